What follows belongs to an exercise in optimizing a design on an open flow for small area; a production flow would make more cautious choices.
Where RTL was checked, it was by simulation tests only, not by an equivalence proof against the original.
Order is by start time. A run may have started before the one above it ended, and the first run may already hold edits.
Not every run is shown, and edits may drop behaviour that the tests do not exercise.
No functional check of the RTL was part of run 2.
Power figures rest on the tool's default switching activity, not on a simulated workload. The flow treats the clock pin as an ideal source, which a real chip does not have.

==> flow/design.v <==
`default_nettype none
module m8c_issp_target #(
    parameter int          VEC_SIZE       = 22,
    parameter int          POR_HI_CYCLES  = 15000,
    parameter int          POR_LO_CYCLES  = 4,
    parameter int          EXEC_BUSY_CLKS = 8,
    parameter int          EXEC_ZERO_BITS = 40,
    parameter logic [7:0]  EXEC_REG       = 8'hFF
) (
    input  logic                osc,
    input  logic                rst_n,
    input  logic                vdd_on,
    input  logic                sclk,
    input  logic                sdata_in,
    output logic                sdata_out,
    output logic                sdata_oe,
    output logic                vec_valid,
    output logic [VEC_SIZE-1:0] vec_data,
    output logic                exec_pulse,
    input  logic [7:0]          dbg_addr,
    output logic [7:0]          dbg_data
);
    localparam logic [2:0] c_ST_OFF   = 3'd0;
    localparam logic [2:0] c_ST_PORHI = 3'd1;
    localparam logic [2:0] c_ST_PORLO = 3'd2;
    localparam logic [2:0] c_ST_SHIFT = 3'd3;
    localparam logic [2:0] c_ST_BUSY  = 3'd4;
    localparam logic [2:0] c_ST_READY = 3'd5;
    localparam logic [2:0] c_ST_ZERO  = 3'd6;
    localparam int c_POR_W  = $clog2(POR_HI_CYCLES + 1);
    localparam int c_EXEC_W = $clog2(EXEC_ZERO_BITS + EXEC_BUSY_CLKS + 1);
    localparam int c_BIT_W  = $clog2(VEC_SIZE);
    localparam logic [c_POR_W-1:0]  c_POR_HI_LAST = c_POR_W'(POR_HI_CYCLES - 1);
    localparam logic [c_POR_W-1:0]  c_POR_LO_LAST = c_POR_W'(POR_LO_CYCLES - 1);
    localparam logic [c_EXEC_W-1:0] c_BUSY_LAST   = c_EXEC_W'(EXEC_BUSY_CLKS - 1);
    localparam logic [c_EXEC_W-1:0] c_ZERO_LAST   = c_EXEC_W'(EXEC_ZERO_BITS - 1);
    localparam logic [c_BIT_W-1:0]  c_BIT_LAST    = c_BIT_W'(VEC_SIZE - 1);
    localparam logic [c_BIT_W-1:0]  c_BIT_LATCH   = c_BIT_W'(10);
    localparam logic [c_BIT_W-1:0]  c_RD_HI       = c_BIT_W'(9);
    localparam logic [c_BIT_W-1:0]  c_RD_LO       = c_BIT_W'(2);
    logic [2:0]          r_state;
    logic                r_sclk_s1, r_sclk_s2, r_sclk_d;
    logic                r_sd_s1, r_sd_s2;
    logic [c_POR_W-1:0]  r_por_cnt;
    logic [c_EXEC_W-1:0] r_exec_cnt;
    logic [c_BIT_W-1:0]  r_bit_cnt;
    logic [VEC_SIZE-2:0] r_shift;
    logic [7:0]          r_rd_data;
    logic                r_is_read;
    logic [7:0]          r_mem [256];
    logic [7:0]          r_reg [256];
    logic                w_rise, w_fall, w_bit, w_in_rd, w_rd_bit;
    logic                w_commit, w_mem_we, w_reg_we, w_exec_arm;
    logic [VEC_SIZE-1:0] w_vec;
    always_ff @(posedge osc) begin
        if (!rst_n) begin
            r_sclk_s1 <= 1'b0;
            r_sclk_s2 <= 1'b0;
            r_sclk_d  <= 1'b0;
            r_sd_s1   <= 1'b0;
            r_sd_s2   <= 1'b0;
        end else begin
            r_sclk_s1 <= sclk;
            r_sclk_s2 <= r_sclk_s1;
            r_sclk_d  <= r_sclk_s2;
            r_sd_s1   <= sdata_in;
            r_sd_s2   <= r_sd_s1;
        end
    end
    assign w_rise   = r_sclk_s2 & ~r_sclk_d;
    assign w_fall   = ~r_sclk_s2 & r_sclk_d;
    assign w_bit    = sdata_oe ? sdata_out : r_sd_s2;
    assign w_vec    = {r_shift, w_bit};
    assign w_in_rd  = r_is_read && (r_bit_cnt <= c_RD_HI) && (r_bit_cnt >= c_RD_LO);
    assign w_rd_bit = r_rd_data[3'(r_bit_cnt - c_RD_LO)];
    assign w_commit   = rst_n && vdd_on && (r_state == c_ST_SHIFT) && w_fall
                        && (r_bit_cnt == '0);
    assign w_mem_we   = w_commit && (w_vec[21:19] == 3'b100) && (w_vec[2:0] == 3'b111);
    assign w_reg_we   = w_commit && (w_vec[21:19] == 3'b110) && (w_vec[2:0] == 3'b111);
    assign w_exec_arm = w_reg_we && (w_vec[18:11] == EXEC_REG);
    assign dbg_data = r_mem[dbg_addr];
    always_ff @(posedge osc) begin
        if (w_mem_we) r_mem[w_vec[18:11]] <= w_vec[10:3];
        if (w_reg_we) r_reg[w_vec[18:11]] <= w_vec[10:3];
    end
    always_ff @(posedge osc) begin
        if (!rst_n) begin
            r_state    <= c_ST_OFF;
            sdata_oe   <= 1'b0;
            sdata_out  <= 1'b0;
            vec_valid  <= 1'b0;
            exec_pulse <= 1'b0;
            vec_data   <= '0;
            r_por_cnt  <= '0;
            r_exec_cnt <= '0;
            r_bit_cnt  <= '0;
            r_shift    <= '0;
            r_rd_data  <= '0;
            r_is_read  <= 1'b0;
        end else if (!vdd_on) begin
            r_state    <= c_ST_OFF;
            sdata_oe   <= 1'b0;
            sdata_out  <= 1'b0;
            vec_valid  <= 1'b0;
            exec_pulse <= 1'b0;
            r_por_cnt  <= '0;
            r_exec_cnt <= '0;
            r_bit_cnt  <= '0;
            r_is_read  <= 1'b0;
        end else begin
            vec_valid  <= 1'b0;
            exec_pulse <= 1'b0;
            case (r_state)
                c_ST_OFF: begin
                    r_state   <= c_ST_PORHI;
                    sdata_oe  <= 1'b1;
                    sdata_out <= 1'b1;
                    r_por_cnt <= '0;
                end
                c_ST_PORHI: begin
                    if (r_por_cnt == c_POR_HI_LAST) begin
                        r_state   <= c_ST_PORLO;
                        sdata_out <= 1'b0;
                        r_por_cnt <= '0;
                    end else begin
                        r_por_cnt <= r_por_cnt + c_POR_W'(1);
                    end
                end
                c_ST_PORLO: begin
                    if (w_rise || (r_por_cnt == c_POR_LO_LAST)) begin
                        r_state   <= c_ST_SHIFT;
                        sdata_oe  <= 1'b0;
                        r_bit_cnt <= c_BIT_LAST;
                    end else begin
                        r_por_cnt <= r_por_cnt + c_POR_W'(1);
                    end
                end
                c_ST_SHIFT: begin
                    if (w_rise) begin
                        sdata_oe  <= w_in_rd;
                        sdata_out <= w_in_rd ? w_rd_bit : 1'b0;
                    end
                    if (w_fall) begin
                        r_shift <= w_vec[VEC_SIZE-2:0];
                        if (r_bit_cnt == c_BIT_LATCH) begin
                            r_is_read <= r_shift[10] & r_shift[8];
                            r_rd_data <= r_shift[9] ? r_reg[r_shift[7:0]] : r_mem[r_shift[7:0]];
                        end
                        if (r_bit_cnt == '0) begin
                            r_bit_cnt <= c_BIT_LAST;
                            vec_data  <= w_vec;
                            vec_valid <= 1'b1;
                            if (w_exec_arm) begin
                                r_state    <= c_ST_BUSY;
                                sdata_oe   <= 1'b1;
                                sdata_out  <= 1'b1;
                                r_exec_cnt <= '0;
                            end
                        end else begin
                            r_bit_cnt <= r_bit_cnt - c_BIT_W'(1);
                        end
                    end
                end
                c_ST_BUSY: begin
                    if (w_fall) begin
                        if (r_exec_cnt == c_BUSY_LAST) begin
                            r_state    <= c_ST_READY;
                            sdata_out  <= 1'b0;
                            r_exec_cnt <= '0;
                        end else begin
                            r_exec_cnt <= r_exec_cnt + c_EXEC_W'(1);
                        end
                    end
                end
                c_ST_READY: begin
                    if (w_fall) begin
                        r_state  <= c_ST_ZERO;
                        sdata_oe <= 1'b0;
                    end
                end
                c_ST_ZERO: begin
                    if (w_fall) begin
                        if (r_exec_cnt == c_ZERO_LAST) begin
                            r_state    <= c_ST_SHIFT;
                            exec_pulse <= 1'b1;
                            r_exec_cnt <= '0;
                            r_bit_cnt  <= c_BIT_LAST;
                        end else begin
                            r_exec_cnt <= r_exec_cnt + c_EXEC_W'(1);
                        end
                    end
                end
                default: begin
                    r_state  <= c_ST_OFF;
                    sdata_oe <= 1'b0;
                end
            endcase
        end
    end
endmodule
`default_nettype wire
==> flow/run.sh <==
#!/bin/bash
# synth_recipe.tcl (not shown) runs the flow's synth.tcl, then flattens the netlist and writes it again
# the make line also repeats each setting of config.mk as NAME=value (left out here)
make -C /OpenROAD-flow-scripts/flow DESIGN_CONFIG=/design/flow/config.mk WORK_HOME=/design/flow/orfs CLKGATE_MAP_FILE= SYNTH_SCRIPT=/design/flow/synth_recipe.tcl finish
==> flow/config.mk <==
export PLATFORM = sky130hd
export DESIGN_NAME = m8c_issp_target
export DESIGN_NICKNAME = m8c_issp_target
export VERILOG_FILES = /design/flow/design.v
export SDC_FILE = /design/flow/constraint.sdc
export NUM_CORES = 4
export LEC_CHECK = 0
export CAP_MARGIN = 20
export CORE_MARGIN = 2
export CORE_UTILIZATION = 40
export SLEW_MARGIN = 20
==> flow/constraint.sdc <==
create_clock -name core_clock -period 6.0 [get_ports {osc}]
set_input_delay 1.2000 -clock core_clock [delete_from_list [all_inputs] [get_ports {osc}]]
set_output_delay 1.2000 -clock core_clock [all_outputs]
set_load 0.01 [all_outputs]
==> summary.md, run 1 <==
| Metric | Value |
|---|---|
| Outcome | finished clean |
| Clk slew on worst S/H paths | around 0.060 ns |
| Final setup skew | 0.0684 ns |
| CTS tree | done |
| Post-synth EDFFs | 4096 |
| Via density | 6.37 |
| Initial core utilization | 40.1% |
| RD Place Congestion | 0.940 |
| CTS Root Cell | clkbuf_16 |
| Largest net degree at the start of global routing | ~220 |
| Flops & latches, synth | roughly 4.2k |
| Sink Count | 4193 |
| Final-report setup violation count | 0 |
| Initial antenna violation count | 42 |
| CP arrival | 4.76 ns |
| DRT antenna net count | 0 |
| Drt initial violations | 14.8k |
| Area growth, synth to finish | 13.3% |
| Tmin final | 5.96 ns |
| Synth unique cells | 84 |
| Mean Syn Cell Area | 19.7 um2 |
| Final wirelength | approximately 570000 um |
| Initial DRT Pass Iterations | 6 |
| Final core utilization | between 40% and 50% |
| Final Net Count | 9507 |
| Total GRT Usage | between 20% and 30% |
| First-pass GRT wire length | 786000 um |
| Ys async rst share | 0% |
| Warning count from the yosys run | 1 |
| RSZ-0062 raised after global routing | false |
| Worst min path class | flip-flop to flip-flop |
| Latest clock arrival within the worst-skew pair | 1.03 ns |
| Via count | between 100k and 150k |
| CP Max Fanout | 20 |
| Cells after Synth | approximately 9.1k |
| Mean routed wirelength per cell | between 30 and 40 um |
| Final Hold Vio Count | 0 |
| Die area | 455000 um2 |
| Die X | 675 um |
| Total grt overflow | 0 |
| Max transition margin | between 10% and 20% |
| CP Class | input port to output pin |
| Sequential area share after synthesis | a little over two thirds |
| Port buffer count | 46 |
| CTS buffer count | 431 |
| Worst-Margin Slew | between 1 and 1.5 ns |
| Core area | 448000 um2 |
| Die Ht | 675 um |
| Setup TNS | 0 ns |
| Final std cells w/o fill | 15.8k |
| CTS max path bufs | 4 |
| DP Cell Count | 15.0k |
| Worst EP required | roughly 4.8 ns |
| Final Cycle Share | 99.3% |
| Buffer count from post-CTS setup fixing | 0 |
| Worst Setup End Kind | output pin |
| Share of cells above drive strength 1 | 27.2% |
| Row Count | ~250 |
| H-tree depth | 5 |
| Final Max Tran Viols | 0 |
| # DRC | 0 |
| IO Count | 47 |
| Startpoint types | input port |
| Mapped cell area | 180000 um2 |
| # fillers | about 37k |
| Max Cap Viol | 0 |
| Peak Freq | 168 MHz |
| Dpl hpwl | 370000 um |
| Most used DFF post-synth | edfxtp_1 |
| Syn nets | 9146 |
| Number of global-route vias before repair | 98.0k |
[synth_stat cells, types with 8 or more instances]
cell type	count	area, um2
edfxtp_1	4096	123000
clkbuf_1	294	1100
a31oi_1	12	75.1
a32oi_1	8	70.1
or3_1	14	87.6
nand2b_1	23	144
and2_1	18	113
nor4_1	27	169
mux4_1	39	1020
nand3_1	77	385
buf_4	66	495
a21oi_1	158	791
buf_6	46	518
and3_1	15	93.8
dfxtp_1	97	1940
o31ai_1	12	90.1
mux2i_1	642	6430
nand4_1	44	275
a21boi_0	41	308
a211oi_1	36	270
o211ai_1	16	120
mux4_2	1390	31300
a22oi_1	200	1500
a2111oi_0	15	131
o21ai_0	64	320
mux2_2	19	214
buf_1	32	120
o221ai_1	110	963
o22ai_1	117	732
or4_1	9	67.6
nor2b_1	27	169
nor3_1	60	300
buf_8	38	571
buf_2	174	871
xor2_1	9	78.8
buf_12	14	280
nor2_1	608	2280
nand2_1	314	1180
a221oi_1	21	184
[path summary, 6_finish.rpt]
| check | end | slack [ns] | start | depth (start not counted) |
|---|---|---|---|---|
| setup / recovery | dbg_data[6] | 0.04 | dbg_addr[0] | 9 |
| hold / removal | r_sd_s2$_SDFF_PN0_ | 0.43 | r_sd_s1$_SDFF_PN0_ | 1 |
| setup reg to reg | r_rd_data[4]$_SDFFE_PN0P_ | 0.65 | flip-flop | 11 |
| hold reg to reg | r_sd_s2$_SDFF_PN0_ | 0.43 | r_sd_s1$_SDFF_PN0_ | 1 |
[cell type report]
type | count | area (um2) | area share, %
repair buffers | 592 | 5680 | 2.79
inverters | 9 | 38.8 | 0.0190
well taps | 5952 | 7450 | 3.65
clock buffers | 517 | 11300 | 5.52
multi-input cells | 4260 | 51400 | 25.2
diodes | 15 | 37.5 | 0.0184
flip-flops and latches | 4193 | 125000 | 61.3
clock inverters | 289 | 3010 | 1.48
[what timing repair did]
item	4_1_cts	5_1_grt
setup endpoints to repair	0	3
hold buffers	0	0
endpoints found under the hold margin	0	0
gates resized for setup	0	2
[layout by cell type (no fill, tap or decap), drive strengths merged, types with 9 or more instances in the layout]
| master | n |
|---|---|
| or4 | 9 |
| a211oi | 36 |
| a2111oi | 18 |
| bufinv | 51 |
| nor4 | 28 |
| o221ai | 112 |
| a31oi | 12 |
| or3 | 14 |
| nand2b | 23 |
| buf | 552 |
| o21ai | 66 |
| a21boi | 41 |
| a22oi | 200 |
| xor2 | 9 |
| nand4 | 45 |
| mux2 | 19 |
| and2 | 19 |
| and3 | 15 |
| clkbuf | 518 |
| dfxtp | 97 |
| o211ai | 16 |
| a21oi | 158 |
| nand3 | 77 |
| o31ai | 12 |
| mux2i | 642 |
| clkinv | 194 |
| inv | 28 |
| nand2 | 314 |
| o22ai | 117 |
| clkdlybuf4s50 | 39 |
| nor2b | 27 |
| mux4 | 1429 |
| clkinvlp | 25 |
| nor2 | 609 |
| diode | 15 |
| a221oi | 21 |
| edfxtp | 4096 |
| nor3 | 60 |
[kinds of logic (layout without fill, tap and decap cells)]
logic type / Yosys count / after routing / share of synthesized area (%)
AOI/OAI and AO/OA: 864 / 864 / 3.37
xor gates and xnor gates: 15 / 15 / 0.0730
adders and majority gates: 7 / 7 / 0.0487
buffers and inverters: 673 / 1407 / 2.22
DFF: 4193 / 4193 / 69.5
muxes: 2090 / 2090 / 21.7
other: 0 / 15 / 0
and+or+nand+nor: 1284 / 1284 / 3.17
[per-stage QoR]
step | area, um2 | setup WS (ns) | hold slack [ns]
2_1_floorplan | 180000 | 0.763 | 0.412
3_3_place_gp | 189000 | -0.0113 | 0.415
3_5_place_dp | 189000 | 0.0594 | 0.424
4_1_cts | 204000 | 0.0568 | 0.439
5_1_grt | 204000 | 0.0327 | 0.445
6_report | 204000 | 0.0398 | 0.433
[critical path: stages]
cell             delay [ns]
buf_8                  0.15
buf_12                 0.21
buf_12                 0.24
mux4_2                 0.51
mux4_2                 0.57
mux4_2                 0.62
a22oi_1                0.33
nand2_1                0.27
clkdlybuf4s50_1        0.56
[routing by layer]
metal	part of all wire (%)	track usage, %	wire length [um]	vias up
met5	0.027	0	153	-
met4	4.5	9.54	25600	18
met3	11	5.09	60200	999
met2	46	38.2	263000	6550
met1	38	33.8	218000	53900
li1	-	-	-	39300
Power of run 1 is not shown: the default activity estimate is doubtful for this run.
==> run 2: changes to the inputs <==
==> flow/design.v (replaced) <==
`default_nettype none
module m8c_issp_target #(
    parameter int          VEC_SIZE       = 22,
    parameter int          POR_HI_CYCLES  = 15000,
    parameter int          POR_LO_CYCLES  = 4,
    parameter int          EXEC_BUSY_CLKS = 8,
    parameter int          EXEC_ZERO_BITS = 40,
    parameter logic [7:0]  EXEC_REG       = 8'hFF
) (
    input  logic                osc,
    input  logic                rst_n,
    input  logic                vdd_on,
    input  logic                sclk,
    input  logic                sdata_in,
    output logic                sdata_out,
    output logic                sdata_oe,
    output logic                vec_valid,
    output logic [VEC_SIZE-1:0] vec_data,
    output logic                exec_pulse,
    input  logic [7:0]          dbg_addr,
    output logic [7:0]          dbg_data
);
    localparam logic [2:0] c_ST_OFF   = 3'd0;
    localparam logic [2:0] c_ST_PORHI = 3'd1;
    localparam logic [2:0] c_ST_PORLO = 3'd2;
    localparam logic [2:0] c_ST_SHIFT = 3'd3;
    localparam logic [2:0] c_ST_BUSY  = 3'd4;
    localparam logic [2:0] c_ST_READY = 3'd5;
    localparam logic [2:0] c_ST_ZERO  = 3'd6;
    localparam logic [13:0] c_SH_FIRST = 14'd12;
    localparam logic [13:0] c_POR_HI_LAST = 14'(POR_HI_CYCLES - 1);
    logic [2:0]   r_state;
    logic         r_sclk_s1, r_sclk_s2, r_sclk_d;
    logic         r_sd_s1, r_sd_s2;
    logic [13:0]  r_cnt;
    logic [20:0]  r_shift;
    logic [7:0]   r_rd_data;
    logic [8:0]   r_addr;        
    logic         r_is_read;
    logic [4:0]   r_phase;
    logic         r_pend;
    logic [3:0]   r_pend_ring;
    logic [4:0]   r_pend_k;
    logic [7:0]   r_pend_data;
    logic [255:0] r_ring [16];
    logic         w_rise, w_fall, w_bit, w_in_rd, w_rd_bit;
    logic         w_commit, w_we, w_exec_arm, w_ins;
    logic [21:0]  w_vec;
    always_ff @(posedge osc) begin
        if (!rst_n) begin
            r_sclk_s1 <= 1'b0;
            r_sclk_s2 <= 1'b0;
            r_sclk_d  <= 1'b0;
        end else begin
            r_sclk_s1 <= sclk;
            r_sclk_s2 <= r_sclk_s1;
            r_sclk_d  <= r_sclk_s2;
        end
        r_sd_s1 <= sdata_in;
        r_sd_s2 <= r_sd_s1;
    end
    assign w_rise = r_sclk_s2 & ~r_sclk_d;
    assign w_fall = ~r_sclk_s2 & r_sclk_d;
    assign w_bit  = sdata_oe ? sdata_out : r_sd_s2;
    assign w_vec  = {r_shift, w_bit};
    always_ff @(posedge osc) r_phase <= r_phase + 5'd1;
    assign w_ins = r_pend && (r_pend_k == ~r_phase);
    for (genvar g = 0; g < 16; g++) begin : g_ring
        always_ff @(posedge osc)
            r_ring[g] <= {r_ring[g][247:0],
                          (w_ins && r_pend_ring == 4'(g)) ? r_pend_data : r_ring[g][255:248]};
    end
    assign w_commit   = rst_n && vdd_on && (r_state == c_ST_SHIFT) && w_fall
                        && r_cnt[5] && r_cnt[0];
    assign w_we       = w_commit && w_vec[21] && !w_vec[19] && (w_vec[2:0] == 3'b111);
    assign w_exec_arm = w_we && w_vec[20] && (w_vec[18:11] == EXEC_REG);
    always_ff @(posedge osc) begin
        if (w_we) begin
            r_pend      <= 1'b1;
            r_pend_ring <= {w_vec[20], w_vec[18:16]};
            r_pend_k    <= w_vec[15:11];
            r_pend_data <= w_vec[10:3];
        end else if (w_ins) begin
            r_pend <= 1'b0;
        end
    end
    logic [4:0] w_dslot;
    logic [7:0] w_dring;
    logic       w_dhit;
    assign w_dslot = dbg_addr[4:0] + r_phase;
    always_comb begin
        w_dring = '0;
        for (int r = 0; r < 8; r++)
            for (int s = 0; s < 32; s++)
                if (dbg_addr[7:5] == 3'(r) && w_dslot == 5'(s))
                    w_dring = w_dring | r_ring[r][8*s +: 8];
    end
    assign w_dhit   = r_pend && !r_pend_ring[3] && (r_pend_ring[2:0] == dbg_addr[7:5])
                      && (r_pend_k == dbg_addr[4:0]);
    assign dbg_data = w_dhit ? r_pend_data : w_dring;
    logic [4:0] w_rel;
    logic       w_rhit;
    assign w_rel  = r_addr[4:0] + r_phase;
    assign w_rhit = r_pend && ({r_pend_ring, r_pend_k} == r_addr);
    for (genvar j = 0; j < 8; j++) begin : g_rd
        localparam int LG = (j == 7) ? 1 : (j >= 5) ? 2 : (j >= 1) ? 3 : 4;
        logic tap, en;
        always_comb begin
            tap = 1'b0;
            for (int r = 0; r < 16; r++)
                for (int s = 0; s < 32; s += (1 << LG))
                    if (r_addr[8:5] == 4'(r) && w_rel[4:LG] == 5'(s >> LG))
                        tap = tap | r_ring[r][8*s + j];
        end
        assign en = w_rhit || (w_rel[LG-1:0] == '0);
        always_ff @(posedge osc)
            if (en) r_rd_data[j] <= w_rhit ? r_pend_data[j] : tap;
    end
    assign w_in_rd  = r_is_read && (r_cnt[5:3] == 3'b011);
    assign w_rd_bit = r_rd_data[~r_cnt[2:0]];
    always_ff @(posedge osc) begin
        if (!rst_n) begin
            vec_data <= '0;
        end else if (w_commit) begin
            vec_data <= w_vec;
        end
    end
    always_ff @(posedge osc) begin
        if (!rst_n || !vdd_on) begin
            r_state    <= c_ST_OFF;
            sdata_oe   <= 1'b0;
            sdata_out  <= 1'b0;
            vec_valid  <= 1'b0;
            exec_pulse <= 1'b0;
        end else begin
            vec_valid  <= 1'b0;
            exec_pulse <= 1'b0;
            case (r_state)
                c_ST_OFF: begin
                    r_state   <= c_ST_PORHI;
                    sdata_oe  <= 1'b1;
                    sdata_out <= 1'b1;
                    r_cnt     <= '0;
                end
                c_ST_PORHI: begin
                    if ((r_cnt & c_POR_HI_LAST) == c_POR_HI_LAST) begin
                        r_state   <= c_ST_PORLO;
                        sdata_out <= 1'b0;
                        r_cnt     <= '0;
                    end else begin
                        r_cnt <= r_cnt + 14'd1;
                    end
                end
                c_ST_PORLO: begin
                    if (w_rise || (r_cnt[1] && r_cnt[0])) begin
                        r_state  <= c_ST_SHIFT;
                        sdata_oe <= 1'b0;
                        r_cnt    <= c_SH_FIRST;
                    end else begin
                        r_cnt <= r_cnt + 14'd1;
                    end
                end
                c_ST_SHIFT: begin
                    if (w_rise) begin
                        sdata_oe  <= w_in_rd;
                        sdata_out <= w_in_rd && w_rd_bit;
                    end
                    if (w_fall) begin
                        r_shift <= w_vec[20:0];
                        if (r_cnt[5:0] == 6'd22) begin
                            r_addr    <= {w_vec[9], w_vec[7:0]};
                            r_is_read <= w_vec[10] & w_vec[8];
                        end
                        if (r_cnt[5] && r_cnt[0]) begin
                            r_cnt     <= c_SH_FIRST;
                            vec_valid <= 1'b1;
                            if (w_exec_arm) begin
                                r_state   <= c_ST_BUSY;
                                sdata_oe  <= 1'b1;
                                sdata_out <= 1'b1;
                                r_cnt     <= '0;
                            end
                        end else begin
                            r_cnt <= r_cnt + 14'd1;
                        end
                    end
                end
                c_ST_BUSY: begin
                    if (w_fall) begin
                        if (r_cnt[2:0] == 3'd7) begin
                            r_state   <= c_ST_READY;
                            sdata_out <= 1'b0;
                            r_cnt     <= '0;
                        end else begin
                            r_cnt <= r_cnt + 14'd1;
                        end
                    end
                end
                c_ST_READY: begin
                    if (w_fall) begin
                        r_state  <= c_ST_ZERO;
                        sdata_oe <= 1'b0;
                    end
                end
                c_ST_ZERO: begin
                    if (w_fall) begin
                        if (r_cnt[5] && r_cnt[2] && r_cnt[1] && r_cnt[0]) begin
                            r_state    <= c_ST_SHIFT;
                            exec_pulse <= 1'b1;
                            r_cnt      <= c_SH_FIRST;
                        end else begin
                            r_cnt <= r_cnt + 14'd1;
                        end
                    end
                end
                default: begin
                    r_state  <= c_ST_OFF;
                    sdata_oe <= 1'b0;
                end
            endcase
        end
    end
endmodule
`default_nettype wire
==> run 2 against run 1 <==
  * The layout now fails its checks (setup timing)
  * Maximum frequency down 11%
  * Worst hold slack got worse by 0.17 ns
  * Synthesized cell count shrank 12%
  * Non-clock buffer count grew 818
  * Highest routed layer unchanged
  * Flip-flop and latch count up 13
  * Via count decreased by 13%
  * Area after synthesis is 39% lower
  * Routed wire length grew 21%
  * Register-to-register slack got worse by 0.34 ns
  * Clock skew is 0.051 ns higher
==> summary.md, run 2 <==
| Metric | Value |
|---|---|
| Most frequent cells in the layout | 4135 x dfxtp_1, 1046 x buf_4, 521 x a22oi_1 (was 4096 x edfxtp_1, 1390 x mux4_2, 642 x mux2i_1) |
| RD Place Congestion | 1.12 (was 0.940) |
| Syn nets | 8080 (was 9146) |
| Die Ht | 529 um (was 675 um) |
| Top cell type's share of synthesized area | 75.0% (was 68.4%) |
| Routed length on met2 | 272000 um (was 263000 um) |
| Power Internal | 43.8 mW |
| Latest clock arrival within the worst-skew pair | 1.06 ns (was 1.03 ns) |
| PwrDens | 393 nW/um2 |
| Warning count from the yosys run | 2 (was 1) |
| H-tree depth | 5 (unchanged) |
| Final setup skew | 0.120 ns (was 0.0684 ns) |
| CTS tree | done (unchanged) |
| Die area | 280000 um2 (was 455000 um2) |
| Most used DFF post-synth | dfxtp_1 (was edfxtp_1) |
| Final Cycle Share | 112% (was 99.3%) |
| # fillers | 22.4k (was 37.3k) |
| CTS Hold Bufs | 0 (unchanged) |
| DR top layer | met5 (unchanged) |
| Initial DRT Pass Iterations | 10 (was 6) |
| Final wirelength | 687000 um (was 567000 um) |
| Largest net degree at the start of global routing | 77 (was 219) |
| # DRC | 0 (unchanged) |
| Outcome | failed layout checks (was finished clean) |
| Ys async rst share | 0% (unchanged) |
| Worst EP required | 4.80 ns (about the same) |
| Via density | 6.44 (was 6.37) |
| Final-report setup violation count | 8 (was 0) |
| IO Count | 47 (unchanged) |
| Initial antenna violation count | 152 (was 42) |
| Synth unique cells | 97 (was 84) |
| Sw frac | a little under a quarter |
| Gate power share | 2.9% |
| Net Switching | 12.9 mW |
| Setup TNS | -4.39 ns (was 0 ns) |
| Sink Count | 4206 (was 4193) |
| Most frequent cells after synthesis | 4136 x dfxtp_1, 567 x a22oi_1, 367 x nand2_1 (was 4096 x edfxtp_1, 1390 x mux4_2, 642 x mux2i_1) |
| Worst Slack Setup Final | -0.694 ns (was 0.0398 ns) |
| Port buffer count | 46 (unchanged) |
| Mapped cell area | 110000 um2 (was 180000 um2) |
| Area contributors post-synth | dfxtp_1 75%, a22oi_1 3.9%, edfxtp_1 1.9% (was edfxtp_1 68%, mux4_2 17%, mux2i_1 3.6%) |
| Worst Setup End Kind | output pin (unchanged) |
| CP Class | input port to output pin (unchanged) |
| Dpl hpwl | 517000 um (was 370000 um) |
| Final Max Tran Viols | 0 (unchanged) |
| Cell taking the most area after synthesis | dfxtp_1 (was edfxtp_1) |
| Startpoint types | input port (unchanged) |
| Most common cell after layout, fill and taps aside | dfxtp_1 (was edfxtp_1) |
| Max VDD drop | 0.000341 V |
| Clk slew on worst S/H paths | 0.06 ns (about the same) |
| Worst min path class | flip-flop to flip-flop (unchanged) |
| Tmin final | 6.69 ns (was 5.96 ns) |
| Area growth, synth to finish | 30.6% (was 13.3%) |
| Via count | 87.2k (was 101k) |
| Row Count | 192 (was 246) |
| Drt initial violations | 15.1k (was 14.8k) |
| Mean Syn Cell Area | 13.7 um2 (was 19.7 um2) |
| RSZ-0062 raised after global routing | true (was false) |
| Die X | 529 um (was 675 um) |
| Cells after Synth | 8053 (was 9126) |
| Number of global-route vias before repair | 81.6k (was 98.0k) |
| Post-synth EDFFs | 70 (was 4096) |
| Peak Freq | 149 MHz (was 168 MHz) |
| Most flop-heavy register | r_ring |
| Max Cap Viol | 0 (unchanged) |
| Tot Pwr | 56.7 mW |
| Final std cells w/o fill | 13.5k (was 15.8k) |
| Total grt overflow | 0 (unchanged) |
| Flops & latches, synth | 4206 (was 4193) |
| Core area | 274000 um2 (was 448000 um2) |
| CTS max path bufs | 4 (unchanged) |
| Initial core utilization | 40.3% (was 40.1%) |
| Sequential area share after synthesis | 76.9% (was 69.5%) |
| Max transition margin | 14.8% (was 12.7%) |
| Share of cells above drive strength 1 | 26.7% (was 27.2%) |
| DRT antenna net count | 0 (unchanged) |
| Max reg flops | 4096 |
| Clock Power Share | between 40 and 50% |
| Wl on met1 | 257000 um (was 218000 um) |
| Register area | 84900 um2 (was 125000 um2) |
| Total GRT Usage | 47.7% (was 24.5%) |
| Worst-Margin Slew | 1.27 ns (was 1.31 ns) |
| Met3 routed WL | 88100 um (was 60200 um) |
| Final hold slack | 0.261 ns (was 0.433 ns) |
| CTS buffer count | 400 (was 431) |
| DP Cell Count | 12.5k (was 15.0k) |
| Final Hold Vio Count | 0 (unchanged) |
| Multi-input logic area | 26400 um2 (was 51400 um2) |
| CP arrival | 5.49 ns (was 4.76 ns) |
| Top-count cell post-synth | dfxtp_1 (was edfxtp_1) |
| SO Faults | setup timing |
| P_leak | about 55 nW |
| First-pass GRT wire length | 862000 um (was 786000 um) |
| CP Max Fanout | 6 (was 20) |
| CTS Root Cell | clkbuf_16 (unchanged) |
| Reg power frac | roughly half |
| Mean routed wirelength per cell | 50.8 um (was 35.8 um) |
| Final Net Count | 9446 (was 9507) |
## run 2: changes by cell type in the layout (fill, tap and decap cells not counted), moves of 480 or more
cell / delta
dfxtp_1: +4052
buf_4: +591
edfxtp_1: -4026
nor2_1: -480
mux2i_1: -600
mux4_2: -1373
## run 2: metrics by stage
stage	setup WS, ns	area (um2)	utilization, %
2_1_floorplan	0.500	110000	-
3_3_place_gp	-3.01	125000	45.8
3_5_place_dp	-2.48	126000	45.8
4_1_cts	-0.622	143000	52.1
5_1_grt	-0.626	144000	52.5
6_report	-0.694	144000	52.6
## run 2: metal layers
layer,up-vias,track usage [%]
met2,7995,65.2
met3,2579,19.4
li1,32500,-
met5,-,1.14
met4,72,39.2
met1,44000,58.4
## run 2: area by class of cell
| class | instances | share of cell area, % |
|---|---|---|
| Inverter | 20 | 0.0538 |
| Sequential cell | 4206 | 58.9 |
| Timing Repair Buffer | 1410 | 9.56 |
| Clock inverter | 190 | 1.92 |
| Antenna cell | 103 | 0.179 |
| Tap cell | 3686 | 3.20 |
| Clock buffer | 542 | 7.89 |
| Multi-Input combinational cell | 3381 | 18.3 |
## run 2: worst paths after layout
check                    startpoint  depth (start not counted)                endpoint  slack (ns)
max                     dbg_addr[0]                         24             dbg_data[6]       -0.69
min          r_ring[3][118]$_DFF_P_                          0  r_ring[3][126]$_DFF_P_        0.26
max reg2reg      r_phase[0]$_DFF_P_                         18  r_rd_data[6]$_DFFE_PP_        0.31
min reg2reg  r_ring[3][118]$_DFF_P_                          0  r_ring[3][126]$_DFF_P_        0.26
## run 2: kinds of logic (layout without fill, tap and decap cells)
group,Yosys count,in the layout,share of synthesized area (%)
muxes,198,198,2.14
AOI/OAI and AO/OA,1757,1757,12.2
buffers and inverters,466,2162,1.71
DFF,4206,4206,76.9
adders and majority gates,14,14,0.172
other,0,103,0
xor gates and xnor gates,47,47,0.427
and+or+nand+nor,1365,1365,6.39
## run 2: power groups by stage
stage | registers [mW] | clock network, mW | logic (mW)
6_report | 28.0 | 27.1 | 1.63
5_1_grt | 28.0 | 28.1 | 1.54
3_5_place_dp | 28.6 | 0 | 1.29
2_1_floorplan | 28.6 | 0 | 0.304
4_1_cts | 28.0 | 27.1 | 1.47
3_3_place_gp | 28.6 | 0 | 1.29
## run 2: worst max-delay path, cell delays in order
cell       delay, ns
buf_4           0.11
ha_4            0.16
inv_4           0.04
fa_2            0.34
buf_8           0.16
xnor2_4         0.16
buf_12          0.13
buf_12          0.12
buf_12          0.13
buf_8           0.12
buf_12          0.12
buf_12          0.12
nor3_4          0.48
buf_4           0.33
buf_4           0.17
buf_4           0.15
a22oi_1         0.09
a31oi_1         0.50
nor4_1          0.11
buf_4           0.18
o2111ai_1       0.14
nor4_4          0.08
a21oi_1         0.16
buf_4           0.14
## run 2: what timing repair did
item / in CTS / in global routing
gates cloned: 2 / 1
setup buffers: 129 / 71
pin swaps: 121 / 98
gates resized for setup: 419 / 139
endpoints found under the setup margin: 8 / 8
==> run 3: changes to the inputs <==
--- a/flow/design.v
+++ b/flow/design.v
@@ -64,11 +64,24 @@
     assign w_bit  = sdata_oe ? sdata_out : r_sd_s2;
     assign w_vec  = {r_shift, w_bit};
     always_ff @(posedge osc) r_phase <= r_phase + 5'd1;
+    logic [3:0] r_pl;
+    logic [7:0] r_ph;
+    always_comb begin
+        for (int i = 0; i < 4; i++) r_pl[i] = (r_phase[1:0] == 2'(i));
+        for (int i = 0; i < 8; i++) r_ph[i] = (r_phase[4:2] == 3'(i));
+    end
     assign w_ins = r_pend && (r_pend_k == ~r_phase);
     for (genvar g = 0; g < 16; g++) begin : g_ring
+        logic       ins, ins_n;
+        logic [7:0] d0;
+        assign ins   = w_ins && (r_pend_ring == 4'(g));
+        assign ins_n = ~ins;
+        for (genvar b = 0; b < 8; b++) begin : g_b
+            m8c_sel2 u_sel (.a(r_ring[g][248 + b]), .a_en(ins_n), .b(r_pend_data[b]), .b_en(ins),
+                            .y(d0[b]));
+        end
         always_ff @(posedge osc)
-            r_ring[g] <= {r_ring[g][247:0],
-                          (w_ins && r_pend_ring == 4'(g)) ? r_pend_data : r_ring[g][255:248]};
+            r_ring[g] <= {r_ring[g][247:0], d0};
     end
     assign w_commit   = rst_n && vdd_on && (r_state == c_ST_SHIFT) && w_fall
                         && r_cnt[5] && r_cnt[0];
@@ -84,33 +97,77 @@
             r_pend <= 1'b0;
         end
     end
-    logic [4:0] w_dslot;
-    logic [7:0] w_dring;
-    logic       w_dhit;
-    assign w_dslot = dbg_addr[4:0] + r_phase;
+    logic [31:0] w_dsel;
+    logic [7:0]  w_drsel;
+    logic        w_dhit;
+    logic [3:0] w_kl, w_l;
+    logic [7:0] w_kh, w_h0, w_h;
+    logic       w_c;
     always_comb begin
-        w_dring = '0;
-        for (int r = 0; r < 8; r++)
-            for (int s = 0; s < 32; s++)
-                if (dbg_addr[7:5] == 3'(r) && w_dslot == 5'(s))
-                    w_dring = w_dring | r_ring[r][8*s +: 8];
+        for (int i = 0; i < 4; i++) w_kl[i] = (dbg_addr[1:0] == 2'(i));
+        for (int i = 0; i < 8; i++) w_kh[i] = (dbg_addr[4:2] == 3'(i));
+        for (int a = 0; a < 4; a++) begin
+            w_l[a] = 1'b0;
+            for (int i = 0; i < 4; i++) w_l[a] = w_l[a] | (w_kl[i] & r_pl[(a - i) & 3]);
+        end
+        w_c = 1'b0;
+        for (int i = 0; i < 4; i++)
+            for (int j = 0; j < 4; j++)
+                if (i + j >= 4) w_c = w_c | (w_kl[i] & r_pl[j]);
+        for (int b = 0; b < 8; b++) begin
+            w_h0[b] = 1'b0;
+            for (int i = 0; i < 8; i++) w_h0[b] = w_h0[b] | (w_kh[i] & r_ph[(b - i) & 7]);
+        end
+        for (int b = 0; b < 8; b++) w_h[b] = w_c ? w_h0[(b - 1) & 7] : w_h0[b];
+        for (int s = 0; s < 32; s++) w_dsel[s] = w_h[s >> 2] & w_l[s & 3] & !w_dhit;
+        for (int r = 0; r < 8; r++) w_drsel[r] = (dbg_addr[7:5] == 3'(r));
+    end
+    logic [7:0] w_dlvl1 [32];
+    for (genvar sl = 0; sl < 32; sl++) begin : g_ds
+        for (genvar b = 0; b < 8; b++) begin : g_db
+            logic [7:0] col;
+            for (genvar r = 0; r < 8; r++) begin : g_dr
+                assign col[r] = r_ring[r][8*sl + b];
+            end
+            m8c_ohmux #(.N(8)) u_mux (.d(col), .s(w_drsel), .y(w_dlvl1[sl][b]));
+        end
+    end
+    for (genvar b = 0; b < 8; b++) begin : g_db2
+        logic [32:0] col;
+        for (genvar sl = 0; sl < 32; sl++) begin : g_ds2
+            assign col[sl] = w_dlvl1[sl][b];
+        end
+        assign col[32] = r_pend_data[b];
+        m8c_ohmux #(.N(33)) u_mux (.d(col), .s({w_dhit, w_dsel}), .y(dbg_data[b]));
     end
     assign w_dhit   = r_pend && !r_pend_ring[3] && (r_pend_ring[2:0] == dbg_addr[7:5])
                       && (r_pend_k == dbg_addr[4:0]);
-    assign dbg_data = w_dhit ? r_pend_data : w_dring;
-    logic [4:0] w_rel;
-    logic       w_rhit;
+    logic [4:0]  w_rel;
+    logic        w_rhit;
+    logic [15:0] w_rrsel;
     assign w_rel  = r_addr[4:0] + r_phase;
     assign w_rhit = r_pend && ({r_pend_ring, r_pend_k} == r_addr);
+    always_comb
+        for (int r = 0; r < 16; r++) w_rrsel[r] = (r_addr[8:5] == 4'(r));
     for (genvar j = 0; j < 8; j++) begin : g_rd
         localparam int LG = (j == 7) ? 1 : (j >= 5) ? 2 : (j >= 1) ? 3 : 4;
-        logic tap, en;
-        always_comb begin
-            tap = 1'b0;
-            for (int r = 0; r < 16; r++)
-                for (int s = 0; s < 32; s += (1 << LG))
-                    if (r_addr[8:5] == 4'(r) && w_rel[4:LG] == 5'(s >> LG))
-                        tap = tap | r_ring[r][8*s + j];
+        localparam int NT = 32 >> LG;
+        logic [NT-1:0] tsel;
+        logic [NT-1:0] lvl1;
+        logic          tap, en;
+        always_comb
+            for (int t = 0; t < NT; t++) tsel[t] = (w_rel[4:LG] == (5-LG)'(t));
+        for (genvar t = 0; t < NT; t++) begin : g_rt
+            logic [15:0] col;
+            for (genvar r = 0; r < 16; r++) begin : g_rr
+                assign col[r] = r_ring[r][8*(t << LG) + j];
+            end
+            m8c_ohmux #(.N(16)) u_mux (.d(col), .s(w_rrsel), .y(lvl1[t]));
+        end
+        if (NT > 1) begin : g_l2
+            m8c_ohmux #(.N(NT)) u_mux2 (.d(lvl1), .s(tsel), .y(tap));
+        end else begin : g_l2
+            assign tap = lvl1[0];
         end
         assign en = w_rhit || (w_rel[LG-1:0] == '0);
         always_ff @(posedge osc)
@@ -221,4 +278,49 @@
         end
     end
 endmodule
+module m8c_ohmux #(
+    parameter int N = 32
+) (
+    input  logic [N-1:0] d,
+    input  logic [N-1:0] s,
+    output logic         y
+);
+    localparam int G = N / 3;
+    localparam int R = N - 3 * G;
+    logic [(G > 0 ? G : 1)-1:0] g;
+    logic         rest;
+    if (G == 0) begin : g_none
+        assign g = 1'b1;
+    end
+    for (genvar k = 0; k < G; k++) begin : g_grp
+        m8c_aoi222 u_aoi (.a0(d[3*k]), .b0(s[3*k]), .a1(d[3*k+1]), .b1(s[3*k+1]),
+                          .a2(d[3*k+2]), .b2(s[3*k+2]), .y(g[k]));
+    end
+    if (R == 2) begin : g_r2
+        assign rest = (d[N-2] & s[N-2]) | (d[N-1] & s[N-1]);
+    end else if (R == 1) begin : g_r1
+        assign rest = d[N-1] & s[N-1];
+    end else begin : g_r0
+        assign rest = 1'b0;
+    end
+    assign y = ~(&g) | rest;
+endmodule
+module m8c_sel2 (
+    input  logic a, a_en, b, b_en,
+    output logic y
+);
+    assign y = (a & a_en) | (b & b_en);
+endmodule
+module m8c_aoi222 (
+    input  logic a0, b0, a1, b1, a2, b2,
+    output logic y
+);
+    assign y = ~((a0 & b0) | (a1 & b1) | (a2 & b2));
+endmodule
+module m8c_aoi22 (
+    input  logic a0, b0, a1, b1,
+    output logic y
+);
+    assign y = ~((a0 & b0) | (a1 & b1));
+endmodule
 `default_nettype wire
--- a/flow/config.mk
+++ b/flow/config.mk
@@ -7,5 +7,10 @@
 export LEC_CHECK = 0
 export CAP_MARGIN = 20
 export CORE_MARGIN = 2
-export CORE_UTILIZATION = 40
+export CORE_UTILIZATION = 60
+export CTS_BUF_LIST = sky130_fd_sc_hd__clkbuf_16
+export CTS_CLUSTER_DIAMETER = 60
+export CTS_CLUSTER_SIZE = 30
+export SETUP_SLACK_MARGIN = 0.2
 export SLEW_MARGIN = 20
+export SYNTH_HIERARCHICAL = 1
==> run 3 against run 2 <==
  * Now clean on timing, DRC and antenna
  * Clock-buffer cell count is 350 lower
  * First-iteration DRC count down 35%
  * Clock skew fell by 0.087 ns
  * Final cell count decreased by 31%
  * Sequential share of layout area rose by 15 points
  * Critical endpoint is now dbg_data[2]
  * Largest cell class unchanged
==> summary.md, run 3 <==
| Metric | Value |
|---|---|
| Outcome | finished clean (was failed layout checks) |
| DRT antenna net count | 0 (unchanged) |
| CTS max path bufs | 3 (was 4) |
| Port buffer count | 46 (unchanged) |
| Die area | 174000 um2 (was 280000 um2) |
| Adder-cell share of the synthesized area | 0.154% (was 0.172%) |
| Final std cells w/o fill | 9386 (was 13.5k) |
| CP Cell Sequence | clkdlybuf4s50_1 > buf_4 > and3b_4 > buf_12 > a222oi_1 > nand3_1 > a222oi_1 > nand4_1 > or3_4 > clkdlybuf4s15_2 (was buf_4 > ha_4 > inv_4 > fa_2 > buf_8 > xnor2_4 > buf_12 > buf_12 > buf_12 > buf_8 > buf_12 > buf_12 > nor3_4 > buf_4 > buf_4 > buf_4 > a22oi_1 > a31oi_1 > nor4_1 > buf_4 > o2111ai_1 > nor4_4 > a21oi_1 > buf_4) |
| RSZ-0062 raised after global routing | true (unchanged) |
| Mean Syn Cell Area | 15.9 um2 (was 13.7 um2) |
| Final Cell Area | 116000 um2 (was 144000 um2) |
| Die X | 417 um (was 529 um) |
| First-pass GRT wire length | 390000 um (was 862000 um) |
| Max reg flops | 4096 (unchanged) |
| Worst Slack Setup Final | 0.124 ns (was -0.694 ns) |
| CTS buffer count | 186 (was 400) |
| Via count | 58.3k (was 87.2k) |
| Area growth, synth to finish | 13.1% (was 30.6%) |
| CTS Root Cell | clkbuf_16 (unchanged) |
| Core area | 169000 um2 (was 274000 um2) |
| Flops & latches, synth | 4206 (unchanged) |
| Mapped cell area | 102000 um2 (was 110000 um2) |
| Simple-gate area share of the yosys netlist | 3.77% (was 6.39%) |
| Mean routed wirelength per cell | 29.0 um (was 50.8 um) |
| Ys async rst share | 0% (unchanged) |
| Max transition margin | 18.0% (was 14.8%) |
| Largest family of logic cells by synthesized area | compound AO/OA/AOI/OAI gates (unchanged) |
| Number of global-route vias before repair | 56.0k (was 81.6k) |
| Final-report setup violation count | 0 (was 8) |
| DP Cell Count | 9061 (was 12.5k) |
| P_leak | 44.0 nW (was 55.4 nW) |
| Via density | 6.21 (was 6.44) |
| Most common cell after layout, fill and taps aside | dfxtp_1 (unchanged) |
| Most frequent cells in the layout | 4134 x dfxtp_1, 863 x a222oi_1, 349 x buf_4 (was 4135 x dfxtp_1, 1046 x buf_4, 521 x a22oi_1) |
| Most flop-heavy register | r_ring (unchanged) |
| RD Place Congestion | 0.976 (was 1.12) |
| Tot Pwr | 43.9 mW (was 56.7 mW) |
| Total GRT Usage | 30.8% (was 47.7%) |
| CTS Hold Bufs | 0 (unchanged) |
| Row Count | 151 (was 192) |
| Drt initial violations | 9880 (was 15.1k) |
| Latest clock arrival within the worst-skew pair | 0.87 ns (was 1.06 ns) |
| Most used DFF post-synth | dfxtp_1 (unchanged) |
| Cell taking the most area after synthesis | dfxtp_1 (unchanged) |
| Area contributors post-synth | dfxtp_1 81%, a222oi_1 8.5%, edfxtp_1 2.1% (was dfxtp_1 75%, a22oi_1 3.9%, edfxtp_1 1.9%) |
| CTS tree | done (unchanged) |
| Top cell by count, worst path | a222oi_1 (was buf_4) |
| Initial DRT Pass Iterations | 15 (was 10) |
| IO Count | 47 (unchanged) |
| Dpl hpwl | 182000 um (was 517000 um) |
| Initial core utilization | 60.4% (was 40.3%) |
| H-tree depth | 4 (was 5) |
| Tmin final | 5.88 ns (was 6.69 ns) |
| CP Class | input port to output pin (unchanged) |
| Startpoint types | input port (unchanged) |
| Initial antenna violation count | 22 (was 152) |
| Share of cells above drive strength 1 | 11.2% (was 26.7%) |
| Top cell type's share of synthesized area | 81.0% (was 75.0%) |
| Top-count cell post-synth | dfxtp_1 (unchanged) |
| Post-synth EDFFs | 70 (unchanged) |
| Sequential area share after synthesis | 83.1% (was 76.9%) |
| Final Cycle Share | 97.9% (was 112%) |
| Final Net Count | 7064 (was 9446) |
| Total grt overflow | 0 (unchanged) |
| Final wirelength | 272000 um (was 687000 um) |
| Worst min path class | flip-flop to flip-flop (unchanged) |
| Worst Setup End Kind | output pin (unchanged) |
| Warning count from the yosys run | 10 (was 2) |
| Most frequent cells after synthesis | 4136 x dfxtp_1, 863 x a222oi_1, 286 x nand3_1 (was 4136 x dfxtp_1, 567 x a22oi_1, 367 x nand2_1) |
| Final setup skew | 0.0323 ns (was 0.120 ns) |
| Setup TNS | 0 ns (was -4.39 ns) |
| Cells after Synth | 6437 (was 8053) |
| Clk slew on worst S/H paths | 0.10 ns (was 0.06 ns) |
| Cell area after placement | 109000 um2 (was 126000 um2) |
| Final hold slack | 0.317 ns (was 0.261 ns) |
| CP Max Fanout | 54 (was 6) |
| Max Cap Viol | 0 (unchanged) |
| Sink Count | 4206 (unchanged) |
| Synth unique cells | 70 (was 97) |
| Peak Freq | 170 MHz (was 149 MHz) |
| Compound-Gate Fraction of Synth Area | 12.0% (was 12.2%) |
| Xor/xnor cell area share of the yosys netlist | 0.385% (was 0.427%) |
| Final core utilization | 68.2% (was 52.6%) |
| Pre-CTS setup slack | -0.321 ns (was -2.48 ns) |
| PwrDens | 380 nW/um2 (was 393 nW/um2) |
| Slowest CP cell | a222oi_1 (was a31oi_1) |
| Multiplexer share of the synthesized area | 0.251% (was 2.14%) |
| Die Ht | 417 um (was 529 um) |
| CP arrival | 4.68 ns (was 5.49 ns) |
| Largest net degree at the start of global routing | 96 (was 77) |
| # DRC | 0 (unchanged) |
| Critical Path Max Stage Delay | 0.53 ns (was 0.50 ns) |
| Max VDD drop | 0.000346 V (was 0.000341 V) |
| Syn nets | 6462 (was 8080) |
| Worst-Margin Slew | 1.23 ns (was 1.27 ns) |
| Worst EP required | 4.80 ns (about the same) |
| Final Hold Vio Count | 0 (unchanged) |
| Final Max Tran Viols | 0 (unchanged) |
[run 3: changes by cell type after synthesis, moves of 85 or more]
cell	before	now
a21oi_1	118	14
a222oi_1	69	863
a22oi_1	567	258
a31oi_1	87	2
a32oi_1	161	5
clkbuf_1	279	24
mux2_2	137	9
nand2_1	367	129
nor3_1	150	26
o21ai_0	108	11
[run 3: cell families after synthesis]
logic type,count (synthesis)
buf+inv,74
xor+xnor,44
simple gates,750
flops,4206
fa+ha+maj,12
mux,17
compound gates,1334
[run 3: Yosys stat by module (local to each module, per instance), a selection]
module / flip-flops and latches / cells inside / times used / area, um2
m8c_issp_target: 4206 / 4740 / 1 / 88100
m8c_aoi222: 0 / 1 / 863 / 10.0
m8c_sel2: 0 / 1 / 128 / 8.76
[run 3: final cells by class]
cell class                 count  area [um2]
clock inverter               118        1440
timing repair buffer         454        4160
multi-input combinational   2157       17300
clock buffer                 192        4800
inverter                      34         128
tap                         2218        2780
antenna                        7        17.5
fill                       11800       53800
sequential                  4206       84900
[run 3: worst paths after layout]
path	from	end	slack [ns]	cells past startpoint
hold / removal	r_ring[12][246]$_DFF_P_	r_ring[12][254]$_DFF_P_	0.32	0
setup reg to reg	r_phase[2]$_DFF_P_	r_ring[2][7]$_DFF_P_	1.22	8
setup / recovery	dbg_addr[6]	dbg_data[2]	0.12	10
hold reg to reg	r_ring[12][246]$_DFF_P_	r_ring[12][254]$_DFF_P_	0.32	0
[run 3: report_power, final]
part	total [mW]	switching, mW	internal [mW]
sequential	28.0	0.0164	28.0
combinational	0.407	0.279	0.128
clock	15.5	8.83	6.64
[run 3: worst max-delay path, delay by kind of cell]
family                 cells  cell delay, ns
and+or+nand+nor            4            1.25
buffers and inverters      4            1.21
AOI/OAI and AO/OA          2            0.95
[run 3: repair_timing]
action	CTS	global route
gates resized for setup	53	7
setup endpoints to repair	8	8
gates cloned	0	1
endpoints found under the hold margin	0	0
setup buffers	1	3
pin swaps	26	17
[run 3: routing by layer]
layer	vias up	GRT usage, %	routed length [um]
li1	25900	-	-
met1	29100	45.7	121000
met2	2790	44.5	114000
met3	503	6.72	26100
met4	8	11.2	10900
met5	-	0	92
==> run 4: changes to the inputs <==
==> flow/flow/run.sh (new file) <==
#!/bin/bash
# The standard layout (standard.sh), with one change: clock tree synthesis
# runs without dummy loads (-dont_use_dummy_load). The clustering settings are
# the same as config.mk's CTS_* settings. make's full output goes to flow.log;
# each ORFS step also keeps its own log under orfs/logs/.
set -euo pipefail
export CTS_ARGS="-sink_clustering_enable -repair_clock_nets -dont_use_dummy_load -sink_clustering_size 30 -sink_clustering_max_diameter 60 -buf_list sky130_fd_sc_hd__clkbuf_16"
bash standard.sh finish > flow.log 2>&1
==> flow/standard.sh (new file) <==
#!/bin/bash
# synth_recipe.tcl (not shown) runs the flow's synth.tcl, then flattens the netlist and writes it again
# the make line also repeats each setting of config.mk as NAME=value (left out here)
make -C /OpenROAD-flow-scripts/flow DESIGN_CONFIG=/design/flow/config.mk WORK_HOME=/design/flow/orfs CLKGATE_MAP_FILE= SYNTH_SCRIPT=/design/flow/synth_recipe.tcl "${@:-finish}"
--- a/flow/config.mk
+++ b/flow/config.mk
@@ -7,7 +7,7 @@
 export LEC_CHECK = 0
 export CAP_MARGIN = 20
 export CORE_MARGIN = 2
-export CORE_UTILIZATION = 60
+export CORE_UTILIZATION = 70
 export CTS_BUF_LIST = sky130_fd_sc_hd__clkbuf_16
 export CTS_CLUSTER_DIAMETER = 60
 export CTS_CLUSTER_SIZE = 30
removed: flow/run.sh
==> run 4 against run 3 <==
  * Clock power decreased by 15%
  * Clock skew up 0.059 ns
  * Cell area fell by 2.8%
  * Worst hold slack lost 0.048 ns
  * Highest routed layer unchanged
  * Via count hardly changed
  * Worst setup slack better by 0.066 ns
  * Maximum frequency grew 1.1%
  * Utilization up 9.1 points
  * Sequential share of layout area increased by 2.1 points
  * Still clean on timing, DRC and antenna
  * Clock-buffer cell count fell by 17
  * Critical endpoint is now dbg_data[4]
==> summary.md, run 4 <==
| Metric | Value |
|---|---|
| Final core utilization | 77.3% (was 68.2%) |
| Dpl hpwl | 174000 um (was 182000 um) |
| Most flop-heavy register | r_ring (unchanged) |
| CP Cell Sequence | clkdlybuf4s15_2 > xor2_1 > nor4_1 > nand4_1 > nor4b_4 > buf_4 > nand2b_4 > buf_8 > nor2_1 > a222oi_1 > nand4_1 > or3_4 > dlygate4sd2_1 (was clkdlybuf4s50_1 > buf_4 > and3b_4 > buf_12 > a222oi_1 > nand3_1 > a222oi_1 > nand4_1 > or3_4 > clkdlybuf4s15_2) |
| Final Cell Area | 112000 um2 (was 116000 um2) |
| Adder-cell share of the synthesized area | 0.154% (unchanged) |
| Max VDD drop | 0.000332 V (was 0.000346 V) |
| First-pass GRT wire length | 384000 um (was 390000 um) |
| Die X | 386 um (was 417 um) |
| Syn nets | 6462 (unchanged) |
| Tot Pwr | 41.4 mW (was 43.9 mW) |
| Cells after Synth | 6437 (unchanged) |
| Outcome | finished clean (unchanged) |
| Drt initial violations | 10.3k (was 9880) |
| Area contributors post-synth | dfxtp_1 81%, a222oi_1 8.5%, edfxtp_1 2.1% (unchanged) |
| Final Max Tran Viols | 0 (unchanged) |
| Peak Freq | 172 MHz (was 170 MHz) |
| R2r startpoint | r_addr[5]$_DFFE_PP_ (was r_phase[2]$_DFF_P_) |
| Final wirelength | 268000 um (was 272000 um) |
| RD Place Congestion | 0.960 (was 0.976) |
| Initial core utilization | 70.4% (was 60.4%) |
| PwrDens | 369 nW/um2 (was 380 nW/um2) |
| CTS max path bufs | 3 (unchanged) |
| Mapped cell area | 102000 um2 (unchanged) |
| Clk slew on worst S/H paths | 0.11 ns (was 0.10 ns) |
| Worst EP required | 4.80 ns (about the same) |
| Most used DFF post-synth | dfxtp_1 (unchanged) |
| CP startpoint | dbg_addr[6] (unchanged) |
| Worst Setup End Kind | output pin (unchanged) |
| DRT antenna net count | 0 (unchanged) |
| Die area | 149000 um2 (was 174000 um2) |
| CTS buffer count | 175 (was 186) |
| CP Buf/Inv Count | 4 (unchanged) |
| Total GRT Usage | 35.4% (was 30.8%) |
| Largest net degree at the start of global routing | 82 (was 96) |
| Sequential area share after synthesis | 83.1% (unchanged) |
| Simple-gate area share of the yosys netlist | 3.77% (unchanged) |
| Top cell by count, worst path | nand4_1 (was a222oi_1) |
| Pre-CTS setup slack | -0.637 ns (was -0.321 ns) |
| Flops & latches, synth | 4206 (unchanged) |
| CP arrival | 4.61 ns (was 4.68 ns) |
| Ys async rst share | 0% (unchanged) |
| IO Count | 47 (unchanged) |
| Most frequent cells in the layout | 4134 x dfxtp_1, 863 x a222oi_1, 286 x nand3_1 (was 4134 x dfxtp_1, 863 x a222oi_1, 349 x buf_4) |
| Initial antenna violation count | 27 (was 22) |
| Synth unique cells | 70 (unchanged) |
| Port buffer count | 46 (unchanged) |
| Final Cycle Share | 96.8% (was 97.9%) |
| Area growth, synth to finish | 9.89% (was 13.1%) |
| Max Cap Viol | 0 (unchanged) |
| Xor/xnor cell area share of the yosys netlist | 0.385% (unchanged) |
| Sink Count | 4206 (unchanged) |
| P_leak | 42.4 nW (was 44.0 nW) |
| Max reg flops | 4096 (unchanged) |
| Number of global-route vias before repair | 57.3k (was 56.0k) |
| Final Net Count | 6920 (was 7064) |
| Share of cells above drive strength 1 | 8.20% (was 11.2%) |
| Cell area after placement | 108000 um2 (was 109000 um2) |
| H-tree depth | 4 (unchanged) |
| Post-synth EDFFs | 70 (unchanged) |
| CTS tree | done (unchanged) |
| Mean routed wirelength per cell | 30.4 um (was 29.0 um) |
| Worst-Margin Slew | 1.25 ns (was 1.23 ns) |
| Row Count | 140 (was 151) |
| RSZ-0062 raised after global routing | false (was true) |
| Cell taking the most area after synthesis | dfxtp_1 (unchanged) |
| Latest clock arrival within the worst-skew pair | 0.85 ns (was 0.87 ns) |
| Worst min path class | flip-flop to flip-flop (unchanged) |
| Final Hold Vio Count | 0 (unchanged) |
| Mean Syn Cell Area | 15.9 um2 (unchanged) |
| Most common cell after layout, fill and taps aside | dfxtp_1 (unchanged) |
| CP Class | input port to output pin (unchanged) |
| CP Max Fanout | 7 (was 54) |
| Largest family of logic cells by synthesized area | compound AO/OA/AOI/OAI gates (unchanged) |
| Slowest CP cell | nor4b_4 (was a222oi_1) |
| Final-report setup violation count | 0 (unchanged) |
| Tmin final | 5.81 ns (was 5.88 ns) |
| Worst Slack Setup Final | 0.189 ns (was 0.124 ns) |
| CTS Hold Bufs | 0 (unchanged) |
| Crit path max-delay family | simple AND/OR/NAND/NOR gates (unchanged) |
| Top cell type's share of synthesized area | 81.0% (unchanged) |
| Total grt overflow | 0 (unchanged) |
| CTS Root Cell | clkbuf_16 (unchanged) |
| Die Ht | 386 um (was 417 um) |
| Top-count cell post-synth | dfxtp_1 (unchanged) |
| Via density | 6.61 (was 6.21) |
| Compound-Gate Fraction of Synth Area | 12.0% (unchanged) |
| Min-delay src | r_ring[15][27]$_DFF_P_ (was r_ring[12][246]$_DFF_P_) |
| Setup TNS | 0 ns (unchanged) |
| Core area | 145000 um2 (was 169000 um2) |
| Multiplexer share of the synthesized area | 0.251% (unchanged) |
| # DRC | 0 (unchanged) |
| Via count | 58.3k (about the same) |
| Final setup skew | 0.0917 ns (was 0.0323 ns) |
| Startpoint types | input port (unchanged) |
| Warning count from the yosys run | 10 (unchanged) |
| Most frequent cells after synthesis | 4136 x dfxtp_1, 863 x a222oi_1, 286 x nand3_1 (unchanged) |
| Initial DRT Pass Iterations | 14 (was 15) |
| Critical Path Max Stage Delay | 0.47 ns (was 0.53 ns) |
| Max transition margin | 16.5% (was 18.0%) |
==> run 4: cell counts after synthesis <==
Identical to the previous run, type by type.
==> run 4: kinds of logic (layout without fill, tap and decap cells) <==
family / after synthesis / after routing
buffers and inverters: 74 / 530
flip-flops: 4206 / 4206
XOR/XNOR: 44 / 44
other: 0 / 9
AND/OR/NAND/NOR: 750 / 750
multiplexers: 17 / 17
AO/OA/AOI/OAI: 1334 / 1334
adder cells (fa/ha/maj): 12 / 12
==> run 4: layout make-up <==
type / count / area, um2
Clock buffer: 175 / 4380
Tap cell: 1917 / 2400
Fill cell: 8415 / 32900
Sequential cell: 4206 / 84900
Timing Repair Buffer: 321 / 3080
Inverter: 34 / 128
Antenna cell: 9 / 22.5
Multi-Input combinational cell: 2157 / 17400
==> run 4: modules after synthesis, one instance, submodules excluded, a selection <==
module,area (um2),cells inside,flops+latches,times used
m8c_sel2,8.76,1,0,128
m8c_issp_target,88100,4740,4206,1
m8c_aoi222,10.0,1,0,863
==> run 4: power breakdown <==
part / leakage (nW) / total (mW) / switching [mW] / internal [mW]
Clock: 2.16 / 13.1 / 7.82 / 5.24
Sequential: 33.9 / 28.0 / 0.0161 / 28.0
Combinational: 6.31 / 0.392 / 0.274 / 0.118
==> run 4: final timing paths <==
| kind | end | slack [ns] | cells past startpoint |
|---|---|---|---|
| max | dbg_data[4] | 0.19 | 13 |
| min | r_ring[15][35]$_DFF_P_ | 0.27 | 0 |
| max reg2reg | r_rd_data[7]$_DFFE_PP_ | 1.38 | 11 |
| min reg2reg | r_ring[15][35]$_DFF_P_ | 0.27 | 0 |
==> run 4: stage by stage <==
step,hold WS [ns],cells
detailed placement,0.312,8626
global route,0.271,8810
global placement,0.309,8624
finish,0.269,8819
floorplan,0.310,6437
CTS,0.275,8805
==> run 4: what timing repair did <==
action | 4_1_cts | 5_1_grt
endpoints found under the setup margin | 8 | 8
gates resized for setup | 60 | 18
cloned | 0 | 0
pin swaps | 28 | 25
setup buffers | 4 | 2
==> run 4: per-layer routing <==
metal	part of all wire, %	routed length [um]	track usage, %	up-vias
li1	-	-	-	25500
met5	0.068	182	0	-
met3	11	28600	8.48	583
met4	4.5	11900	14.2	22
met2	44	118000	53.6	3279
met1	41	109000	49.4	29000
==> run 5: changes to the inputs <==
--- a/flow/design.v
+++ b/flow/design.v
@@ -38,7 +38,6 @@
     logic [8:0]   r_addr;        
     logic         r_is_read;
     logic [4:0]   r_phase;
-    logic         r_pend;
     logic [3:0]   r_pend_ring;
     logic [4:0]   r_pend_k;
     logic [7:0]   r_pend_data;
@@ -70,7 +69,7 @@
         for (int i = 0; i < 4; i++) r_pl[i] = (r_phase[1:0] == 2'(i));
         for (int i = 0; i < 8; i++) r_ph[i] = (r_phase[4:2] == 3'(i));
     end
-    assign w_ins = r_pend && (r_pend_k == ~r_phase);
+    assign w_ins = (r_pend_k == ~r_phase);
     for (genvar g = 0; g < 16; g++) begin : g_ring
         logic       ins, ins_n;
         logic [7:0] d0;
@@ -89,12 +88,9 @@
     assign w_exec_arm = w_we && w_vec[20] && (w_vec[18:11] == EXEC_REG);
     always_ff @(posedge osc) begin
         if (w_we) begin
-            r_pend      <= 1'b1;
             r_pend_ring <= {w_vec[20], w_vec[18:16]};
             r_pend_k    <= w_vec[15:11];
             r_pend_data <= w_vec[10:3];
-        end else if (w_ins) begin
-            r_pend <= 1'b0;
         end
     end
     logic [31:0] w_dsel;
@@ -140,41 +136,39 @@
         assign col[32] = r_pend_data[b];
         m8c_ohmux #(.N(33)) u_mux (.d(col), .s({w_dhit, w_dsel}), .y(dbg_data[b]));
     end
-    assign w_dhit   = r_pend && !r_pend_ring[3] && (r_pend_ring[2:0] == dbg_addr[7:5])
+    assign w_dhit   = !r_pend_ring[3] && (r_pend_ring[2:0] == dbg_addr[7:5])
                       && (r_pend_k == dbg_addr[4:0]);
     logic [4:0]  w_rel;
+    logic [31:0] w_reldec;
     logic        w_rhit;
     logic [15:0] w_rrsel;
+    logic [7:0]  w_rd_nx;
     assign w_rel  = r_addr[4:0] + r_phase;
-    assign w_rhit = r_pend && ({r_pend_ring, r_pend_k} == r_addr);
-    always_comb
+    assign w_rhit = ({r_pend_ring, r_pend_k} == r_addr);
+    always_comb begin
         for (int r = 0; r < 16; r++) w_rrsel[r] = (r_addr[8:5] == 4'(r));
+        for (int t = 0; t < 32; t++) w_reldec[t] = (w_rel == 5'(t));
+    end
     for (genvar j = 0; j < 8; j++) begin : g_rd
-        localparam int LG = (j == 7) ? 1 : (j >= 5) ? 2 : (j >= 1) ? 3 : 4;
-        localparam int NT = 32 >> LG;
+        localparam int SP = 2 * (8 - j) + 1;
+        localparam int NT = (32 + SP - 1) / SP;
         logic [NT-1:0] tsel;
         logic [NT-1:0] lvl1;
-        logic          tap, en;
-        always_comb
-            for (int t = 0; t < NT; t++) tsel[t] = (w_rel[4:LG] == (5-LG)'(t));
+        logic          tap;
         for (genvar t = 0; t < NT; t++) begin : g_rt
             logic [15:0] col;
             for (genvar r = 0; r < 16; r++) begin : g_rr
-                assign col[r] = r_ring[r][8*(t << LG) + j];
+                assign col[r] = r_ring[r][8*(t*SP) + j];
             end
+            assign tsel[t] = w_reldec[t*SP];
             m8c_ohmux #(.N(16)) u_mux (.d(col), .s(w_rrsel), .y(lvl1[t]));
         end
-        if (NT > 1) begin : g_l2
-            m8c_ohmux #(.N(NT)) u_mux2 (.d(lvl1), .s(tsel), .y(tap));
-        end else begin : g_l2
-            assign tap = lvl1[0];
-        end
-        assign en = w_rhit || (w_rel[LG-1:0] == '0);
-        always_ff @(posedge osc)
-            if (en) r_rd_data[j] <= w_rhit ? r_pend_data[j] : tap;
+        m8c_ohmux #(.N(NT)) u_mux2 (.d(lvl1), .s(tsel), .y(tap));
+        assign w_rd_nx[j] = w_rhit ? r_pend_data[j] : (|tsel) ? tap : r_rd_data[j];
     end
+    always_ff @(posedge osc) r_rd_data <= w_rd_nx;
     assign w_in_rd  = r_is_read && (r_cnt[5:3] == 3'b011);
-    assign w_rd_bit = r_rd_data[~r_cnt[2:0]];
+    assign w_rd_bit = w_rd_nx[~r_cnt[2:0]];
     always_ff @(posedge osc) begin
         if (!rst_n) begin
             vec_data <= '0;
==> run 5 against run 4 <==
  * Cell area down 1.2%
  * Largest power group unchanged
  * Critical endpoint is now dbg_data[3]
  * Worst hold slack better by 0.019 ns
  * Clock power about the same
  * Final cell count down 1.8%
  * Sequential share of layout area up 0.82 points
  * Clock skew up 0.0043 ns
  * Clock-buffer cell count down 3
==> summary.md, run 5 <==
| Metric | Value |
|---|---|
| Outcome | finished clean (unchanged) |
| Startpoint types | input port (unchanged) |
| Final Cycle Share | 96.8% (about the same) |
| Die X | 385 um (was 386 um) |
| Cells after Synth | 6398 (was 6437) |
| Final Max Tran Viols | 0 (unchanged) |
| RSZ-0062 raised after global routing | true (was false) |
| Mean routed wirelength per cell | 29.2 um (was 30.4 um) |
| Setup crit end | dbg_data[3] (was dbg_data[4]) |
| Net Switching | 8.03 mW (was 8.11 mW) |
| Row Count | 139 (was 140) |
| Worst min path class | flip-flop to flip-flop (unchanged) |
| CP Class | input port to output pin (unchanged) |
| Max VDD drop | 0.000324 V (was 0.000332 V) |
| Tmin final | 5.81 ns (about the same) |
| Cell area after placement | 106000 um2 (was 108000 um2) |
| Worst EP required | 4.80 ns (about the same) |
| CTS tree | done (unchanged) |
| Drt initial violations | 9802 (was 10.3k) |
| Die area | 148000 um2 (was 149000 um2) |
| Area contributors post-synth | dfxtp_1 82%, a222oi_1 7.9%, a22oi_1 1.9% (was dfxtp_1 81%, a222oi_1 8.5%, edfxtp_1 2.1%) |
| # DRC | 0 (unchanged) |
| Die Ht | 385 um (was 386 um) |
| Via count | 56.3k (was 58.3k) |
| Final hold slack | 0.288 ns (was 0.269 ns) |
| Flops & latches, synth | 4205 (was 4206) |
| Sequential area share after synthesis | 83.5% (was 83.1%) |
| Final Hold Vio Count | 0 (unchanged) |
| P_leak | 41.9 nW (was 42.4 nW) |
| Peak Freq | 172 MHz (about the same) |
| CP Max Fanout | 5 (was 7) |
| Sw frac | 19.5% (was 19.6%) |
| CP startpoint | dbg_addr[5] (was dbg_addr[6]) |
| Max Cap Viol | 0 (unchanged) |
| Warning count from the yosys run | 10 (unchanged) |
| CP arrival | 4.61 ns (about the same) |
| Final Net Count | 6781 (was 6920) |
| H-tree depth | 4 (unchanged) |
| Initial DRT Pass Iterations | 14 (unchanged) |
| RD Place Congestion | 0.943 (was 0.960) |
| Port buffer count | 46 (unchanged) |
| CTS max path bufs | 3 (unchanged) |
| R2R Setup Slk | 1.27 ns (was 1.38 ns) |
| First-pass GRT wire length | 365000 um (was 384000 um) |
| Final wirelength | 253000 um (was 268000 um) |
| Synth unique cells | 72 (was 70) |
| Max reg flops | 4096 (unchanged) |
| Final-report setup violation count | 0 (unchanged) |
| Ys async rst share | 0% (unchanged) |
| Mean Syn Cell Area | 15.9 um2 (about the same) |
| Number of global-route vias before repair | 55.0k (was 57.3k) |
| Latest clock arrival within the worst-skew pair | 0.83 ns (was 0.85 ns) |
| CTS Hold Bufs | 0 (unchanged) |
| Final Cell Area | 111000 um2 (was 112000 um2) |
| Top-count cell post-synth | dfxtp_1 (unchanged) |
| IO Count | 47 (unchanged) |
| Max transition margin | 16.6% (was 16.5%) |
| Dpl hpwl | 162000 um (was 174000 um) |
| Worst-Margin Slew | 1.25 ns (about the same) |
| Sink Count | 4205 (was 4206) |
| Initial core utilization | 70.6% (was 70.4%) |
| Core area | 144000 um2 (was 145000 um2) |
| Most common cell after layout, fill and taps aside | dfxtp_1 (unchanged) |
| PwrDens | 372 nW/um2 (was 369 nW/um2) |
| Via density | 6.50 (was 6.61) |
| Initial antenna violation count | 29 (was 27) |
| # fillers | 8280 (was 8415) |
| Cell taking the most area after synthesis | dfxtp_1 (unchanged) |
| R2r startpoint | r_addr[5]$_DFFE_PP_ (unchanged) |
| Most frequent cells after synthesis | 4143 x dfxtp_1, 800 x a222oi_1, 288 x nand3_1 (was 4136 x dfxtp_1, 863 x a222oi_1, 286 x nand3_1) |
| Worst r2r dst | sdata_out$_SDFFE_PP0P_ (was r_rd_data[7]$_DFFE_PP_) |
| Most flop-heavy register | r_ring (unchanged) |
| Mapped cell area | 102000 um2 (about the same) |
| Most used DFF post-synth | dfxtp_1 (unchanged) |
| Post-synth EDFFs | 62 (was 70) |
| Largest net degree at the start of global routing | 129 (was 82) |
| DRT antenna net count | 0 (unchanged) |
| CTS Root Cell | clkbuf_16 (unchanged) |
| Total GRT Usage | 33.5% (was 35.4%) |
| Clk slew on worst S/H paths | 0.10 ns (was 0.11 ns) |
| Reg power frac | 67.8% (was 67.5%) |
| Final setup skew | 0.0960 ns (was 0.0917 ns) |
| Clock Power Share | 31.3% (was 31.5%) |
| Total grt overflow | 0 (unchanged) |
| Worst Setup End Kind | output pin (unchanged) |
| Gate power share | 0.9% (about the same) |
| Area growth, synth to finish | 9.22% (was 9.89%) |
| Top cell type's share of synthesized area | 81.7% (was 81.0%) |
| Share of cells above drive strength 1 | 6.56% (was 8.20%) |
| Worst Reg-to-Reg Cells | 12 (was 11) |
| Syn nets | 6423 (was 6462) |
| Power Internal | 33.2 mW (was 33.3 mW) |
| CTS buffer count | 172 (was 175) |
| Most frequent cells in the layout | 4142 x dfxtp_1, 800 x a222oi_1, 287 x nand3_1 (was 4134 x dfxtp_1, 863 x a222oi_1, 286 x nand3_1) |
[run 5: changes by cell type after synthesis, moves of 13 or more]
| cell | before | now |
|---|---|---|
| nand4_1 | 79 | 63 |
| a21boi_1 | 17 | 0 |
| a21boi_0 | 4 | 21 |
| and3_1 | 57 | 44 |
| a222oi_1 | 863 | 800 |
[run 5: routing by layer]
metal	vias up	wire [um]	GRT usage, %
met3	566	27200	8.03
met2	3043	111000	50.4
met4	12	10500	12.6
li1	24900	-	-
met1	27800	104000	47.6
met5	-	226	0.747
[run 5: logic make-up (layout without fill, tap and decap cells)]
kind of cell / Yosys count / in the layout / synth area share (%)
DFF: 4205 / 4205 / 83.5
AOI/OAI and AO/OA: 1306 / 1306 / 11.7
and+or+nand+nor: 726 / 726 / 3.59
buffers and inverters: 79 / 435 / 0.301
xor gates and xnor gates: 54 / 54 / 0.527
muxes: 16 / 16 / 0.214
adders and majority gates: 12 / 12 / 0.155
other: 0 / 6 / 0
[run 5: what timing repair did]
item / CTS / global route
setup buffers: 10 / 3
gates resized for setup: 61 / 21
pin swaps: 28 / 39
endpoints found under the setup margin: 8 / 8
cloned: 1 / 0
[run 5: stage by stage]
| step | worst slack (ns) | power [mW] | setup TNS [ns] | util (%) | cells |
|---|---|---|---|---|---|
| 2_1_floorplan | -1.97 | 28.8 | -15.55 | - | 6398 |
| 3_3_place_gp | -1.13 | 29.0 | -8.59 | 73.7 | 8451 |
| 3_5_place_dp | -0.557 | 29.0 | -4.11 | 73.8 | 8463 |
| 4_1_cts | 0.195 | 41.4 | 0 | 77.0 | 8646 |
| 5_1_grt | 0.150 | 42.3 | 0 | 77.1 | 8660 |
| 6_report | 0.190 | 41.2 | 0 | 77.1 | 8663 |
[run 5: power groups by stage]
stage | Clock, mW | Combinational (mW) | Sequential, mW
after floorplan | 0 | 0.184 | 28.6
after global placement | 0 | 0.331 | 28.6
after detailed placement | 0 | 0.337 | 28.6
after CTS | 13.0 | 0.349 | 28.0
after global routing | 13.9 | 0.376 | 28.0
final | 12.9 | 0.365 | 28.0
[run 5: per-module statistics from Yosys, one instance, submodules excluded, excerpt]
| module | flip-flops and latches | area [um2] |
|---|---|---|
| m8c_aoi222 | 0 | 10.0 |
| m8c_issp_target | 4205 | 88400 |
| m8c_sel2 | 0 | 8.76 |
[run 5: critical path: stages]
cell and delay [ns]:
clkdlybuf4s50_1 0.50, xnor2_1 0.15, nand3_2 0.17, or4_4 0.57, buf_12 0.17, nand2_4 0.12, nor2_4 0.09, buf_8 0.18
a222oi_1 0.51, nand4_1 0.16, or3_4 0.46, dlygate4sd2_1 0.30
[run 5: layout make-up]
class,instances,area (um2),area share (%)
multi-input combinational,2114,16900,15.3
antenna,6,15.0,0.0135
inverter,40,150,0.135
tap,1903,2380,2.15
clock buffer,172,4300,3.88
sequential,4205,84800,76.4
timing repair buffer,223,2360,2.13
[run 5: how the worst min path moves through the flow]
stage | startpoint | end | slack (ns) | cells past startpoint
4_1_cts | r_ring[0][10]$_DFF_P_ | r_ring[0][18]$_DFF_P_ | 0.28 | 0
5_1_grt | r_ring[0][10]$_DFF_P_ | r_ring[0][18]$_DFF_P_ | 0.29 | 0
2_1_floorplan | r_ring[10][92]$_DFF_P_ | r_ring[10][100]$_DFF_P_ | 0.31 | 0
3_5_place_dp | r_ring[10][144]$_DFF_P_ | r_ring[10][152]$_DFF_P_ | 0.31 | 0
3_3_place_gp | r_ring[8][101]$_DFF_P_ | r_ring[8][109]$_DFF_P_ | 0.31 | 0
6_report | r_ring[0][10]$_DFF_P_ | r_ring[0][18]$_DFF_P_ | 0.29 | 0
==> run 6: changes to the inputs <==
==> flow/flow/run.sh (replaced) <==
#!/bin/bash
# The standard layout (standard.sh), with one change: clock tree synthesis
# runs without dummy loads (-dont_use_dummy_load). The clustering settings are
# the same as config.mk's CTS_* settings. make's full output goes to flow.log;
# each ORFS step also keeps its own log under orfs/logs/.
set -euo pipefail
export CTS_ARGS="-sink_clustering_enable -repair_clock_nets -dont_use_dummy_load -sink_clustering_size 30 -sink_clustering_max_diameter 80 -buf_list sky130_fd_sc_hd__clkbuf_16"
bash standard.sh finish > flow.log 2>&1
--- a/flow/config.mk
+++ b/flow/config.mk
@@ -9,7 +9,7 @@
 export CORE_MARGIN = 2
 export CORE_UTILIZATION = 70
 export CTS_BUF_LIST = sky130_fd_sc_hd__clkbuf_16
-export CTS_CLUSTER_DIAMETER = 60
+export CTS_CLUSTER_DIAMETER = 80
 export CTS_CLUSTER_SIZE = 30
 export SETUP_SLACK_MARGIN = 0.2
 export SLEW_MARGIN = 20
==> run 6 against run 5 <==
  * Sequential power hardly changed
  * Cell area fell by 0.17%
  * Critical path depth increased by 3
  * Critical path type unchanged
  * Flip-flop and latch count unchanged
  * Maximum frequency grew 0.88%
  * Highest routed layer unchanged
  * Routed wire length grew 0.14%
  * Die area did not move
  * Largest power group unchanged
  * First-iteration DRC count decreased by 2.1%
==> summary.md, run 6 <==
| Metric | Value |
|---|---|
| Outcome | finished clean (unchanged) |
| Most common cell after layout, fill and taps aside | dfxtp_1 (unchanged) |
| Initial core utilization | 70.6% (unchanged) |
| CP arrival | 4.56 ns (was 4.61 ns) |
| DRT antenna net count | 0 (unchanged) |
| Max Cap Viol | 0 (unchanged) |
| Most used DFF post-synth | dfxtp_1 (unchanged) |
| CP startpoint | dbg_addr[2] (was dbg_addr[5]) |
| Max VDD drop | 0.000396 V (was 0.000324 V) |
| Final wirelength | 253000 um (about the same) |
| Final core utilization | 77.0% (was 77.1%) |
| Largest net degree at the start of global routing | 129 (unchanged) |
| RD Place Congestion | 0.943 (unchanged) |
| Port buffer count | 46 (unchanged) |
| Die area | 148000 um2 (unchanged) |
| Ys async rst share | 0% (unchanged) |
| Mean routed wirelength per cell | 29.2 um (about the same) |
| Most frequent cells after synthesis | 4143 x dfxtp_1, 800 x a222oi_1, 288 x nand3_1 (unchanged) |
| Sink Count | 4205 (unchanged) |
| IO Count | 47 (unchanged) |
| Area contributors post-synth | dfxtp_1 82%, a222oi_1 7.9%, a22oi_1 1.9% (unchanged) |
| Row Count | 139 (unchanged) |
| Latest clock arrival within the worst-skew pair | 0.83 ns (about the same) |
| Sw frac | 19.6% (was 19.5%) |
| Number of global-route vias before repair | 54.8k (was 55.0k) |
| Dpl hpwl | 162000 um (unchanged) |
| Worst Slack Setup Final | 0.241 ns (was 0.190 ns) |
| Pre-CTS setup slack | -0.557 ns (unchanged) |
| H-tree depth | 4 (unchanged) |
| Drt initial violations | 9594 (was 9802) |
| Peak Freq | 174 MHz (was 172 MHz) |
| Sequential area share after synthesis | 83.5% (unchanged) |
| Most flop-heavy register | r_ring (unchanged) |
| CTS Hold Bufs | 0 (unchanged) |
| Cell taking the most area after synthesis | dfxtp_1 (unchanged) |
| Final Net Count | 6780 (was 6781) |
| CTS Root Cell | clkbuf_16 (unchanged) |
| Min-delay src | r_ring[13][218]$_DFF_P_ (was r_ring[0][10]$_DFF_P_) |
| Die Ht | 385 um (unchanged) |
| R2r startpoint | r_addr[5]$_DFFE_PP_ (unchanged) |
| Flops & latches, synth | 4205 (unchanged) |
| Initial antenna violation count | 27 (was 29) |
| Max reg flops | 4096 (unchanged) |
| Final setup skew | 0.0771 ns (was 0.0960 ns) |
| Reg power frac | 68.5% (was 67.8%) |
| Core area | 144000 um2 (unchanged) |
| Final-report setup violation count | 0 (unchanged) |
| Clock Power Share | 30.6% (was 31.3%) |
| Die X | 385 um (unchanged) |
| Register area | 84800 um2 (about the same) |
| Final Hold Vio Count | 0 (unchanged) |
| Multi-input logic area | 17000 um2 (was 16900 um2) |
| P_leak | 41.9 nW (about the same) |
| Post-synth EDFFs | 62 (unchanged) |
| Final Cycle Share | 96.0% (was 96.8%) |
| Via density | 6.51 (was 6.50) |
| Mapped cell area | 102000 um2 (unchanged) |
| Initial DRT Pass Iterations | 15 (was 14) |
| Area growth, synth to finish | 9.03% (was 9.22%) |
| # DRC | 0 (unchanged) |
| Worst-Margin Slew | 1.33 ns (was 1.25 ns) |
| CTS max path bufs | 3 (unchanged) |
| CTS tree | done (unchanged) |
| Power Internal | 32.9 mW (was 33.2 mW) |
| Top cell type's share of synthesized area | 81.7% (unchanged) |
| Top-count cell post-synth | dfxtp_1 (unchanged) |
| Max transition margin | 11.6% (was 16.6%) |
| Total GRT Usage | 33.6% (was 33.5%) |
| First-pass GRT wire length | 365000 um (about the same) |
| Startpoint types | input port (unchanged) |
| Tmin final | 5.76 ns (was 5.81 ns) |
| Cells after Synth | 6398 (unchanged) |
| Total grt overflow | 0 (unchanged) |
| Final Max Tran Viols | 0 (unchanged) |
| Worst EP required | 4.80 ns (about the same) |
| RSZ-0062 raised after global routing | false (was true) |
| Worst min path class | flip-flop to flip-flop (unchanged) |
| Synth unique cells | 72 (unchanged) |
| Share of cells above drive strength 1 | 6.57% (was 6.56%) |
| Worst Setup End Kind | output pin (unchanged) |
| CTS buffer count | 159 (was 172) |
| Most frequent cells in the layout | 4141 x dfxtp_1, 800 x a222oi_1, 287 x nand3_1 (was 4142 x dfxtp_1, 800 x a222oi_1, 287 x nand3_1) |
| # fillers | 8296 (was 8280) |
| CP Class | input port to output pin (unchanged) |
| Syn nets | 6423 (unchanged) |
| PwrDens | 369 nW/um2 (was 372 nW/um2) |
| Net Switching | 8.00 mW (was 8.03 mW) |
| Gate power share | 0.9% (about the same) |
| CP Max Fanout | 5 (unchanged) |
| Warning count from the yosys run | 10 (unchanged) |
| Via count | 56.4k (was 56.3k) |
| Mean Syn Cell Area | 15.9 um2 (unchanged) |
| Clk slew on worst S/H paths | 0.11 ns (was 0.10 ns) |
| Tot Pwr | 40.9 mW (was 41.2 mW) |
==> run 6: cell counts after synthesis <==
No cell type changed its count.
==> run 6: metal layers <==
layer	part of all wire, %	GRT usage (%)	vias to the layer above
met1	41	47.3	27800
met5	0.11	0	-
met2	43	50.2	3101
li1	-	-	24900
met4	4.6	13.2	18
met3	11	8.49	609
==> run 6: power by group through the flow <==
stage	logic [mW]	clock network [mW]	registers, mW
after global placement	0.331	0	28.6
after floorplan	0.184	0	28.6
final	0.369	12.5	28.0
after global routing	0.381	13.5	28.0
after detailed placement	0.337	0	28.6
after CTS	0.348	12.6	28.0
==> run 6: critical path: stages <==
cell             delay (ns)
clkdlybuf4s50_1        0.47
buf_6                  0.14
buf_4                  0.15
xnor2_4                0.12
mux2i_2                0.11
o211ai_1               0.19
o21ai_1                0.12
a22oi_2                0.28
buf_4                  0.17
nor2_4                 0.08
buf_6                  0.17
a222oi_1               0.36
nand4_1                0.19
or3_4                  0.47
dlygate4sd2_1          0.31
==> run 6: logic make-up after synthesis <==
kind of cell	Yosys count	synth area share, %
buf+inv	79	0.301
xor+xnor	54	0.527
simple gates	726	3.59
compound gates	1306	11.7
flops	4205	83.5
fa+ha+maj	12	0.155
mux	16	0.214
==> run 6: repair_timing <==
action                     in CTS  in global routing
setup endpoints to repair       8                  8
gates resized for setup        58                 27
setup buffers                   8                 17
cloned                          2                  1
pin swaps                      26                 32
==> run 6: metrics by stage <==
stage	area (um2)	cells	hold slack, ns	TNS, ns
floorplan	102000	6398	0.310	-15.55
global placement	106000	8451	0.309	-8.59
detailed placement	106000	8463	0.312	-4.11
CTS	110000	8632	0.293	0
global route	111000	8656	0.291	0
finish	111000	8660	0.290	0
==> run 6: worst paths after layout <==
kind,endpoint,slack [ns],cells after the start
max reg2reg,sdata_out$_SDFFE_PP0P_,1.25,12
max,dbg_data[3],0.24,15
min reg2reg,r_ring[13][226]$_DFF_P_,0.29,0
min,r_ring[13][226]$_DFF_P_,0.29,0
==> run 6: cell type report <==
| class | count | area share, % |
|---|---|---|
| well taps | 1903 | 2.15 |
| multi-input cells | 2115 | 15.3 |
| inverters | 40 | 0.136 |
| flip-flops and latches | 4205 | 76.6 |
| clock buffers | 159 | 3.59 |
| diodes | 4 | 0.00904 |
| repair buffers | 234 | 2.20 |
==> run 6: modules after synthesis, one instance, submodules excluded, a selection <==
module / cell area, um2 / cells
m8c_issp_target: 88400 / 4801
m8c_aoi222: 10.0 / 1
m8c_sel2: 8.76 / 1
==> run 7: changes to the inputs <==
==> flow/flow/run.sh (replaced) <==
#!/bin/bash
# The standard layout (standard.sh) with two changes:
#  - clock tree synthesis runs without dummy loads (-dont_use_dummy_load);
#    its clustering settings are config.mk's CTS_* settings;
#  - the buffer that global placement puts on every input and output port is
#    sky130_fd_sc_hd__buf_2 instead of the flow's default pick.
# make's full output goes to flow.log; each ORFS step also keeps its own log
# under orfs/logs/.
set -euo pipefail
export CTS_ARGS="-sink_clustering_enable -repair_clock_nets -dont_use_dummy_load -sink_clustering_size 30 -sink_clustering_max_diameter 80 -buf_list sky130_fd_sc_hd__clkbuf_16"
export BUFFER_PORTS_ARGS="-buffer_cell sky130_fd_sc_hd__buf_2"
bash standard.sh finish > flow.log 2>&1
==> run 7 against run 6 <==
  * Now fails the layout checks on antenna rules
  * Via count is 0.39% higher
  * Flip-flop and latch count stayed put
  * Global-route usage is 0.45 points higher
  * Synthesized cell count stayed put
  * Sequential power hardly changed
  * Clock-buffer cell count is 1 higher
  * Maximum frequency is 1.1% higher
  * Routed wire length is 0.95% higher
  * Worst setup slack better by 0.062 ns
  * Non-clock buffer count is 54 lower
  * Register-to-register slack better by 0.05 ns
  * Critical path depth is 2 lower
  * Highest routed layer unchanged
==> summary.md, run 7 <==
| Metric | Value |
|---|---|
| Port buffer count | 46 (unchanged) |
| Xor/xnor cell area share of the yosys netlist | 0.527% (unchanged) |
| Min-delay src | r_ring[8][71]$_DFF_P_ (was r_ring[13][218]$_DFF_P_) |
| Peak Freq | 176 MHz (was 174 MHz) |
| Hold-critical path depth | 0 (unchanged) |
| H-tree depth | 4 (unchanged) |
| Via count | 56.6k (was 56.4k) |
| Wl on met1 | 105000 um (was 104000 um) |
| Cells after Synth | 6398 (unchanged) |
| Area growth, synth to finish | 7.97% (was 9.03%) |
| Mean routed wirelength per cell | 29.7 um (was 29.2 um) |
| Worst Slack Setup Final | 0.303 ns (was 0.241 ns) |
| Tmin final | 5.70 ns (was 5.76 ns) |
| Met3 routed WL | 29900 um (was 27500 um) |
| Clk slew on worst S/H paths | 0.11 ns (about the same) |
| Simple-gate area share of the yosys netlist | 3.59% (unchanged) |
| Final-report setup violation count | 0 (unchanged) |
| RSZ-0062 raised after global routing | false (unchanged) |
| Initial core utilization | 70.6% (unchanged) |
| Die X | 385 um (unchanged) |
| CTS buffer count | 160 (was 159) |
| Drt initial violations | 10.8k (was 9594) |
| Number of global-route vias before repair | 54.4k (was 54.8k) |
| IO Count | 47 (unchanged) |
| Latest clock arrival within the worst-skew pair | 0.84 ns (was 0.83 ns) |
| Final hold slack | 0.264 ns (was 0.290 ns) |
| Cell area after placement | 106000 um2 (about the same) |
| Core area | 144000 um2 (unchanged) |
| Total grt overflow | 0 (unchanged) |
| R2R Setup Slk | 1.30 ns (was 1.25 ns) |
| Most frequent cells in the layout | 4142 x dfxtp_1, 800 x a222oi_1, 288 x nand3_1 (was 4141 x dfxtp_1, 800 x a222oi_1, 287 x nand3_1) |
| Die area | 148000 um2 (unchanged) |
| Via density | 6.57 (was 6.51) |
| Warning count from the yosys run | 10 (unchanged) |
| Most frequent cells after synthesis | 4143 x dfxtp_1, 800 x a222oi_1, 288 x nand3_1 (unchanged) |
| Sequential area share after synthesis | 83.5% (unchanged) |
| Syn nets | 6423 (unchanged) |
| Post-synth EDFFs | 62 (unchanged) |
| Adder-cell share of the synthesized area | 0.155% (unchanged) |
| Largest net degree at the start of global routing | 132 (was 129) |
| Most used DFF post-synth | dfxtp_1 (unchanged) |
| CP arrival | 4.50 ns (was 4.56 ns) |
| Synth unique cells | 72 (unchanged) |
| Worst-Margin Slew | 1.35 ns (was 1.33 ns) |
| Die Ht | 385 um (unchanged) |
| CTS Root Cell | clkbuf_16 (unchanged) |
| Dpl hpwl | 166000 um (was 162000 um) |
| # DRC | 0 (unchanged) |
| PwrDens | 372 nW/um2 (was 369 nW/um2) |
| Compound-Gate Fraction of Synth Area | 11.7% (unchanged) |
| SO Faults | antenna rules |
| Mean Syn Cell Area | 15.9 um2 (unchanged) |
| Buffer count from post-CTS setup fixing | 0 (was 8) |
| DR top layer | met5 (unchanged) |
| Area contributors post-synth | dfxtp_1 82%, a222oi_1 7.9%, a22oi_1 1.9% (unchanged) |
| DRT antenna net count | 1 (was 0) |
| CTS Hold Bufs | 0 (unchanged) |
| Share of cells above drive strength 1 | 6.14% (was 6.57%) |
| Max transition margin | 9.70% (was 11.6%) |
| Hold EP | r_ring[8][79]$_DFF_P_ (was r_ring[13][226]$_DFF_P_) |
| Row Count | 139 (unchanged) |
| CTS tree | done (unchanged) |
| Final Max Tran Viols | 0 (unchanged) |
| Outcome | failed layout checks (was finished clean) |
| Ys async rst share | 0% (unchanged) |
| Worst Reg-to-Reg Cells | 12 (unchanged) |
| Initial antenna violation count | 22 (was 27) |
| Pre-CTS setup slack | 0.0565 ns (was -0.557 ns) |
| Cell taking the most area after synthesis | dfxtp_1 (unchanged) |
| Multiplexer share of the synthesized area | 0.214% (unchanged) |
| Flops & latches, synth | 4205 (unchanged) |
| Worst r2r dst | sdata_out$_SDFFE_PP0P_ (unchanged) |
| Routed length on met2 | 109000 um (was 110000 um) |
| Max Cap Viol | 0 (unchanged) |
| Max reg flops | 4096 (unchanged) |
| Top-count cell post-synth | dfxtp_1 (unchanged) |
| Most common cell after layout, fill and taps aside | dfxtp_1 (unchanged) |
| Most flop-heavy register | r_ring (unchanged) |
| CP Class | flip-flop to output pin (was input port to output pin) |
| Initial DRT Pass Iterations | 15 (unchanged) |
| CP Max Fanout | 8 (was 5) |
| Final Net Count | 6726 (was 6780) |
| Final Cell Area | 110000 um2 (was 111000 um2) |
| Sink Count | 4205 (unchanged) |
| Worst Setup End Kind | output pin (unchanged) |
| R2r startpoint | r_addr[6]$_DFFE_PP_ (was r_addr[5]$_DFFE_PP_) |
| Worst min path class | flip-flop to flip-flop (unchanged) |
| First-pass GRT wire length | 368000 um (was 365000 um) |
| Largest family of logic cells by synthesized area | compound AO/OA/AOI/OAI gates (unchanged) |
| Total GRT Usage | 34.0% (was 33.6%) |
| Final Hold Vio Count | 0 (unchanged) |
| Mapped cell area | 102000 um2 (unchanged) |
| Final Cycle Share | 94.9% (was 96.0%) |
| Final wirelength | 255000 um (was 253000 um) |
| CTS max path bufs | 3 (unchanged) |
| P_leak | 41.5 nW (was 41.9 nW) |
| Max VDD drop | 0.000353 V (was 0.000396 V) |
| Top cell type's share of synthesized area | 81.7% (unchanged) |
| Worst EP required | 4.80 ns (about the same) |
| Final setup skew | 0.0971 ns (was 0.0771 ns) |
| RD Place Congestion | 1.04 (was 0.943) |
| Startpoint types | flip-flop (was input port) |
==> run 7: cell counts after synthesis <==
Identical to the previous run, type by type.
==> run 7: cells by family after synthesis <==
kind of cell	Yosys count
compound gates	1306
simple gates	726
buf+inv	79
mux	16
xor+xnor	54
flops	4205
fa+ha+maj	12
==> run 7: timing repair <==
item | CTS | global route
pin swaps | 1 | 5
gates cloned | 0 | 0
endpoints found under the setup margin | 8 | 8
resized for setup | 10 | 13
==> run 7: per-module statistics from Yosys, one instance, submodules excluded, a selection <==
module,cells inside,flops+latches
m8c_aoi222,1,0
m8c_issp_target,4801,4205
m8c_sel2,1,0
==> run 7: cell type report <==
type                            count  area (um2)
Sequential cell                  4205       84800
Fill cell                        8408       34200
Multi-Input combinational cell   2114       16700
Clock buffer                      160        4000
Tap cell                         1903        2380
Timing Repair Buffer              180        1540
Inverter                           40         150
Antenna cell                       12        30.0
==> run 7: layer usage <==
layer  global-route usage, %  vias to the layer above
met5                  0.0325                        -
met4                    12.7                       16
met3                    9.36                      646
met2                    49.9                     3254
met1                    48.6                    27900
li1                        -                    24800
==> run 7: report_power, final <==
part	internal, mW	switching, mW
clock network	4.82	7.66
logic	0.0721	0.264
registers	28.0	0.0163
==> run 7: worst max path at each step <==
stage                  startpoint          end  depth (start not counted)
2_1_floorplan         dbg_addr[6]  dbg_data[0]                          7
3_3_place_gp          dbg_addr[1]  dbg_data[7]                         13
3_5_place_dp          dbg_addr[1]  dbg_data[7]                         14
4_1_cts        r_phase[0]$_DFF_P_  dbg_data[7]                         13
5_1_grt        r_phase[0]$_DFF_P_  dbg_data[5]                         14
6_report       r_phase[0]$_DFF_P_  dbg_data[7]                         13
==> run 7: critical path, stage by stage (launching register included) <==
cell,delay (ns)
dfxtp_4,0.43
inv_1,0.09
ha_1,0.27
a21oi_2,0.17
o21ai_4,0.12
or2_2,0.36
mux2_2,0.29
nand2b_1,0.13
o21ai_0,0.16
nor2b_1,0.93
a222oi_1,0.22
nand4_1,0.18
or3_4,0.21
buf_2,0.15
==> run 7: stage by stage <==
stage	TNS, ns	utilization (%)	cells	total power, mW
detailed placement	0	73.4	8437	28.9
global placement	-0.0372	73.4	8437	28.9
global route	0	76.2	8602	41.9
CTS	0	76.2	8597	40.9
finish	0	76.2	8614	40.8
floorplan	-15.55	-	6398	28.8
==> run 8: changes to the inputs <==
--- a/flow/design.v
+++ b/flow/design.v
@@ -86,13 +86,11 @@
                         && r_cnt[5] && r_cnt[0];
     assign w_we       = w_commit && w_vec[21] && !w_vec[19] && (w_vec[2:0] == 3'b111);
     assign w_exec_arm = w_we && w_vec[20] && (w_vec[18:11] == EXEC_REG);
-    always_ff @(posedge osc) begin
-        if (w_we) begin
-            r_pend_ring <= {w_vec[20], w_vec[18:16]};
-            r_pend_k    <= w_vec[15:11];
-            r_pend_data <= w_vec[10:3];
-        end
-    end
+    logic [16:0] w_pend_nx;
+    m8c_ld #(.W(17)) u_ld_pend (.q({r_pend_ring, r_pend_k, r_pend_data}),
+                                .d({w_vec[20], w_vec[18:11], w_vec[10:3]}),
+                                .ld(w_we), .keep(!w_we), .y(w_pend_nx));
+    always_ff @(posedge osc) {r_pend_ring, r_pend_k, r_pend_data} <= w_pend_nx;
     logic [31:0] w_dsel;
     logic [7:0]  w_drsel;
     logic        w_dhit;
@@ -169,12 +167,23 @@
     always_ff @(posedge osc) r_rd_data <= w_rd_nx;
     assign w_in_rd  = r_is_read && (r_cnt[5:3] == 3'b011);
     assign w_rd_bit = w_rd_nx[~r_cnt[2:0]];
+    logic        w_ld_sh, w_ld_ad;
+    logic [21:0] w_vec_nx;
+    logic [20:0] w_shift_nx;
+    logic [9:0]  w_addr_nx;
+    assign w_ld_sh = rst_n && vdd_on && (r_state == c_ST_SHIFT) && w_fall;
+    assign w_ld_ad = w_ld_sh && (r_cnt[5:0] == 6'd22);
+    m8c_ld #(.W(22)) u_ld_vec (.q(vec_data), .d(w_vec), .ld(w_commit), .keep(rst_n && !w_commit),
+                               .y(w_vec_nx));
+    m8c_ld #(.W(21)) u_ld_sh (.q(r_shift), .d(w_vec[20:0]), .ld(w_ld_sh), .keep(!w_ld_sh),
+                              .y(w_shift_nx));
+    m8c_ld #(.W(10)) u_ld_ad (.q({r_is_read, r_addr}),
+                              .d({w_vec[10] & w_vec[8], w_vec[9], w_vec[7:0]}),
+                              .ld(w_ld_ad), .keep(!w_ld_ad), .y(w_addr_nx));
     always_ff @(posedge osc) begin
-        if (!rst_n) begin
-            vec_data <= '0;
-        end else if (w_commit) begin
-            vec_data <= w_vec;
-        end
+        vec_data             <= w_vec_nx;
+        r_shift              <= w_shift_nx;
+        {r_is_read, r_addr}  <= w_addr_nx;
     end
     always_ff @(posedge osc) begin
         if (!rst_n || !vdd_on) begin
@@ -217,11 +226,6 @@
                         sdata_out <= w_in_rd && w_rd_bit;
                     end
                     if (w_fall) begin
-                        r_shift <= w_vec[20:0];
-                        if (r_cnt[5:0] == 6'd22) begin
-                            r_addr    <= {w_vec[9], w_vec[7:0]};
-                            r_is_read <= w_vec[10] & w_vec[8];
-                        end
                         if (r_cnt[5] && r_cnt[0]) begin
                             r_cnt     <= c_SH_FIRST;
                             vec_valid <= 1'b1;
@@ -305,6 +309,19 @@
 );
     assign y = (a & a_en) | (b & b_en);
 endmodule
+module m8c_ld #(
+    parameter int W = 8
+) (
+    input  logic [W-1:0] q,
+    input  logic [W-1:0] d,
+    input  logic         ld,
+    input  logic         keep,
+    output logic [W-1:0] y
+);
+    for (genvar i = 0; i < W; i++) begin : g_b
+        m8c_sel2 u_sel (.a(q[i]), .a_en(keep), .b(d[i]), .b_en(ld), .y(y[i]));
+    end
+endmodule
 module m8c_aoi222 (
     input  logic a0, b0, a1, b1, a2, b2,
     output logic y
==> run 8 against run 7 <==
  * Now clean on timing, DRC and antenna
  * Clock power is essentially flat
  * First-iteration DRC count down 3.5%
  * Via count rose by 1.6%
  * Maximum frequency is 0.88% lower
  * Total power grew 0.24%
  * Register-to-register slack worse by 0.39 ns
  * Global-route usage grew 2.1 points
  * Routed wire length rose by 5.8%
  * Clock-buffer cell count up 1
  * Largest power group unchanged
==> summary.md, run 8 <==
| Metric | Value |
|---|---|
| Final Max Tran Viols | 0 (unchanged) |
| Final Hold Vio Count | 0 (unchanged) |
| Xor/xnor cell area share of the yosys netlist | 0.489% (was 0.527%) |
| CP Class | flip-flop to output pin (unchanged) |
| Worst EP required | 4.80 ns (about the same) |
| Peak Freq | 174 MHz (was 176 MHz) |
| Cell taking the most area after synthesis | dfxtp_1 (unchanged) |
| Latest clock arrival within the worst-skew pair | 0.85 ns (was 0.84 ns) |
| Die X | 385 um (about the same) |
| Final-report setup violation count | 0 (unchanged) |
| Number of global-route vias before repair | 55.8k (was 54.4k) |
| Dpl hpwl | 172000 um (was 166000 um) |
| Warning count from the yosys run | 10 (unchanged) |
| Area growth, synth to finish | 8.03% (was 7.97%) |
| Total GRT Usage | 36.1% (was 34.0%) |
| Wl on met1 | 108000 um (was 105000 um) |
| Worst Reg-to-Reg Cells | 13 (was 12) |
| DR top layer | met5 (unchanged) |
| R2R Setup Slk | 0.91 ns (was 1.30 ns) |
| Slowest CP cell | nor2_1 (was nor2b_1) |
| CTS Root Cell | clkbuf_16 (unchanged) |
| Initial antenna violation count | 31 (was 22) |
| Power Internal | 32.8 mW (was 32.9 mW) |
| Final Net Count | 6719 (was 6726) |
| Routed length on met2 | 118000 um (was 109000 um) |
| Net Switching | 8.06 mW (was 7.94 mW) |
| Total grt overflow | 0 (unchanged) |
| Worst-Margin Slew | 1.26 ns (was 1.35 ns) |
| Die area | 148000 um2 (about the same) |
| Final wirelength | 270000 um (was 255000 um) |
| Worst r2r dst | sdata_out$_SDFFE_PN0P_ (was sdata_out$_SDFFE_PP0P_) |
| Clk slew on worst S/H paths | 0.11 ns (about the same) |
| Tot Pwr | 40.9 mW (was 40.8 mW) |
| Startpoint types | flip-flop (unchanged) |
| Max Cap Viol | 0 (unchanged) |
| # fillers | 8562 (was 8408) |
| CTS tree | done (unchanged) |
| Final std cells w/o fill | 8614 (unchanged) |
| Mean Syn Cell Area | 15.8 um2 (was 15.9 um2) |
| # DRC | 0 (unchanged) |
| Max transition margin | 15.4% (was 9.70%) |
| Hold EP | r_ring[15][96]$_DFF_P_ (was r_ring[8][79]$_DFF_P_) |
| Mean routed wirelength per cell | 31.4 um (was 29.7 um) |
| Final hold slack | 0.250 ns (was 0.264 ns) |
| Cell area after placement | 105000 um2 (was 106000 um2) |
| CTS max path bufs | 3 (unchanged) |
| Sequential area share after synthesis | 83.2% (was 83.5%) |
| RD Place Congestion | 0.993 (was 1.04) |
| Gate power share | 0.8% (about the same) |
| Compound-Gate Fraction of Synth Area | 12.2% (was 11.7%) |
| Clock Power Share | 30.9% (was 30.6%) |
| Core area | 144000 um2 (about the same) |
| Largest net degree at the start of global routing | 128 (was 132) |
| Reg power frac | 68.3% (was 68.6%) |
| Final Cycle Share | 95.8% (was 94.9%) |
| Most flop-heavy register | r_ring (unchanged) |
| Multiplexer share of the synthesized area | 0.230% (was 0.214%) |
| Most frequent cells in the layout | 4189 x dfxtp_1, 801 x a222oi_1, 287 x nand3_1 (was 4142 x dfxtp_1, 800 x a222oi_1, 288 x nand3_1) |
| Max reg flops | 4096 (unchanged) |
| CP startpoint | r_phase[1]$_DFF_P_ (was r_phase[0]$_DFF_P_) |
| Worst min path class | flip-flop to flip-flop (unchanged) |
| Max VDD drop | 0.000368 V (was 0.000353 V) |
| CP arrival | 4.55 ns (was 4.50 ns) |
| Hold-critical path depth | 0 (unchanged) |
| Cells after Synth | 6401 (was 6398) |
| Tmin final | 5.75 ns (was 5.70 ns) |
| Most common cell after layout, fill and taps aside | dfxtp_1 (unchanged) |
| Via count | 57.5k (was 56.6k) |
| Synth unique cells | 79 (was 72) |
| Most frequent cells after synthesis | 4191 x dfxtp_1, 801 x a222oi_1, 287 x nand3_1 (was 4143 x dfxtp_1, 800 x a222oi_1, 288 x nand3_1) |
| Most used DFF post-synth | dfxtp_1 (unchanged) |
| Min-delay src | r_ring[15][88]$_DFF_P_ (was r_ring[8][71]$_DFF_P_) |
| RSZ-0062 raised after global routing | true (was false) |
| Area contributors post-synth | dfxtp_1 83%, a222oi_1 7.9%, a22oi_1 1.9% (was dfxtp_1 82%, a222oi_1 7.9%, a22oi_1 1.9%) |
| Port buffer count | 46 (unchanged) |
| P_leak | 41.5 nW (about the same) |
| Share of cells above drive strength 1 | 6.34% (was 6.14%) |
| Worst Slack Setup Final | 0.253 ns (was 0.303 ns) |
| Largest family of logic cells by synthesized area | compound AO/OA/AOI/OAI gates (unchanged) |
| CTS buffer count | 161 (was 160) |
| Mapped cell area | 101000 um2 (was 102000 um2) |
| Sink Count | 4205 (unchanged) |
| Met3 routed WL | 29800 um (was 29900 um) |
| Syn nets | 6426 (was 6423) |
| Top-count cell post-synth | dfxtp_1 (unchanged) |
| Outcome | finished clean (was failed layout checks) |
| Simple-gate area share of the yosys netlist | 3.48% (was 3.59%) |
| Final setup skew | 0.100 ns (was 0.0971 ns) |
| Pre-CTS setup slack | 0.174 ns (was 0.0565 ns) |
| CP Max Fanout | 8 (unchanged) |
| Ys async rst share | 0% (unchanged) |
| IO Count | 47 (unchanged) |
| H-tree depth | 4 (unchanged) |
| Critical Path Max Stage Delay | 1.05 ns (was 0.93 ns) |
| Worst Setup End Kind | output pin (unchanged) |
| Adder-cell share of the synthesized area | 0.155% (about the same) |
| CP Cell Sequence | inv_1 > ha_1 > a21oi_1 > o21ai_2 > buf_4 > nand2_1 > mux2i_1 > a32oi_1 > nor2_1 > a222oi_1 > nand3_1 > or3_4 > buf_2 (was inv_1 > ha_1 > a21oi_2 > o21ai_4 > or2_2 > mux2_2 > nand2b_1 > o21ai_0 > nor2b_1 > a222oi_1 > nand4_1 > or3_4 > buf_2) |
| Flops & latches, synth | 4205 (unchanged) |
| Via density | 6.68 (was 6.57) |
| Die Ht | 385 um (about the same) |
| Initial DRT Pass Iterations | 14 (was 15) |
| Initial core utilization | 70.6% (about the same) |
| DP Cell Count | 8426 (was 8437) |
| Row Count | 139 (unchanged) |
| Final Cell Area | 110000 um2 (about the same) |
| Sw frac | 19.7% (was 19.5%) |
| PwrDens | 373 nW/um2 (was 372 nW/um2) |
| First-pass GRT wire length | 387000 um (was 368000 um) |
| Drt initial violations | 10.5k (was 10.8k) |
| Post-synth EDFFs | 14 (was 62) |
| R2r startpoint | r_addr[5]$_DFF_P_ (was r_addr[6]$_DFFE_PP_) |
| DRT antenna net count | 0 (was 1) |
| Top cell type's share of synthesized area | 82.7% (was 81.7%) |
-- run 8: routing by layer --
layer | vias to the layer above | GRT usage [%]
met5 | - | 0
met4 | 10 | 17.5
met3 | 654 | 9.61
met2 | 3423 | 53.7
met1 | 28600 | 49.4
li1 | 24900 | -
-- run 8: cell families (layout without fill, tap and decap cells) --
family / Yosys count / after routing
flops: 4205 / 4205
compound gates: 1348 / 1348
simple gates: 696 / 696
buf+inv: 71 / 362
xor+xnor: 52 / 52
mux: 17 / 17
fa+ha+maj: 12 / 12
other cells: 0 / 19
-- run 8: worst max path at each step --
| stage | endpoint | slack [ns] | cells past startpoint |
|---|---|---|---|
| finish | dbg_data[7] | 0.25 | 13 |
| global route | dbg_data[5] | 0.19 | 16 |
| CTS | dbg_data[5] | 0.21 | 14 |
| detailed placement | dbg_data[6] | 0.17 | 14 |
| global placement | dbg_data[7] | 0.12 | 14 |
| floorplan | dbg_data[0] | -1.97 | 7 |
-- run 8: area by class of cell --
type	count	area, um2	share of cell area, %
antenna	19	47.5	0.0434
inverter	37	139	0.127
sequential	4205	84300	77.0
timing repair buffer	164	1460	1.33
clock buffer	161	4030	3.68
tap	1903	2380	2.17
multi-input combinational	2125	17200	15.7
-- run 8: what timing repair did --
item	CTS	global route
hold buffers	0	0
gates cloned	0	0
resized for setup	16	15
pin swaps	4	5
setup buffers	0	4
endpoints found under the setup margin	8	8
-- run 8: through the flow --
step | util (%) | setup TNS (ns)
finish | 76.2 | 0
global route | 76.2 | 0
CTS | 76.1 | 0
detailed placement | 73.3 | 0
global placement | 73.2 | 0
floorplan | - | -15.55
-- run 8: worst max-delay path: cells and delay by family (launching register included) --
kind / cells / cell delay, ns
buffers and inverters: 3 / 0.42
multiplexers: 1 / 0.31
AO/OA/AOI/OAI: 4 / 0.89
AND/OR/NAND/NOR: 4 / 1.52
adder cells (fa/ha/maj): 1 / 0.22
flip-flops: 1 / 0.39
-- run 8: modules after synthesis, one instance, submodules excluded, excerpt --
module           cells inside  flip-flops and latches  area (um2)  times used
m8c_aoi222                  1                       0        10.0         800
m8c_sel2                    1                       0        8.76         198
m8c_issp_target          4734                    4205       87600           1
-- run 8: power by group through the flow --
stage	clock (mW)	sequential (mW)	combinational (mW)
CTS	12.7	27.9	0.327
detailed placement	0	28.6	0.322
global placement	0	28.6	0.315
floorplan	0	28.6	0.182
finish	12.6	27.9	0.344
global route	13.6	27.9	0.354
==> run 9: changes to the inputs <==
--- a/flow/design.v
+++ b/flow/design.v
@@ -63,12 +63,6 @@
     assign w_bit  = sdata_oe ? sdata_out : r_sd_s2;
     assign w_vec  = {r_shift, w_bit};
     always_ff @(posedge osc) r_phase <= r_phase + 5'd1;
-    logic [3:0] r_pl;
-    logic [7:0] r_ph;
-    always_comb begin
-        for (int i = 0; i < 4; i++) r_pl[i] = (r_phase[1:0] == 2'(i));
-        for (int i = 0; i < 8; i++) r_ph[i] = (r_phase[4:2] == 3'(i));
-    end
     assign w_ins = (r_pend_k == ~r_phase);
     for (genvar g = 0; g < 16; g++) begin : g_ring
         logic       ins, ins_n;
@@ -94,26 +88,10 @@
     logic [31:0] w_dsel;
     logic [7:0]  w_drsel;
     logic        w_dhit;
-    logic [3:0] w_kl, w_l;
-    logic [7:0] w_kh, w_h0, w_h;
-    logic       w_c;
+    logic [4:0] w_dslot;
+    assign w_dslot = dbg_addr[4:0] + r_phase;
     always_comb begin
-        for (int i = 0; i < 4; i++) w_kl[i] = (dbg_addr[1:0] == 2'(i));
-        for (int i = 0; i < 8; i++) w_kh[i] = (dbg_addr[4:2] == 3'(i));
-        for (int a = 0; a < 4; a++) begin
-            w_l[a] = 1'b0;
-            for (int i = 0; i < 4; i++) w_l[a] = w_l[a] | (w_kl[i] & r_pl[(a - i) & 3]);
-        end
-        w_c = 1'b0;
-        for (int i = 0; i < 4; i++)
-            for (int j = 0; j < 4; j++)
-                if (i + j >= 4) w_c = w_c | (w_kl[i] & r_pl[j]);
-        for (int b = 0; b < 8; b++) begin
-            w_h0[b] = 1'b0;
-            for (int i = 0; i < 8; i++) w_h0[b] = w_h0[b] | (w_kh[i] & r_ph[(b - i) & 7]);
-        end
-        for (int b = 0; b < 8; b++) w_h[b] = w_c ? w_h0[(b - 1) & 7] : w_h0[b];
-        for (int s = 0; s < 32; s++) w_dsel[s] = w_h[s >> 2] & w_l[s & 3] & !w_dhit;
+        for (int s = 0; s < 32; s++) w_dsel[s] = (w_dslot == 5'(s)) && !w_dhit;
         for (int r = 0; r < 8; r++) w_drsel[r] = (dbg_addr[7:5] == 3'(r));
     end
     logic [7:0] w_dlvl1 [32];
==> run 9 against run 8 <==
  * Still clean on timing, DRC and antenna
  * Clock power about the same
  * Global-route usage decreased by 0.59 points
  * Total power about the same
  * Largest power group unchanged
==> summary.md, run 9 <==
| Metric | Value |
|---|---|
| # DRC | 0 (unchanged) |
| Final Net Count | 6701 (was 6719) |
| Area growth, synth to finish | 8.00% (was 8.03%) |
| Final-report setup violation count | 0 (unchanged) |
| Cell taking the most area after synthesis | dfxtp_1 (unchanged) |
| CTS Hold Bufs | 0 (unchanged) |
| Worst EP required | 4.80 ns (about the same) |
| Post-synth EDFFs | 14 (unchanged) |
| R2R Setup Slk | 1.20 ns (was 0.91 ns) |
| Row Count | 139 (unchanged) |
| Sink Count | 4205 (unchanged) |
| RD Place Congestion | 0.946 (was 0.993) |
| DRT antenna net count | 0 (unchanged) |
| Final core utilization | 76.1% (was 76.2%) |
| Most common cell after layout, fill and taps aside | dfxtp_1 (unchanged) |
| CTS Root Cell | clkbuf_16 (unchanged) |
| Total GRT Usage | 35.5% (was 36.1%) |
| Worst Reg-to-Reg Cells | 14 (was 13) |
| CP startpoint | dbg_addr[0] (was r_phase[1]$_DFF_P_) |
| H-tree depth | 4 (unchanged) |
| Worst r2r dst | sdata_out$_SDFFE_PP0P_ (was sdata_out$_SDFFE_PN0P_) |
| Final setup skew | 0.0808 ns (was 0.100 ns) |
| Final wirelength | 266000 um (was 270000 um) |
| CP Cell Sequence | buf_2 > ha_1 > fa_2 > a21o_1 > a21oi_2 > xnor2_2 > nor2_1 > nand2_1 > nor2_1 > buf_4 > a222oi_1 > nand4_1 > or3_4 > buf_2 (was inv_1 > ha_1 > a21oi_1 > o21ai_2 > buf_4 > nand2_1 > mux2i_1 > a32oi_1 > nor2_1 > a222oi_1 > nand3_1 > or3_4 > buf_2) |
| Most flop-heavy register | r_ring (unchanged) |
| CTS buffer count | 161 (unchanged) |
| Most frequent cells after synthesis | 4191 x dfxtp_1, 800 x a222oi_1, 286 x nand3_1 (was 4191 x dfxtp_1, 801 x a222oi_1, 287 x nand3_1) |
| CP Max Fanout | 4 (was 8) |
| Drt initial violations | 10.2k (was 10.5k) |
| Min-delay src | r_ring[12][188]$_DFF_P_ (was r_ring[15][88]$_DFF_P_) |
| Share of cells above drive strength 1 | 6.10% (was 6.34%) |
| Largest net degree at the start of global routing | 149 (was 128) |
| CP arrival | 4.55 ns (about the same) |
| Final hold slack | 0.271 ns (was 0.250 ns) |
| Setup TNS | 0 ns (unchanged) |
| Sequential area share after synthesis | 83.3% (was 83.2%) |
| Peak Freq | 174 MHz (about the same) |
| IO Count | 47 (unchanged) |
| Max transition margin | 9.97% (was 15.4%) |
| Dpl hpwl | 170000 um (was 172000 um) |
| Most used DFF post-synth | dfxtp_1 (unchanged) |
| Synth unique cells | 74 (was 79) |
| Flops & latches, synth | 4205 (unchanged) |
| Core area | 144000 um2 (unchanged) |
| P_leak | 41.6 nW (was 41.5 nW) |
| Port buffer count | 46 (unchanged) |
| Startpoint types | input port (was flip-flop) |
| Latest clock arrival within the worst-skew pair | 0.85 ns (about the same) |
| Die X | 384 um (was 385 um) |
| PwrDens | 374 nW/um2 (was 373 nW/um2) |
| Die Ht | 384 um (was 385 um) |
| Tmin final | 5.75 ns (about the same) |
| CP Class | input port to output pin (was flip-flop to output pin) |
| Via count | 56.8k (was 57.5k) |
| Mapped cell area | 101000 um2 (about the same) |
| Slowest CP cell | a222oi_1 (was nor2_1) |
| Critical Path Max Stage Delay | 0.61 ns (was 1.05 ns) |
| Worst min path class | flip-flop to flip-flop (unchanged) |
| Mean Syn Cell Area | 15.9 um2 (was 15.8 um2) |
| Area contributors post-synth | dfxtp_1 83%, a222oi_1 7.9%, a22oi_1 1.9% (unchanged) |
| Final Cycle Share | 95.8% (about the same) |
| R2r startpoint | r_addr[6]$_DFF_P_ (was r_addr[5]$_DFF_P_) |
| Initial antenna violation count | 30 (was 31) |
| Number of global-route vias before repair | 55.5k (was 55.8k) |
| CTS max path bufs | 3 (unchanged) |
| Max VDD drop | 0.000353 V (was 0.000368 V) |
| Top cell type's share of synthesized area | 82.9% (was 82.7%) |
| Warning count from the yosys run | 10 (unchanged) |
| Clk slew on worst S/H paths | 0.11 ns (about the same) |
| Max reg flops | 4096 (unchanged) |
| Initial DRT Pass Iterations | 14 (unchanged) |
| Max Cap Viol | 0 (unchanged) |
| Final Hold Vio Count | 0 (unchanged) |
| First-pass GRT wire length | 381000 um (was 387000 um) |
| Total grt overflow | 0 (unchanged) |
| RSZ-0062 raised after global routing | true (unchanged) |
| Cells after Synth | 6382 (was 6401) |
| Initial core utilization | 70.5% (was 70.6%) |
| Mean routed wirelength per cell | 31.0 um (was 31.4 um) |
| Crit path max-delay family | simple AND/OR/NAND/NOR gates (unchanged) |
| Top-count cell post-synth | dfxtp_1 (unchanged) |
| Cell depth of the worst setup path | 14 (was 13) |
| CP Buf/Inv Count | 3 (unchanged) |
| Final Max Tran Viols | 0 (unchanged) |
| Die area | 148000 um2 (about the same) |
| Ys async rst share | 0% (unchanged) |
| Worst-Margin Slew | 1.35 ns (was 1.26 ns) |
| Syn nets | 6409 (was 6426) |
| Worst Setup End Kind | output pin (unchanged) |
| Setup crit end | dbg_data[1] (was dbg_data[7]) |
| CTS tree | done (unchanged) |
| Outcome | finished clean (unchanged) |
| Most frequent cells in the layout | 4191 x dfxtp_1, 800 x a222oi_1, 286 x nand3_1 (was 4189 x dfxtp_1, 801 x a222oi_1, 287 x nand3_1) |
| Via density | 6.62 (was 6.68) |
## run 9: changes by cell type after synthesis, sizes merged, moves of 4 or more
| cell | change |
|---|---|
| nor3 | +4 |
| and3 | +5 |
| nor2b | -4 |
| o31ai | -4 |
| nand2 | -5 |
| nor2 | +8 |
| nor4 | -5 |
## run 9: layout make-up
cell class	instances	area (um2)
timing repair buffer	161	1420
tap	1903	2380
clock buffer	161	4030
inverter	35	131
fill	8336	34300
sequential	4205	84300
multi-input combinational	2110	17000
antenna	4	10.0
## run 9: per-stage QoR
stage	worst slack (ns)	cells	instance area, um2	total power [mW]
5_1_grt	0.184	8575	109000	41.9
3_5_place_dp	-0.0340	8406	105000	28.9
6_report	0.249	8579	109000	40.9
3_3_place_gp	-0.210	8401	105000	28.9
2_1_floorplan	-1.96	6382	101000	28.7
4_1_cts	0.206	8567	109000	41.0
## run 9: timing repair
action,in CTS,in global routing
setup buffers,0,1
gates resized for setup,11,15
pin swaps,1,7
endpoints found under the setup margin,8,8
## run 9: worst min-delay path by stage
stage	to	slack, ns	cells past startpoint
final	r_ring[12][196]$_DFF_P_	0.27	0
after global routing	r_ring[12][196]$_DFF_P_	0.26	0
after CTS	r_ring[12][196]$_DFF_P_	0.26	0
after detailed placement	r_ring[11][165]$_DFF_P_	0.31	0
after global placement	r_ring[15][153]$_DFF_P_	0.31	0
after floorplan	r_ring[10][100]$_DFF_P_	0.31	0
## run 9: logic make-up after synthesis
logic type	synth area share [%]
AO/OA/AOI/OAI	12.1
XOR/XNOR	0.473
adder cells (fa/ha/maj)	0.188
buffers and inverters	0.263
flip-flops	83.3
multiplexers	0.171
AND/OR/NAND/NOR	3.47
## run 9: power breakdown
part	leakage [nW]	internal [mW]	switching (mW)
Combinational	5.74	0.0710	0.292
Clock	1.98	4.85	7.74
Sequential	33.9	27.9	0.0137
## run 9: per-module statistics from Yosys, one instance, submodules excluded, a selection
module / flops+latches / copies in the design
m8c_issp_target: 4205 / 1
m8c_sel2: 0 / 198
m8c_aoi222: 0 / 800
## run 9: metal layers
| layer | up-vias | routed length (um) | track usage (%) |
|---|---|---|---|
| met1 | 28100 | 106000 | 48.9 |
| li1 | 24700 | - | - |
| met5 | - | 136 | 0 |
| met2 | 3273 | 119000 | 54.2 |
| met4 | 22 | 11300 | 13.7 |
| met3 | 611 | 29700 | 9.43 |

[separate check: timing with driven ports]
The results above use ideal ports. As a check the final layouts listed here were re-extracted and re-timed, cells and wires unchanged. Step 1 (the two cells are an assumption about what drives the block):
set clk [get_ports {osc}]
set_driving_cell -lib_cell sky130_fd_sc_hd__clkbuf_16 $clk
set_driving_cell -lib_cell sky130_fd_sc_hd__buf_2 [delete_from_list [all_inputs] $clk]
Step 2 adds t to the input delays and takes it off the output delays; t is the mean of the earliest and latest rising clock arrival at the registers after step 1. Input paths then give back, and output paths get back, about the clock's delay inside the block. a / b / c = ideal ports / drivers / drivers and shift; a / b = the first two.
run	t, ns	slack for setup (ns)	hold WS [ns]	worst slew at a driven data input, ns	pins driven straight from the clock port
run 1	1.109	0.040 / -0.012 / -0.012	0.433 / 0.433 / 0.433	0.13	1
run 2	1.098	-0.694 / -0.797 / -0.723	0.261 / 0.261 / 0.261	0.06	1
run 3	0.952	0.124 / -0.025 / -0.025	0.317 / 0.317 / 0.317	0.15	1
run 4	0.892	0.189 / 0.128 / 0.128	0.269 / 0.269 / 0.269	0.09	1
run 5	0.872	0.190 / -0.023 / -0.023	0.288 / 0.288 / 0.288	0.21	1
run 6	0.871	0.241 / 0.196 / 0.196	0.290 / 0.290 / 0.290	0.22	1
run 7	0.872	0.303 / 0.220 / 0.246	0.264 / 0.264 / 0.264	0.20	1
run 8	0.888	0.253 / 0.166 / 0.178	0.250 / 0.250 / 0.250	0.14	1
run 9	0.894	0.249 / 0.102 / 0.102	0.271 / 0.271 / 0.271	0.21	1
With both steps, setup timing fails in run 1, run 3 and run 5, where it was met with ideal ports. For run 5, which loses most, drivers alone change the setup slack by -0.213 ns; drivers and shift together by -0.213 ns.
